This design comes from an exercise in tuning for small area on the open sky130 flow, not from production work. Only simulation tests tie the RTL to the original design; equivalence was not proved. Runs are listed by start time; runs that overlapped did not see each other's results, and the first one shown may already differ from the original design. The series may have gaps, and a smaller design here may also do less where the tests do not look. Power and IR drop assume default switching activity. No driver is modelled on the clock port, so clocking that relies on it looks cheaper here than on a real chip.

[flow/run.sh]
#!/bin/bash
# synth_recipe.tcl (not shown) runs the flow's synth.tcl, then flattens the netlist and writes it again
# the make line also repeats each setting of config.mk as NAME=value (left out here)
make -C /OpenROAD-flow-scripts/flow DESIGN_CONFIG=/design/flow/config.mk WORK_HOME=/design/flow/orfs CLKGATE_MAP_FILE= SYNTH_SCRIPT=/design/flow/synth_recipe.tcl finish
[flow/config.mk]
export PLATFORM = sky130hd
export DESIGN_NAME = bin2x2_reduce
export DESIGN_NICKNAME = bin2x2_reduce
export VERILOG_FILES = /design/flow/design.v
export SDC_FILE = /design/flow/constraint.sdc
export NUM_CORES = 4
export LEC_CHECK = 0
export ABC_AREA = 1
export CAP_MARGIN = 20
export CORE_MARGIN = 2
export CORE_UTILIZATION = 40
export SLEW_MARGIN = 20
[flow/design.v]
package bin_pkg;
  localparam int unsigned LANES = 8;
  localparam int unsigned PIX_W = 12;
endpackage
module bin_line_buf #(
  parameter int unsigned DEPTH = 60,
  parameter int unsigned DW    = 52
) (
  input  logic          clk,
  input  logic          en,
  input  logic          en_n,
  input  logic          tgl,
  input  logic [DW-1:0] din,
  output logic [DW-1:0] dout
);
  localparam int unsigned N = DEPTH * DW;
  logic [N-1:0] s;
  logic [N-1:0] prev;
  assign prev = {s[N-DW-1:0], din ^ {DW{tgl}}};
  always_ff @(posedge clk) begin
    s <= ~((prev | {N{en_n}}) & (s | {N{en}}));
  end
  assign dout = s[N-1 -: DW] ^ {DW{tgl}};
endmodule
module bin2x2_reduce (
  input  logic         clk,
  input  logic         rst,
  input  logic [95:0]  in_data,
  input  logic         in_valid,
  input  logic         in_sof,
  output logic         in_ready,
  output logic [47:0]  out_data,
  output logic         out_valid,
  output logic         out_eol,
  input  logic         out_ready,
  output logic         sof_err
);
  localparam int unsigned PW = bin_pkg::PIX_W;
  logic       odd_q, odd_d;
  logic [5:0] col_q;
  logic       accept, eff_odd, last;
  logic [5:0] eff_col;
  logic [4*(PW+1)-1:0] h_cur, h_even;
  logic [47:0] bin_pix;
  logic       even_q, out_idle_q;
  logic       accept_n;
  logic       tgl_q;
  assign in_ready = !odd_q || !out_valid || out_ready;
  assign accept   = in_valid && in_ready;
  assign accept_n = !in_valid || (!even_q && !out_idle_q && !out_ready);
  assign eff_odd  = odd_q && !in_sof;
  assign eff_col  = in_sof ? 6'd0 : col_q;
  assign last     = (eff_col == 6'd59);
  assign odd_d    = last ? !eff_odd : eff_odd;
  always_comb begin
    for (int j = 0; j < 4; j++) begin
      logic [PW:0]   h;
      logic [PW+1:0] v;
      h = {1'b0, in_data[2*j*PW +: PW]} + {1'b0, in_data[(2*j+1)*PW +: PW]};
      v = {1'b0, h_even[j*(PW+1) +: PW+1]} + {1'b0, h};
      h_cur[j*(PW+1) +: PW+1] = h;
      bin_pix[j*PW +: PW]     = v[PW+1:2];
    end
  end
  bin_line_buf #(
    .DEPTH (60),
    .DW    (4 * (PW + 1))
  ) u_line_buf (
    .clk  (clk),
    .en   (accept),
    .en_n (accept_n),
    .tgl  (tgl_q),
    .din  (h_cur),
    .dout (h_even)
  );
  always_ff @(posedge clk) begin
    if (rst) begin
      tgl_q <= 1'b0;
    end else begin
      tgl_q <= !tgl_q;
    end
  end
  always_ff @(posedge clk) begin
    if (rst) begin
      odd_q      <= 1'b0;
      even_q     <= 1'b1;
      col_q      <= '0;
      out_valid  <= 1'b0;
      out_idle_q <= 1'b1;
      out_eol    <= 1'b0;
      sof_err    <= 1'b0;
    end else begin
      if (accept) begin
        odd_q  <= odd_d;
        even_q <= !odd_d;
        col_q  <= last ? 6'd0 : eff_col + 6'd1;
        if (in_sof && (odd_q || col_q != '0)) begin
          sof_err <= 1'b1;
        end
      end
      if (accept && eff_odd) begin
        out_valid  <= 1'b1;
        out_idle_q <= 1'b0;
        out_eol    <= last;
      end else if (out_ready) begin
        out_valid  <= 1'b0;
        out_idle_q <= 1'b1;
        out_eol    <= 1'b0;
      end
    end
  end
  always_ff @(posedge clk) begin
    if (accept && eff_odd) begin
      out_data <= bin_pix;
    end
  end
endmodule
[flow/constraint.sdc]
create_clock -name core_clock -period 7.0 [get_ports {clk}]
set_input_delay 1.4000 -clock core_clock [delete_from_list [all_inputs] [get_ports {clk}]]
set_output_delay 1.4000 -clock core_clock [all_outputs]
set_load 0.01 [all_outputs]
==> impl_metrics.tcl, run 1 <==
set metrics [dict create \
    highest_layer "met4" \
    finalPower_mw 43.7 \
    combPwrFrac 0.093 \
    synth-seq-area-share 0.683 \
    ioPinCount 153 \
    die_w_um 489 \
    fin_nets 8253 \
    coreArea_mm2 0.233 \
    dp.cells 10900 \
    synth_seq_cells 3181 \
    remaining_drc_errors 0 \
    wl_met2_mm 92.3 \
    relSlewSlack 0.301 \
    synthAdderAreaFrac 0.0138 \
    cts-hold-fix-buffers 0 \
    grt_pass1_wl_mm 308 \
    clock_power_share 0.386 \
    design_area_mm2 0.107 \
    grt_pass1_vias 59300 \
    place_congestion 0.827 \
    r2r_cells 11 \
    r2r_start "tgl_q" \
    final_cell_mix "dfxtp_1 (3132), o22ai_1 (3084), nand2_1 (421)" \
    holdPathStages 1 \
    rsz0062_at_grt "false" \
    p_leak_nw 41.1 \
    grt.overflow.total 0 \
    cp_max_fo 3 \
    firstDrtPassIters 7 \
    utilization 0.460 \
    synthCells 8209 \
    synthXorXnorAreaFrac 0.0118 \
    worst_setup_path_start_kind "input port" \
    required_ns 5.60 \
    die_h_um 489 \
    drv_cap 0 \
    dpl-instance-area_mm2 0.0967 \
    antenna_found_initial 4 \
    internal_power_mw 33.3 \
    clock_sink_count 3181 \
    post-cts-setup-buffer-count 0 \
    ff2ff_setup_slack_ns 3.93 \
    hp-class "reg2reg" \
    portBuffers 152 \
    route.detailed.wl_per_inst_um 16.7 \
    drt-initial-drc-count 2950 \
    post-dp-hpwl_mm 114 \
    via_per_inst 5.35 \
    tightest_slew_ns 1.05 \
    finClkSkew_ns 0.0940 \
    worst_skew_pair.late_latency_ns 0.95 \
    switching_power_mw 10.5 \
    synth_compound_area_frac 0.215 \
    grt_start_max_net_pins 224 \
    dp_slack_ns 2.15 \
    fmax_ghz 0.241 \
    synth_mux_area_frac 0 \
    critical_path_class "in2out" \
    grt_usage 0.154 \
    final-hold-violation-count 0 \
    die_area_mm2 0.239 \
    final_common_cell "dfxtp_1" \
    num_vias 61100 \
    switching_share 0.239 \
    run_status "complete, no violations" \
    fin_cells 11400 \
    hp-start "u_line_buf.s[3014]" \
    clock_path_buffers 4 \
    start_util 0.403 \
    synth_comb_area_leader "compound AO/OA/AOI/OAI gates" \
    cp.arrival_ns 2.74 \
    cts_tree "done" \
    ant_nets 0 \
    fin_ws_ns 2.86 \
    holdWs_ns 0.357 \
    slew_violations 0 \
    finalSetupViolCount 0 \
    cts_resized 0 \
    seqPwrFrac 0.521 \
    synthSimpleGateAreaFrac 0.0318 \
    h-tree-depth 5 \
    areaGrowthSynthToFinish_pct 14.2 \
    rr_endpoint "out_data[10]" \
    fp-row-count 177 \
    min_to "u_line_buf.s[3066]" \
    setup-tns-final_ns 0 \
    drive_above_1_share 0.0732 \
    syn-cell-area_mm2 0.0939 \
    met3WireLength_mm 4.56 \
    ir_drop_mv 0.249 \
    ys_types 39 \
    wl_mm 190 \
    timing.final.crit_share 0.592 \
    cts_buffers 325 \
    met1_length_mm 89.0 \
    cts.clk_slew.worst_paths_ns 0.06 \
    power_density_mw_per_mm2 408 \
    period_minus_slack_ns 4.14 \
    syn_area_per_cell_um2 11.4 \
    end_kind "output port" \
    root_buffer "clkbuf_16" \
    ys_warn_count 2 \
]
[cell type report]
cell class / count / area, µm²
Tap cell: 3132 / 3920
Fill cell: 21300 / 126000
Antenna cell: 2 / 5.00
Sequential cell: 3181 / 64200
Inverter: 149 / 576
Multi-Input combinational cell: 4170 / 25600
Clock buffer: 465 / 9420
Clock inverter: 98 / 1150
Timing Repair Buffer: 224 / 2470
[per-layer routing]
metal  up-vias  track usage
li1      30900            -
met1     29400        0.199
met2       528        0.264
met3       307       0.0243
met4         0       0.0467
met5         -            0
[worst max-delay path by stage]
| stage | from | endpoint | slack (ns) | depth (start not counted) |
|---|---|---|---|---|
| detailed placement | in_data[24] | out_data[22] | 2.15 | 19 |
| finish | out_ready | in_ready | 2.86 | 4 |
| CTS | out_ready | in_ready | 2.86 | 4 |
| floorplan | out_ready | odd_q | 2.50 | 6 |
| global route | in_data[24] | out_data[22] | 2.81 | 19 |
| global placement | in_data[48] | out_data[33] | 2.13 | 16 |
[cells in the mapped netlist, drive strengths merged]
cell type | n | share of area
a21o | 4 | 0.00032
a21oi | 80 | 0.0043
a31o | 4 | 0.00037
a31oi | 1 | 0.000067
and2 | 8 | 0.00053
buf | 607 | 0.035
clkbuf | 102 | 0.0041
dfxtp | 3133 | 0.67
edfxtp | 48 | 0.015
fa | 4 | 0.00085
ha | 97 | 0.013
inv | 149 | 0.0060
nand2 | 422 | 0.017
nand3 | 122 | 0.0067
nand4 | 19 | 0.0013
nor2 | 101 | 0.0040
nor3 | 14 | 0.00075
o211a | 1 | 0.00011
o211ai | 1 | 0.000080
o21a | 4 | 0.00032
o21ai | 36 | 0.0020
o21bai | 16 | 0.0014
o22ai | 3084 | 0.21
o31ai | 1 | 0.00023
or2 | 24 | 0.0016
xnor2 | 22 | 0.0021
xor2 | 105 | 0.0098
[sequential cells by signal (all words and copies together), names as in the netlist]
| signal | cells |
|---|---|
| out_data | 48 |
| tgl_q | 1 |
| out_idle_q | 1 |
| col_q | 6 |
| even_q | 1 |
| out_valid | 1 |
| u_line_buf.s | 3120 |
| out_eol | 1 |
| sof_err | 1 |
| odd_q | 1 |
[power by group through the flow]
stage	Combinational, mW	Clock (mW)	Sequential, mW
floorplan	3.24	0	22.7
global placement	4.03	0	23.1
detailed placement	4.12	0	23.2
CTS	4.14	17.4	22.8
global route	4.59	18.1	23.1
finish	4.06	16.9	22.8
[cells by family after synthesis]
logic type | count (synthesis)
adder cells (fa/ha/maj) | 101
flip-flops | 3181
AO/OA/AOI/OAI | 3232
buffers and inverters | 858
AND/OR/NAND/NOR | 710
XOR/XNOR | 127
[worst max-delay path, cell delays in order]
cell             delay (ns)
clkdlybuf4s50_1        0.59
inv_2                  0.07
nand3_2                0.10
clkdlybuf4s50_1        0.58
==> inputs of run 2 (changes only) <==
--- a/flow/design.v
+++ b/flow/design.v
@@ -55,8 +55,23 @@
   always_comb begin
     for (int j = 0; j < 4; j++) begin
-      logic [PW:0]   h;
+      logic [PW-1:0] a, b;
+      logic [PW:0]   h, e, hc;
+      logic [PW+1:0] vc;
       logic [PW+1:0] v;
-      h = {1'b0, in_data[2*j*PW +: PW]} + {1'b0, in_data[(2*j+1)*PW +: PW]};
-      v = {1'b0, h_even[j*(PW+1) +: PW+1]} + {1'b0, h};
+      a = in_data[2*j*PW +: PW];
+      b = in_data[(2*j+1)*PW +: PW];
+      e = h_even[j*(PW+1) +: PW+1];
+      hc[0] = 1'b0;
+      for (int i = 0; i < PW; i++) begin
+        h[i]    = a[i] ^ b[i] ^ hc[i];
+        hc[i+1] = (a[i] & b[i]) | (hc[i] & (a[i] ^ b[i]));
+      end
+      h[PW] = hc[PW];
+      vc[0] = 1'b0;
+      for (int i = 0; i < PW + 1; i++) begin
+        v[i]    = e[i] ^ h[i] ^ vc[i];
+        vc[i+1] = (e[i] & h[i]) | (vc[i] & (e[i] ^ h[i]));
+      end
+      v[PW+1] = vc[PW+1];
       h_cur[j*(PW+1) +: PW+1] = h;
       bin_pix[j*PW +: PW]     = v[PW+1:2];
==> impl_metrics.tcl, run 2 <==
set metrics [dict create \
    timing.final.crit_share 0.980 \
    holdPathStages 1 \
    reg.largest.list "u_line_buf.s (3120), out_data (48), col_q (6)" \
    synth_edf_count 48 \
    yosysMostFrequentCell "dfxtp_1" \
    wl_mm 164 \
    power_density_mw_per_mm2 409 \
    end_kind "flop" \
    via_per_inst 5.28 \
    critical_path_class "in2reg" \
    grt_start_max_net_pins 237 \
    tightest_slew_ns 1.14 \
    post-cts-setup-buffer-count 0 \
    h-tree-depth 5 \
    clock_path_buffers 4 \
    synth_top_area_share 0.690 \
    r2r_start "tgl_q" \
    drive_above_1_share 0.0892 \
    dpl-instance-area_mm2 0.0942 \
    ys_dominant_reg_cell "dfxtp_1" \
    syn_area_per_cell_um2 12.2 \
    setup.worst_path.start "in_data[72]" \
    synth_seq_cells 3181 \
    coreArea_mm2 0.227 \
    root_buffer "clkbuf_16" \
    synth-seq-area-share 0.706 \
    clock_sink_count 3181 \
    required_ns 7.62 \
    die_area_mm2 0.231 \
    num_vias 55800 \
    cts_tree "done" \
    relSlewSlack 0.238 \
    worst-path-stages 17 \
    place_congestion 0.841 \
    largest_register_ff_count 3120 \
    portBuffers 152 \
    final_cell_mix "dfxtp_1 (3132), o22ai_1 (3108), clkbuf_16 (332)" \
    internal_power_mw 33.0 \
    fin_nets 7524 \
    syn-cell-area_mm2 0.0909 \
    p_leak_nw 39.3 \
    post-dp-hpwl_mm 88.2 \
    die_w_um 481 \
    grt_pass1_wl_mm 274 \
    finClkSkew_ns 0.0651 \
    remaining_drc_errors 0 \
    route.detailed.wl_per_inst_um 15.5 \
    cp_max_fo 2 \
    firstDrtPassIters 5 \
    dp.cells 10000 \
    clock_power_share 0.393 \
    synthCells 7431 \
    r2r_cells 16 \
    worst_skew_pair.late_latency_ns 0.94 \
    slew_violations 0 \
    hp-class "reg2reg" \
    ys_types 27 \
    fmax_ghz 0.146 \
    drt-initial-drc-count 3251 \
    seqPwrFrac 0.530 \
    yosys.area.top_type "dfxtp_1" \
    finalSetupViolCount 0 \
    final-hold-violation-count 0 \
    fp-row-count 175 \
    crit_path_max_incr_delay_ns 0.55 \
    fillers 20200 \
    design_area_mm2 0.105 \
    start_util 0.401 \
    fin_ws_ns 0.138 \
    cts.clk_slew.worst_paths_ns 0.06 \
    ys_async_sr_fraction 0 \
    combPwrFrac 0.076 \
    grt_pass1_vias 53300 \
    ir_drop_mv 0.292 \
    cts_resized 0 \
    areaGrowthSynthToFinish_pct 15.1 \
    drv_cap 0 \
    cts-hold-fix-buffers 0 \
    run_status "complete, no violations" \
    cpMaxStageDelayCell "fa_1" \
    dp_slack_ns -0.819 \
    final_common_cell "dfxtp_1" \
    worst_setup_path_start_kind "input port" \
    crit_chain "clkdlybuf4s50_1 -> ha_1 -> fa_2 -> fa_2 -> fa_2 -> fa_1 -> inv_1 -> fa_2 -> fa_2 -> fa_2 -> fa_2 -> fa_2 -> fa_2 -> fa_1 -> inv_1 -> fa_2 -> fa_1" \
    crit_family "adder cells" \
    holdWs_ns 0.400 \
    fin_cells 10600 \
    crit_top_cell "fa_2" \
    path_buf_inv 3 \
    grt_usage 0.136 \
    period_minus_slack_ns 6.86 \
    antenna_found_initial 5 \
    switching_share 0.229 \
    cp.arrival_ns 7.48 \
    ant_nets 0 \
    largest_register "u_line_buf.s" \
    hp-start "u_line_buf.s[2979]" \
    synthTopCellsByArea "dfxtp_1 (69%), o22ai_1 (21%), buf_2 (3.4%), fa_1 (1.9%), edfxtp_1 (1.6%)" \
    rsz0062_at_grt "false" \
    ys_top_cells_by_count "dfxtp_1 (3133), o22ai_1 (3108), buf_2 (612)" \
    ys_warn_count 2 \
    ioPinCount 153 \
    die_h_um 481 \
    switching_power_mw 9.82 \
    grt.overflow.total 0 \
    setup-tns-final_ns 0 \
    cts_buffers 324 \
]
[run 2: cell types whose count changed after synthesis, sizes merged, moves of 70 or more]
cell,previous run,this run
nand3,122,12
ha,97,9
fa,4,88
nand2,422,48
a21oi,80,10
nor2,101,25
[run 2: logic make-up after synthesis]
logic type / share of synthesized area
AO/OA/AOI/OAI: 0.216
XOR/XNOR: 0.00867
adder cells (fa/ha/maj): 0.0206
buffers and inverters: 0.0447
flip-flops: 0.706
AND/OR/NAND/NOR: 0.00422
[run 2: worst reg2reg max path, stage by stage (launching register included)]
cell and delay (ns):
dfxtp_4 0.64, buf_4 0.38, xor2_1 0.12, ha_1 0.29, a41oi_1 0.14, fa_2 0.37, fa_2 0.35, fa_2 0.37
fa_2 0.41, fa_2 0.40, fa_2 0.41, fa_2 0.42, fa_2 0.40, fa_1 0.43, inv_1 0.10, fa_2 0.22
fa_1 0.38
[run 2: per-stage QoR]
stage | util | power (mW)
floorplan | - | 25.3
global placement | 0.415 | 26.2
detailed placement | 0.415 | 26.3
CTS | 0.462 | 43.4
global route | 0.462 | 44.9
finish | 0.462 | 42.8
[run 2: worst paths after layout]
path | to | slack, ns
setup / recovery | out_data[46] | 0.14
hold / removal | u_line_buf.s[3031] | 0.40
setup reg to reg | out_data[34] | 0.87
hold reg to reg | u_line_buf.s[3031] | 0.40
[run 2: power by group through the flow]
stage / registers, mW / clock network, mW / logic, mW
floorplan: 22.6 / 0 / 2.70
CTS: 22.7 / 17.3 / 3.31
finish: 22.7 / 16.8 / 3.27
global route: 23.1 / 18.1 / 3.71
detailed placement: 23.1 / 0 / 3.28
global placement: 23.0 / 0 / 3.13
[run 2: cell type report]
type | count | area (µm²) | share of cell area
timing repair buffer | 277 | 2910 | 0.0278
antenna | 2 | 5.00 | 0.0000478
tap | 3009 | 3760 | 0.0360
clock inverter | 87 | 1030 | 0.00988
clock buffer | 458 | 9490 | 0.0907
inverter | 127 | 493 | 0.00471
multi-input combinational | 3415 | 22800 | 0.218
sequential | 3181 | 64200 | 0.613
[run 2: metal layers]
metal,vias up,wire [µm],part of all wire,GRT usage
met5,-,21,0.00013,0
met3,269,6740,0.041,0.0305
met2,747,66600,0.41,0.190
met4,4,3620,0.022,0.0440
met1,26100,86800,0.53,0.206
li1,28600,-,-,-
==> inputs of run 3 (changes only) <==
--- a/flow/config.mk
+++ b/flow/config.mk
@@ -9,4 +9,6 @@
 export CAP_MARGIN = 20
 export CORE_MARGIN = 2
-export CORE_UTILIZATION = 40
+export CORE_UTILIZATION = 60
+export CTS_CLUSTER_DIAMETER = 100
+export CTS_CLUSTER_SIZE = 30
 export SLEW_MARGIN = 20
==> impl_metrics.tcl, run 3 <==
set metrics [dict create \
    run_status "complete, no violations" \
    cpMaxStageDelayCell "fa_2" \
    h-tree-depth 3 \
    synthCells 7431 \
    antenna_found_initial 3 \
    hp-start "u_line_buf.s[2639]" \
    ant_nets 0 \
    switching_power_mw 8.15 \
    cp.arrival_ns 7.36 \
    final_common_cell "dfxtp_1" \
    rsz0062_at_grt "false" \
    grt_pass1_wl_mm 256 \
    p_leak_nw 35.6 \
    yosysMostFrequentCell "dfxtp_1" \
    period_minus_slack_ns 6.84 \
    cts-hold-fix-buffers 0 \
    coreArea_mm2 0.150 \
    ys_warn_count 2 \
    design_area_mm2 0.0960 \
    crit_chain "clkdlybuf4s50_1 -> ha_1 -> fa_2 -> fa_2 -> fa_2 -> fa_2 -> inv_1 -> fa_2 -> fa_2 -> fa_2 -> fa_2 -> fa_2 -> fa_2 -> fa_1 -> inv_1 -> fa_2 -> fa_1" \
    dpl-instance-area_mm2 0.0929 \
    synthTopCellsByArea "dfxtp_1 (69%), o22ai_1 (21%), buf_2 (3.4%), fa_1 (1.9%), edfxtp_1 (1.6%)" \
    grt_usage 0.193 \
    synth_edf_count 48 \
    fin_nets 7316 \
    via_per_inst 5.88 \
    post-dp-hpwl_mm 86.4 \
    yosys.area.top_type "dfxtp_1" \
    clock_power_share 0.238 \
    tightest_slew_ns 1.09 \
    grt_start_max_net_pins 243 \
    drv_cap 0 \
    holdWs_ns 0.427 \
    reg.largest.list "u_line_buf.s (3120), out_data (48), col_q (6)" \
    internal_power_mw 25.9 \
    utilization 0.639 \
    ioPinCount 153 \
    syn_area_per_cell_um2 12.2 \
    r2r_start "tgl_q" \
    drt-initial-drc-count 3431 \
    crit_top_cell "fa_2" \
    end_kind "flop" \
    clock_path_buffers 3 \
    num_vias 53800 \
    cts_tree "done" \
    synth_seq_cells 3181 \
    power_density_mw_per_mm2 355 \
    dp.cells 9014 \
    largest_register "u_line_buf.s" \
    critical_path_class "in2reg" \
    grt_pass1_vias 49100 \
    clock_sink_count 3181 \
    drive_above_1_share 0.0435 \
    wl_mm 154 \
    die_area_mm2 0.155 \
    ys_dominant_reg_cell "dfxtp_1" \
    synth-seq-area-share 0.706 \
    worst_skew_pair.late_latency_ns 0.77 \
    worst_setup_path_start_kind "input port" \
    timing.final.crit_share 0.978 \
    areaGrowthSynthToFinish_pct 5.59 \
    fin_cells 9149 \
    finalPower_mw 34.1 \
    synth_top_area_share 0.690 \
    crit_path_max_incr_delay_ns 0.59 \
    die_h_um 393 \
    start_util 0.606 \
    fmax_ghz 0.146 \
    ys_types 27 \
    place_congestion 0.802 \
    multi_input_comb_area_mm2 0.0228 \
    hp-class "reg2reg" \
    cts_buffers 116 \
    route.detailed.wl_per_inst_um 16.9 \
    ys_async_sr_fraction 0 \
    seqPwrFrac 0.666 \
    fillers 11900 \
    root_buffer "clkbuf_16" \
    remaining_drc_errors 0 \
    combPwrFrac 0.095 \
    portBuffers 152 \
    slew_violations 0 \
    finalSetupViolCount 0 \
    cp_max_fo 2 \
    cts.clk_slew.worst_paths_ns 0.11 \
    final-hold-violation-count 0 \
    grt.overflow.total 0 \
    switching_share 0.239 \
    ys_top_cells_by_count "dfxtp_1 (3133), o22ai_1 (3108), buf_2 (612)" \
    die_w_um 393 \
    final_cell_mix "dfxtp_1 (3132), o22ai_1 (3108), clkdlybuf4s50_1 (151)" \
    ir_drop_mv 0.298 \
    fp-row-count 142 \
    relSlewSlack 0.271 \
    largest_register_ff_count 3120 \
    seqCellArea_mm2 0.0642 \
    finClkSkew_ns 0.0371 \
    firstDrtPassIters 5 \
    setup.worst_path.start "in_data[36]" \
    required_ns 7.52 \
    syn-cell-area_mm2 0.0909 \
]
-- run 3: kinds of logic after synthesis --
family                     after synthesis  synth area share
buffers and inverters                  835            0.0447
AOI/OAI and AO/OA                     3136             0.216
DFF                                   3181             0.706
adders and majority gates               97            0.0206
and+or+nand+nor                         92           0.00422
xor gates and xnor gates                90           0.00867
-- run 3: final cells by class --
| cell class | count | share of cell area |
|---|---|---|
| Inverter | 127 | 0.00514 |
| Multi-Input combinational cell | 3415 | 0.238 |
| Clock buffer | 125 | 0.0310 |
| Clock inverter | 7 | 0.000912 |
| Tap cell | 2016 | 0.0263 |
| Antenna cell | 1 | 0.0000261 |
| Sequential cell | 3181 | 0.668 |
| Timing Repair Buffer | 277 | 0.0304 |
-- run 3: per-stage QoR --
stage | setup TNS (ns) | setup slack (ns)
detailed placement | -7.23 | -0.997
global placement | -6.19 | -0.918
CTS | 0 | 0.0478
finish | 0 | 0.157
floorplan | -0.0104 | -0.0104
global route | 0 | 0.00695
-- run 3: critical path: cells and delay by family --
| kind | cells | cell delay (ns) |
|---|---|---|
| adder cells (fa/ha/maj) | 14 | 5.39 |
| buffers and inverters | 3 | 0.55 |
-- run 3: timing repair --
action,CTS,global route
pin swaps,3,8
cloned,0,0
resized for setup,2,1
endpoints found under the setup margin,1,1
setup buffers,0,1
-- run 3: power groups by stage --
stage	Combinational, mW	Clock [mW]	Sequential (mW)
after CTS	3.28	8.42	22.7
after detailed placement	3.27	0	23.0
final	3.24	8.11	22.7
after global routing	3.69	9.05	23.0
after global placement	3.11	0	23.0
after floorplan	2.70	0	22.6
-- run 3: per-layer routing --
layer,share of wire,vias to the layer above,GRT usage
li1,-,27900,-
met5,0.00019,-,0
met2,0.38,481,0.253
met3,0.043,141,0.0392
met4,0.016,4,0.0367
met1,0.56,25200,0.323
-- run 3: path summary, 6_finish.rpt --
kind,cells after the start,slack [ns],to
setup / recovery,17,0.16,out_data[22]
hold / removal,1,0.43,u_line_buf.s[2691]
setup reg to reg,15,1.06,out_data[10]
hold reg to reg,1,0.43,u_line_buf.s[2691]
==> inputs of run 4 (changes only) <==
--- a/flow/config.mk
+++ b/flow/config.mk
@@ -9,5 +9,5 @@
 export CAP_MARGIN = 20
 export CORE_MARGIN = 2
-export CORE_UTILIZATION = 60
+export CORE_UTILIZATION = 40
 export CTS_CLUSTER_DIAMETER = 100
 export CTS_CLUSTER_SIZE = 30
==> impl_metrics.tcl, run 4 <==
set metrics [dict create \
    via_per_inst 5.33 \
    fp-row-count 175 \
    syn_area_per_cell_um2 12.2 \
    hp-class "reg2reg" \
    synthCells 7431 \
    cp.arrival_ns 7.39 \
    rsz0062_at_grt "false" \
    required_ns 7.51 \
    coreArea_mm2 0.227 \
    ys_warn_count 2 \
    synth_seq_cells 3181 \
    start_util 0.401 \
    cts_resized 0 \
    period_minus_slack_ns 6.88 \
    ys_types 27 \
    grt_pass1_wl_mm 264 \
    portBuffers 152 \
    ant_nets 0 \
    drive_above_1_share 0.0443 \
    crit_top_cell "fa_2" \
    crit_chain "clkdlybuf4s50_1 -> ha_1 -> fa_2 -> fa_2 -> fa_2 -> fa_1 -> inv_1 -> fa_2 -> fa_2 -> fa_2 -> fa_2 -> fa_2 -> fa_2 -> fa_1 -> inv_2 -> fa_2 -> fa_1" \
    clock_sink_count 3181 \
    cts.clk_slew.worst_paths_ns 0.12 \
    antenna_found_initial 5 \
    finalPower_mw 34.2 \
    drv_cap 0 \
    ioPinCount 153 \
    tightest_slew_ns 1.12 \
    path_buf_inv 3 \
    firstDrtPassIters 5 \
    largest_register "u_line_buf.s" \
    finClkSkew_ns 0.0548 \
    relSlewSlack 0.254 \
    reg.largest.list "u_line_buf.s (3120), out_data (48), col_q (6)" \
    route.detailed.wl_per_inst_um 15.5 \
    synth_edf_count 48 \
    ys_dominant_reg_cell "dfxtp_1" \
    slew_violations 0 \
    cts_tree "done" \
    fin_nets 7317 \
    critical_path_class "in2reg" \
    num_vias 54100 \
    yosys.area.top_type "dfxtp_1" \
    final_cell_mix "dfxtp_1 (3132), o22ai_1 (3108), clkdlybuf4s50_1 (151)" \
    dp.cells 10000 \
    clock_path_buffers 3 \
    grt_usage 0.130 \
    die_w_um 481 \
    ys_async_sr_fraction 0 \
    final_common_cell "dfxtp_1" \
    run_status "complete, no violations" \
    end_kind "flop" \
    worst_skew_pair.late_latency_ns 0.81 \
    holdWs_ns 0.415 \
    ys_top_cells_by_count "dfxtp_1 (3133), o22ai_1 (3108), buf_2 (612)" \
    synth_top_area_share 0.690 \
    place_congestion 0.841 \
    synth-seq-area-share 0.706 \
    wl_mm 158 \
    root_buffer "clkbuf_16" \
    finalSetupViolCount 0 \
    cp_max_fo 2 \
    drt-initial-drc-count 3509 \
    areaGrowthSynthToFinish_pct 7.08 \
    grt.overflow.total 0 \
    cts_buffers 117 \
    worst_setup_path_start_kind "input port" \
    post-cts-setup-buffer-count 0 \
    grt_start_max_net_pins 237 \
    die_area_mm2 0.231 \
    crit_family "adder cells" \
    timing.final.crit_share 0.983 \
    h-tree-depth 3 \
    fin_cells 10100 \
    largest_register_ff_count 3120 \
    cts-hold-fix-buffers 0 \
    cpMaxStageDelayCell "fa_1" \
    syn-cell-area_mm2 0.0909 \
    p_leak_nw 35.6 \
    final-hold-violation-count 0 \
    power_density_mw_per_mm2 352 \
    synthTopCellsByArea "dfxtp_1 (69%), o22ai_1 (21%), buf_2 (3.4%), fa_1 (1.9%), edfxtp_1 (1.6%)" \
    crit_path_max_incr_delay_ns 0.55 \
    die_h_um 481 \
    remaining_drc_errors 0 \
    post-dp-hpwl_mm 88.2 \
    yosysMostFrequentCell "dfxtp_1" \
    ir_drop_mv 0.214 \
    grt_pass1_vias 50800 \
    fmax_ghz 0.145 \
]
run 4: logic make-up (layout without fill, tap and decap cells):
group | count (synthesis) | count (layout) | share of synthesized area
compound gates | 3136 | 3136 | 0.216
xor+xnor | 90 | 90 | 0.00867
fa+ha+maj | 97 | 97 | 0.0206
buf+inv | 835 | 542 | 0.0447
flops | 3181 | 3181 | 0.706
other cells | 0 | 2 | 0
simple gates | 92 | 92 | 0.00422
run 4: metrics by stage:
step	area [µm²]	setup WS, ns	TNS (ns)	util
2_1_floorplan	91000	-0.0104	-0.0104	-
3_3_place_gp	94200	-0.761	-6.15	0.415
3_5_place_dp	94200	-0.819	-7.45	0.415
4_1_cts	97300	0.0516	0	0.430
5_1_grt	97400	0.0273	0	0.430
6_report	97400	0.120	0	0.430
run 4: final timing paths:
check	from	endpoint	slack (ns)	depth (start not counted)
worst max register to register	tgl_q	out_data[34]	0.93	16
worst min-delay path	u_line_buf.s[52]	u_line_buf.s[104]	0.41	1
worst min register to register	u_line_buf.s[52]	u_line_buf.s[104]	0.41	1
worst max-delay path	in_data[72]	out_data[46]	0.12	17
run 4: metal layers:
metal / part of all wire / vias to the layer above / GRT usage / wire length (µm)
met5: 0.00013 / - / 0 / 21
met4: 0.020 / 4 / 0.0356 / 3080
met3: 0.031 / 159 / 0.0181 / 4970
met2: 0.41 / 480 / 0.186 / 64500
li1: - / 28000 / - / -
met1: 0.54 / 25400 / 0.204 / 85100
run 4: power by group:
group	leakage [nW]	total, mW	switching [mW]	internal (mW)
clock network	1.55	8.31	5.21	3.10
registers	26.9	22.7	1.59	21.1
logic	7.23	3.27	1.51	1.75
total	35.6	34.2	8.31	25.9
run 4: cell type report:
class	count	area, µm²
clock buffers	126	2970
clock inverters	12	210
inverters	127	493
multi-input cells	3415	22800
diodes	2	5.00
well taps	3009	3760
repair buffers	277	2910
flip-flops and latches	3181	64200
fillers	20800	129000
==> inputs of run 5 (changes only) <==
--- a/flow/config.mk
+++ b/flow/config.mk
@@ -9,6 +9,6 @@
 export CAP_MARGIN = 20
 export CORE_MARGIN = 2
-export CORE_UTILIZATION = 40
-export CTS_CLUSTER_DIAMETER = 100
-export CTS_CLUSTER_SIZE = 30
+export CORE_UTILIZATION = 60
+export CTS_CLUSTER_DIAMETER = 150
+export CTS_CLUSTER_SIZE = 25
 export SLEW_MARGIN = 20
==> impl_metrics.tcl, run 5 <==
set metrics [dict create \
    run_status "complete, no violations" \
    cts_buffers 145 \
    clock_power_share 0.259 \
    final_cell_mix "dfxtp_1 (3132), o22ai_1 (3108), clkbuf_16 (151), clkdlybuf4s50_1 (151), inv_1 (125)" \
    period_minus_slack_ns 6.82 \
    clock_path_buffers 3 \
    syn-cell-area_mm2 0.0909 \
    slew_violations 0 \
    die_w_um 393 \
    worst-path-stages 17 \
    synthCells 7431 \
    ys_warn_count 2 \
    via_per_inst 5.87 \
    p_leak_nw 36.0 \
    tightest_slew_ns 1.09 \
    ant_nets 0 \
    die_h_um 393 \
    post-dp-hpwl_mm 86.4 \
    ys_top_cells_by_count "dfxtp_1 (3133), o22ai_1 (3108), buf_2 (612)" \
    internal_power_mw 26.7 \
    crit_path_max_incr_delay_ns 0.59 \
    dp.cells 9014 \
    grt.overflow.total 0 \
    switching_share 0.237 \
    cp-endpoint "out_data[22]" \
    setup.worst_path.start "in_data[36]" \
    wl_mm 155 \
    seqPwrFrac 0.648 \
    cp_max_fo 2 \
    grt_pass1_wl_mm 258 \
    h-tree-depth 4 \
    cp.arrival_ns 7.35 \
    antennaDiodeCount 0 \
    fmax_ghz 0.147 \
    power_density_mw_per_mm2 362 \
    portBuffers 152 \
    grt_start_max_net_pins 243 \
    syn_area_per_cell_um2 12.2 \
    remaining_drc_errors 0 \
    ys_async_sr_fraction 0 \
    crit_chain "clkdlybuf4s50_1 -> ha_1 -> fa_2 -> fa_2 -> fa_2 -> fa_2 -> inv_1 -> fa_2 -> fa_2 -> fa_2 -> fa_2 -> fa_2 -> fa_2 -> fa_1 -> inv_1 -> fa_2 -> fa_1" \
    rr_endpoint "out_data[10]" \
    ys_types 27 \
    antenna_found_initial 3 \
    die_area_mm2 0.155 \
    fin_cells 9179 \
    worst_skew_pair.late_latency_ns 0.77 \
    yosys.area.top_type "dfxtp_1" \
    crit_top_cell "fa_2" \
    yosysMostFrequentCell "dfxtp_1" \
    largest_register_ff_count 3120 \
    rsz0062_at_grt "false" \
    required_ns 7.52 \
    end_kind "flop" \
    areaGrowthSynthToFinish_pct 6.47 \
    r2r_cells 15 \
    combPwrFrac 0.093 \
    cts_tree "done" \
    root_buffer "clkbuf_16" \
    hp-class "reg2reg" \
    setup-tns-final_ns 0 \
    firstDrtPassIters 6 \
    finClkSkew_ns 0.0177 \
    final-hold-violation-count 0 \
    finalSetupViolCount 0 \
    clock_sink_count 3181 \
    synthTopCellsByArea "dfxtp_1 (69%), o22ai_1 (21%), buf_2 (3.4%), fa_1 (1.9%), edfxtp_1 (1.6%)" \
    critical_path_class "in2reg" \
    place_congestion 0.802 \
    relSlewSlack 0.274 \
    synth_edf_count 48 \
    switching_power_mw 8.29 \
    drt-initial-drc-count 3383 \
    timing.final.crit_share 0.975 \
    grt_pass1_vias 49700 \
    num_vias 53900 \
    crit_family "adder cells" \
    cts-hold-fix-buffers 0 \
    ir_drop_mv 0.268 \
    synth_top_area_share 0.690 \
    synth_seq_cells 3181 \
    r2r_start "tgl_q" \
    synth-seq-area-share 0.706 \
    fin_nets 7345 \
    drive_above_1_share 0.0476 \
    ff2ff_setup_slack_ns 1.06 \
    fp-row-count 142 \
    cpMaxStageDelayCell "fa_2" \
    path_buf_inv 3 \
    holdWs_ns 0.447 \
    cts.clk_slew.worst_paths_ns 0.10 \
    grt_usage 0.195 \
    reg.largest.list "u_line_buf.s (3120), out_data (48), col_q (6)" \
    final_common_cell "dfxtp_1" \
    drv_cap 0 \
    worst_setup_path_start_kind "input port" \
    ioPinCount 153 \
    start_util 0.606 \
    ys_dominant_reg_cell "dfxtp_1" \
    coreArea_mm2 0.150 \
    largest_register "u_line_buf.s" \
    route.detailed.wl_per_inst_um 16.9 \
]
## run 5: cell counts after synthesis
Identical to the previous run, type by type.
## run 5: logic make-up (layout without fill, tap and decap cells)
kind of cell             count (synthesis)  in the layout  share of synthesized area
flip-flops                            3181           3181                      0.706
AO/OA/AOI/OAI                         3136           3136                      0.216
buffers and inverters                  835            567                     0.0447
adder cells (fa/ha/maj)                 97             97                     0.0206
AND/OR/NAND/NOR                         92             92                    0.00422
XOR/XNOR                                90             90                    0.00867
## run 5: how the worst min path moves through the flow
| stage | start | end | depth (start not counted) |
|---|---|---|---|
| after floorplan | u_line_buf.s[1000] | u_line_buf.s[1000] | 1 |
| after global placement | u_line_buf.s[936] | u_line_buf.s[936] | 1 |
| after detailed placement | u_line_buf.s[2454] | u_line_buf.s[2454] | 1 |
| after CTS | u_line_buf.s[2951] | u_line_buf.s[3003] | 1 |
| after global routing | u_line_buf.s[196] | u_line_buf.s[248] | 1 |
| final | u_line_buf.s[851] | u_line_buf.s[851] | 1 |
## run 5: stage by stage
step	cell area [µm²]	total power, mW	util	setup WS [ns]
floorplan	91000	25.3	-	-0.0104
global placement	92900	26.2	0.619	-0.918
detailed placement	92900	26.3	0.619	-0.997
CTS	96800	35.4	0.645	0.0386
global route	96800	36.8	0.645	0.00393
finish	96800	35.0	0.645	0.176
## run 5: what timing repair did
item | in CTS | in global routing
resized for setup | 2 | 1
setup buffers | 0 | 1
endpoints found under the setup margin | 1 | 1
pin swaps | 3 | 8
## run 5: cell type report
| cell class | count | area, µm² |
|---|---|---|
| clock buffers | 158 | 3800 |
| clock inverters | 5 | 70.1 |
| well taps | 2016 | 2520 |
| inverters | 127 | 493 |
| repair buffers | 277 | 2920 |
| fillers | 11800 | 53300 |
| flip-flops and latches | 3181 | 64200 |
| multi-input cells | 3415 | 22800 |
## run 5: power by group through the flow
stage / logic, mW / registers, mW / clock network (mW)
after global routing: 3.69 / 23.0 / 10.1
after detailed placement: 3.27 / 23.0 / 0
after global placement: 3.11 / 23.0 / 0
after floorplan: 2.70 / 22.6 / 0
final: 3.24 / 22.7 / 9.09
after CTS: 3.28 / 22.7 / 9.43
## run 5: metal layers
metal  wire length, µm  vias to the layer above  global-route usage  part of all wire
li1                  -                    28000                   -                 -
met1             85400                    25200               0.319              0.55
met2             59500                      593               0.256              0.38
met3              7730                      172              0.0469             0.050
met4              2490                        4              0.0418             0.016
met5                29                        -                   0           0.00019
==> inputs of run 6 (changes only) <==
--- a/flow/config.mk
+++ b/flow/config.mk
@@ -7,8 +7,8 @@
 export LEC_CHECK = 0
 export ABC_AREA = 1
-export CAP_MARGIN = 20
+export CAP_MARGIN = 0
 export CORE_MARGIN = 2
 export CORE_UTILIZATION = 60
-export CTS_CLUSTER_DIAMETER = 150
-export CTS_CLUSTER_SIZE = 25
-export SLEW_MARGIN = 20
+export CTS_CLUSTER_DIAMETER = 100
+export CTS_CLUSTER_SIZE = 30
+export SLEW_MARGIN = 0
==> impl_metrics.tcl, run 6 <==
set metrics [dict create \
    run_status "complete, no violations" \
    end_kind "flop" \
    grt_pass1_vias 49100 \
    grt-busiest-layer "met1" \
    worst_skew_pair.late_latency_ns 0.77 \
    r2r_cells 15 \
    period_minus_slack_ns 6.84 \
    grt.overflow.total 0 \
    p_leak_nw 35.6 \
    syn-cell-area_mm2 0.0909 \
    synthCells 7431 \
    ir_drop_mv 0.298 \
    synthTopCellsByArea "dfxtp_1 (69%), o22ai_1 (21%), buf_2 (3.4%), fa_1 (1.9%), edfxtp_1 (1.6%)" \
    finalSetupViolCount 0 \
    met2_usage 0.253 \
    yosys.area.top_type "dfxtp_1" \
    cp_max_fo 2 \
    reg.largest.list "u_line_buf.s (3120), out_data (48), col_q (6)" \
    cts-hold-fix-buffers 0 \
    num_vias 53700 \
    slew_violations 0 \
    fp-row-count 142 \
    ys_top_cells_by_count "dfxtp_1 (3133), o22ai_1 (3108), buf_2 (612)" \
    fin_nets 7315 \
    cts_tree "done" \
    coreArea_mm2 0.150 \
    route.detailed.wl_per_inst_um 16.8 \
    h-tree-depth 3 \
    areaGrowthSynthToFinish_pct 5.56 \
    largest_register "u_line_buf.s" \
    finalPower_mw 34.0 \
    root_buffer "clkbuf_16" \
    dp_slack_ns -0.997 \
    cts.clk_slew.worst_paths_ns 0.11 \
    ys_types 27 \
    cts_buffers 116 \
    start_util 0.606 \
    relSlewSlack 0.266 \
    required_ns 7.52 \
    synth_edf_count 48 \
    final-hold-violation-count 0 \
    setup-tns-final_ns 0 \
    final_cell_mix "dfxtp_1 (3132), o22ai_1 (3108), clkdlybuf4s50_1 (151)" \
    die_area_mm2 0.155 \
    portBuffers 152 \
    ys_dominant_reg_cell "dfxtp_1" \
    critical_path_class "in2reg" \
    fin_ws_ns 0.158 \
    fmax_ghz 0.146 \
    grt_usage 0.193 \
    ant_nets 0 \
    ys_warn_count 2 \
    hp-class "reg2reg" \
    holdPathStages 1 \
    power_density_mw_per_mm2 355 \
    synth_seq_cells 3181 \
    drv_cap 0 \
    use_met3 0.0392 \
    worst_setup_path_start_kind "input port" \
    timing.final.crit_share 0.977 \
    tightest_slew_ns 1.10 \
    ys_async_sr_fraction 0 \
    via_per_inst 5.87 \
    globalRouteMet1Util 0.323 \
    holdWs_ns 0.427 \
    drive_above_1_share 0.0433 \
    place_congestion 0.802 \
    die_w_um 393 \
    largest_register_ff_count 3120 \
    clock_path_buffers 3 \
    yosysMostFrequentCell "dfxtp_1" \
    syn_area_per_cell_um2 12.2 \
    antenna_found_initial 3 \
    post-dp-hpwl_mm 86.4 \
    clock_sink_count 3181 \
    cp.arrival_ns 7.36 \
    ioPinCount 153 \
    grt_pass1_wl_mm 256 \
    firstDrtPassIters 5 \
    grt_start_max_net_pins 243 \
    die_h_um 393 \
    remaining_drc_errors 0 \
    final_common_cell "dfxtp_1" \
    synth_top_area_share 0.690 \
    rsz0062_at_grt "false" \
    wl_mm 154 \
    finClkSkew_ns 0.0338 \
    drt-initial-drc-count 3418 \
    fillers 11900 \
    synth-seq-area-share 0.706 \
]
## run 6: cell types whose count changed in the layout (fill, tap and decap cells not counted), sizes merged
cell,change
clkbuf,-33
diode,+1
inv,+2
buf,-1
## run 6: worst paths after layout
path,start,to,slack [ns]
worst min-delay path,u_line_buf.s[2639],u_line_buf.s[2691],0.43
worst max register to register,tgl_q,out_data[10],1.05
worst max-delay path,in_data[36],out_data[22],0.16
worst min register to register,u_line_buf.s[2639],u_line_buf.s[2691],0.43
## run 6: repair_timing
action | CTS | global route
pin swaps | 3 | 8
endpoints found under the setup margin | 1 | 1
hold endpoints to repair | 0 | 0
resized for setup | 2 | 1
setup buffers | 0 | 1
cloned | 0 | 0
## run 6: area by class of cell
cell class	instances	area (µm²)	share of cell area
flip-flops and latches	3181	64200	0.669
diodes	1	2.50	0.0000261
well taps	2016	2520	0.0263
repair buffers	276	2890	0.0301
inverters	127	493	0.00514
clock buffers	125	2980	0.0310
clock inverters	7	87.6	0.000913
multi-input cells	3415	22800	0.238
## run 6: metal layers
metal	vias up	share of wire
li1	27900	-
met1	25100	0.56
met2	525	0.38
met3	143	0.044
met4	4	0.016
met5	-	0.00019
## run 6: logic make-up after synthesis
| logic type | synth area share |
|---|---|
| DFF | 0.706 |
| AOI/OAI and AO/OA | 0.216 |
| buffers and inverters | 0.0447 |
| adders and majority gates | 0.0206 |
| and+or+nand+nor | 0.00422 |
| xor gates and xnor gates | 0.00867 |
## run 6: critical path, stage by stage
cell	delay, ns
clkdlybuf4s50_1	0.40
ha_1	0.19
fa_2	0.34
fa_2	0.35
fa_2	0.39
fa_2	0.59
inv_1	0.07
fa_2	0.55
fa_2	0.45
fa_2	0.41
fa_2	0.40
fa_2	0.39
fa_2	0.35
fa_1	0.41
inv_1	0.08
fa_2	0.20
fa_1	0.38
## run 6: power by group
part / internal [mW] / total, mW / switching [mW]
registers: 21.1 / 22.7 / 1.61
logic: 1.75 / 3.24 / 1.49
clock network: 3.07 / 8.11 / 5.05
## run 6: metrics by stage
| step | area [µm²] | util | instances |
|---|---|---|---|
| 6_report | 96000 | 0.639 | 9148 |
| 5_1_grt | 96000 | 0.639 | 9147 |
| 4_1_cts | 96000 | 0.639 | 9146 |
| 3_5_place_dp | 92900 | 0.619 | 9014 |
| 3_3_place_gp | 92900 | 0.619 | 9014 |
| 2_1_floorplan | 91000 | - | 7431 |
==> inputs of run 7 (changes only) <==
==> flow/flow/run.sh (new file) <==
#!/bin/bash
# The standard layout, except that the input and output ports are buffered with the
# smallest buffer cell (buffer_ports otherwise picks a large delay buffer).
set -euo pipefail
bash standard.sh "BUFFER_PORTS_ARGS=-buffer_cell sky130_fd_sc_hd__buf_1" finish > layout_make.log 2>&1
==> flow/standard.sh (new file) <==
#!/bin/bash
# synth_recipe.tcl (not shown) runs the flow's synth.tcl, then flattens the netlist and writes it again
# the make line also repeats each setting of config.mk as NAME=value (left out here)
make -C /OpenROAD-flow-scripts/flow DESIGN_CONFIG=/design/flow/config.mk WORK_HOME=/design/flow/orfs CLKGATE_MAP_FILE= SYNTH_SCRIPT=/design/flow/synth_recipe.tcl "${@:-finish}"
removed: flow/run.sh
==> impl_metrics.tcl, run 7 <==
set metrics [dict create \
    largest_register "u_line_buf.s" \
    p_leak_nw 35.1 \
    yosysMostFrequentCell "dfxtp_1" \
    ant_nets 0 \
    drv_cap 0 \
    ir_drop_mv 0.228 \
    die_w_um 393 \
    place_congestion 0.844 \
    cts_buffers 116 \
    grt_pass1_wl_mm 256 \
    combPwrFrac 0.095 \
    final_common_cell "dfxtp_1" \
    largest_register_ff_count 3120 \
    grt_start_max_net_pins 240 \
    switching_power_mw 8.14 \
    portBuffers 152 \
    final_cell_mix "dfxtp_1 (3132), o22ai_1 (3108), buf_1 (152)" \
    finalPower_mw 34.0 \
    syn-cell-area_mm2 0.0909 \
    synthCells 7431 \
    critical_path_class "in2reg" \
    ff2ff_setup_slack_ns 1.07 \
    holdPathStages 1 \
    timing.final.crit_share 0.978 \
    ys_warn_count 2 \
    clock_sink_count 3181 \
    min_to "u_line_buf.s[2849]" \
    route.detailed.wl_per_inst_um 16.8 \
    final-hold-violation-count 0 \
    die_h_um 393 \
    coreArea_mm2 0.150 \
    ys_async_sr_fraction 0 \
    internal_power_mw 25.9 \
    h-tree-depth 3 \
    fillers 11800 \
    multi_input_comb_area_mm2 0.0228 \
    hp-class "reg2reg" \
    r2r_cells 15 \
    areaGrowthSynthToFinish_pct 4.34 \
    via_per_inst 5.89 \
    cp.arrival_ns 7.36 \
    yosys.area.top_type "dfxtp_1" \
    setup-tns-final_ns 0 \
    num_vias 53800 \
    cts_resized 0 \
    finClkSkew_ns 0.0232 \
    seqCellArea_mm2 0.0642 \
    seqPwrFrac 0.667 \
    grt_pass1_vias 49400 \
    finalSetupViolCount 0 \
    synth_edf_count 48 \
    drive_above_1_share 0.0410 \
    ys_types 27 \
    rr_endpoint "out_data[22]" \
    fp-row-count 142 \
    power_density_mw_per_mm2 359 \
    required_ns 7.52 \
    synth_seq_cells 3181 \
    worst_skew_pair.late_latency_ns 0.76 \
    cts.clk_slew.worst_paths_ns 0.12 \
    fin_nets 7300 \
    slew_violations 0 \
    ys_top_cells_by_count "dfxtp_1 (3133), o22ai_1 (3108), buf_2 (612)" \
    clock_path_buffers 3 \
    tightest_slew_ns 1.03 \
    fmax_ghz 0.146 \
    drt-initial-drc-count 3777 \
    cp_max_fo 2 \
    holdWs_ns 0.448 \
    remaining_drc_errors 0 \
    r2r_start "tgl_q" \
    start_util 0.606 \
    period_minus_slack_ns 6.85 \
    run_status "complete, no violations" \
    synth_top_area_share 0.690 \
    switching_share 0.239 \
    die_area_mm2 0.155 \
    synth-seq-area-share 0.706 \
    wl_mm 154 \
    antennaDiodeCount 0 \
    antenna_found_initial 7 \
    ys_dominant_reg_cell "dfxtp_1" \
    firstDrtPassIters 5 \
    rsz0062_at_grt "false" \
    cts-hold-fix-buffers 0 \
    post-cts-setup-buffer-count 0 \
    grt_usage 0.193 \
    end_kind "flop" \
    hp-start "u_line_buf.s[2797]" \
    clock_power_share 0.239 \
    root_buffer "clkbuf_16" \
    worst_setup_path_start_kind "input port" \
    relSlewSlack 0.311 \
    synthTopCellsByArea "dfxtp_1 (69%), o22ai_1 (21%), buf_2 (3.4%), fa_1 (1.9%), edfxtp_1 (1.6%)" \
    syn_area_per_cell_um2 12.2 \
    cts_tree "done" \
    grt.overflow.total 0 \
    post-dp-hpwl_mm 84.8 \
    ioPinCount 153 \
    reg.largest.list "u_line_buf.s (3120), out_data (48), col_q (6)" \
]
-- run 7: cell counts after synthesis --
Identical to the previous run, type by type.
-- run 7: cells by family (layout without fill, tap and decap cells) --
kind of cell             after synthesis  in the layout  synth area share
buffers and inverters                835            521            0.0447
AO/OA/AOI/OAI                       3136           3136             0.216
adder cells (fa/ha/maj)               97             97            0.0206
XOR/XNOR                              90             90           0.00867
AND/OR/NAND/NOR                       92             92           0.00422
flip-flops                          3181           3181             0.706
-- run 7: layout make-up --
| class | instances | share of cell area |
|---|---|---|
| clock buffers | 127 | 0.0317 |
| well taps | 2016 | 0.0266 |
| inverters | 127 | 0.00520 |
| repair buffers | 261 | 0.0186 |
| clock inverters | 6 | 0.000897 |
| flip-flops and latches | 3181 | 0.676 |
| multi-input cells | 3415 | 0.241 |
-- run 7: worst max path at each step --
stage              endpoint         from  slack [ns]
6_report       out_data[22]  in_data[24]        0.15
5_1_grt        out_data[22]  in_data[24]        0.04
4_1_cts        out_data[22]  in_data[24]        0.20
3_5_place_dp   out_data[22]  in_data[24]       -0.67
3_3_place_gp   out_data[22]  in_data[24]       -0.56
2_1_floorplan  out_data[22]  in_data[24]       -0.01
-- run 7: per-layer routing --
layer / vias to the layer above / wire length [µm] / GRT usage
met1: 25200 / 86500 / 0.325
met5: - / 0 / 0
li1: 27900 / - / -
met3: 133 / 5530 / 0.0259
met4: 0 / 2040 / 0.0381
met2: 608 / 59500 / 0.259
-- run 7: power groups by stage --
stage | clock network (mW) | registers (mW) | logic, mW
after floorplan | 0 | 22.6 | 2.70
after global placement | 0 | 23.0 | 3.07
after detailed placement | 0 | 23.0 | 3.23
after CTS | 8.47 | 22.7 | 3.24
after global routing | 9.11 | 23.0 | 3.66
final | 8.13 | 22.7 | 3.22
-- run 7: critical path, cell delays in order --
cell and delay [ns]:
buf_1 0.10, ha_1 0.21, fa_2 0.35, fa_2 0.37
fa_1 0.47, fa_1 0.56, inv_1 0.08, fa_2 0.57
fa_2 0.47, fa_2 0.41, fa_2 0.41, fa_2 0.41
fa_2 0.40, fa_1 0.41, inv_1 0.09, fa_2 0.22
fa_1 0.39
-- run 7: per-stage QoR --
step	utilization	cells	cell area, µm²	worst slack (ns)
after floorplan	-	7431	91000	-0.0104
after global placement	0.611	9000	91800	-0.560
after detailed placement	0.611	9000	91800	-0.669
after CTS	0.632	9133	94900	0.202
after global routing	0.632	9133	94900	0.0355
final	0.632	9133	94900	0.154
==> inputs of run 8 (changes only) <==
--- a/flow/design.v
+++ b/flow/design.v
@@ -10,5 +10,4 @@
   input  logic          en,
   input  logic          en_n,
-  input  logic          tgl,
   input  logic [DW-1:0] din,
   output logic [DW-1:0] dout
@@ -17,9 +16,9 @@
   logic [N-1:0] s;
   logic [N-1:0] prev;
-  assign prev = {s[N-DW-1:0], din ^ {DW{tgl}}};
+  assign prev = {s[N-DW-1:0], din};
   always_ff @(posedge clk) begin
     s <= ~((prev | {N{en_n}}) & (s | {N{en}}));
   end
-  assign dout = s[N-1 -: DW] ^ {DW{tgl}};
+  assign dout = s[N-1 -: DW];
 endmodule
 module bin2x2_reduce (
@@ -39,8 +38,9 @@
   logic       odd_q, odd_d;
   logic [5:0] col_q;
-  logic       accept, eff_odd, last;
+  logic       accept, eff_odd, last, load, load_n;
   logic [5:0] eff_col;
-  logic [4*(PW+1)-1:0] h_cur, h_even;
-  logic [47:0] bin_pix;
+  logic [4*(PW+1)-1:0] x_cur, s_even;
+  logic [47:0] y_pix;
+  logic [47:0] out_q;
   logic       even_q, out_idle_q;
   logic       accept_n;
@@ -50,4 +50,6 @@
   assign accept_n = !in_valid || (!even_q && !out_idle_q && !out_ready);
   assign eff_odd  = odd_q && !in_sof;
+  assign load     = accept && eff_odd;
+  assign load_n   = !in_valid || even_q || in_sof || (!out_idle_q && !out_ready);
   assign eff_col  = in_sof ? 6'd0 : col_q;
   assign last     = (eff_col == 6'd59);
@@ -56,10 +58,9 @@
     for (int j = 0; j < 4; j++) begin
       logic [PW-1:0] a, b;
-      logic [PW:0]   h, e, hc;
-      logic [PW+1:0] vc;
-      logic [PW+1:0] v;
+      logic [PW:0]   h, s, hc;
+      logic [PW+1:0] yc, y;
       a = in_data[2*j*PW +: PW];
       b = in_data[(2*j+1)*PW +: PW];
-      e = h_even[j*(PW+1) +: PW+1];
+      s = s_even[j*(PW+1) +: PW+1];
       hc[0] = 1'b0;
       for (int i = 0; i < PW; i++) begin
@@ -68,12 +69,14 @@
       end
       h[PW] = hc[PW];
-      vc[0] = 1'b0;
+      x_cur[j*(PW+1) +: PW+1] = h ^ {(PW+1){tgl_q}};
+      yc[0] = tgl_q;
       for (int i = 0; i < PW + 1; i++) begin
-        v[i]    = e[i] ^ h[i] ^ vc[i];
-        vc[i+1] = (e[i] & h[i]) | (vc[i] & (e[i] ^ h[i]));
+        logic xi;
+        xi      = x_cur[j*(PW+1) + i];
+        y[i]    = s[i] ^ xi ^ yc[i];
+        yc[i+1] = (s[i] & xi) | (yc[i] & (s[i] ^ xi));
       end
-      v[PW+1] = vc[PW+1];
-      h_cur[j*(PW+1) +: PW+1] = h;
-      bin_pix[j*PW +: PW]     = v[PW+1:2];
+      y[PW+1] = yc[PW+1];
+      y_pix[j*PW +: PW] = y[PW+1:2];
     end
   end
@@ -85,7 +88,6 @@
     .en   (accept),
     .en_n (accept_n),
-    .tgl  (tgl_q),
-    .din  (h_cur),
-    .dout (h_even)
+    .din  (x_cur),
+    .dout (s_even)
   );
   always_ff @(posedge clk) begin
@@ -114,5 +116,5 @@
         end
       end
-      if (accept && eff_odd) begin
+      if (load) begin
         out_valid  <= 1'b1;
         out_idle_q <= 1'b0;
@@ -126,7 +128,6 @@
   end
   always_ff @(posedge clk) begin
-    if (accept && eff_odd) begin
-      out_data <= bin_pix;
-    end
+    out_q <= ~((y_pix | {48{load_n}}) & (out_q | {48{load}}));
   end
+  assign out_data = out_q ^ {48{tgl_q}};
 endmodule
==> flow/flow/run.sh (replaced) <==
#!/bin/bash
# The standard layout, with two changes:
# - synthesis skips the ABC pass inside Yosys's synth command (SYNTH_ARGS=-noabc), so the
#   full adders are extracted from the RTL's plain gates instead of an ABC-restructured
#   netlist (fewer inverters around them); the final ABC mapping still runs;
# - the input and output ports are buffered with the smallest buffer cell.
set -euo pipefail
bash standard.sh SYNTH_ARGS=-noabc "BUFFER_PORTS_ARGS=-buffer_cell sky130_fd_sc_hd__buf_1" finish > layout_make.log 2>&1
==> impl_metrics.tcl, run 8 <==
set metrics [dict create \
    period_minus_slack_ns 6.66 \
    wl_mm 158 \
    clock_sink_count 3181 \
    finClkSkew_ns 0.0180 \
    cts_tree "done" \
    root_buffer "clkbuf_16" \
    yosysMostFrequentCell "dfxtp_1" \
    ys_types 23 \
    num_vias 54800 \
    cts.clk_slew.worst_paths_ns 0.11 \
    relSlewSlack 0.188 \
    die_w_um 393 \
    drive_above_1_share 0.0411 \
    synth_edf_count 0 \
    rsz0062_at_grt "false" \
    required_ns 7.61 \
    final-hold-violation-count 0 \
    largest_register "u_line_buf.s" \
    cp.arrival_ns 7.28 \
    antenna_found_initial 0 \
    ir_drop_mv 0.300 \
    cts_buffers 116 \
    die_area_mm2 0.154 \
    synth_top_area_share 0.703 \
    timing.final.crit_share 0.952 \
    ioPinCount 153 \
    run_status "complete, no violations" \
    ant_nets 0 \
    synthCells 7359 \
    worst_skew_pair.late_latency_ns 0.77 \
    fin_ws_ns 0.337 \
    p_leak_nw 34.7 \
    power_density_mw_per_mm2 360 \
    synth-seq-area-share 0.703 \
    finalPower_mw 33.9 \
    design_area_mm2 0.0942 \
    yosys.area.top_type "dfxtp_1" \
    firstDrtPassIters 5 \
    coreArea_mm2 0.150 \
    drv_cap 0 \
    ys_warn_count 2 \
    fin_nets 7220 \
    grt_pass1_wl_mm 258 \
    route.detailed.wl_per_inst_um 17.4 \
    grt_pass1_vias 51300 \
    ys_async_sr_fraction 0 \
    syn_area_per_cell_um2 12.3 \
    synth_seq_cells 3181 \
    grt_usage 0.197 \
    grt.overflow.total 0 \
    finalSetupViolCount 0 \
    clock_path_buffers 3 \
    largest_register_ff_count 3120 \
    tightest_slew_ns 1.22 \
    cp_max_fo 2 \
    synthTopCellsByArea "dfxtp_1 (70%), o22ai_1 (22%), buf_2 (3.2%), fa_1 (1.9%), xor2_1 (0.98%)" \
    ys_top_cells_by_count "dfxtp_1 (3181), o22ai_1 (3168), buf_2 (581)" \
    post-cts-setup-buffer-count 0 \
    via_per_inst 6.06 \
    fmax_ghz 0.150 \
    dpl-instance-area_mm2 0.0911 \
    die_h_um 393 \
    post-dp-hpwl_mm 91.0 \
    slew_violations 0 \
    start_util 0.604 \
    final_common_cell "dfxtp_1" \
    remaining_drc_errors 0 \
    critical_path_class "in2reg" \
    grt_start_max_net_pins 261 \
    final_cell_mix "dfxtp_1 (3180), o22ai_1 (3168), buf_1 (152)" \
    dp_slack_ns -0.453 \
    end_kind "flop" \
    fp-row-count 142 \
    h-tree-depth 3 \
    place_congestion 0.855 \
    syn-cell-area_mm2 0.0906 \
    cts-hold-fix-buffers 0 \
    portBuffers 152 \
    ys_dominant_reg_cell "dfxtp_1" \
    areaGrowthSynthToFinish_pct 3.96 \
    antennaDiodeCount 0 \
    setup-tns-final_ns 0 \
    hp-class "reg2reg" \
    reg.largest.list "u_line_buf.s (3120), out_q (48), col_q (6)" \
    cts_resized 0 \
    worst_setup_path_start_kind "input port" \
    fillers 12200 \
    drt-initial-drc-count 3184 \
]
[run 8: changes by cell type in the layout (fill, tap and decap cells not counted), moves of 7 or more]
cell	change
clkbuf_1	-7
dfxtp_1	+48
edfxtp_1	-48
inv_1	-111
nand2_1	-19
nor2_1	-12
o22ai_1	+60
o32ai_1	-12
xnor2_1	-34
xor2_1	+47
[run 8: layout make-up]
| type | count | area [µm²] | share of cell area |
|---|---|---|---|
| repair buffers | 255 | 1710 | 0.0181 |
| clock inverters | 5 | 83.8 | 0.000890 |
| multi-input cells | 3446 | 23100 | 0.246 |
| clock buffers | 121 | 3010 | 0.0319 |
| inverters | 17 | 71.3 | 0.000757 |
| well taps | 2016 | 2520 | 0.0268 |
| flip-flops and latches | 3181 | 63700 | 0.676 |
[run 8: path summary, 6_finish.rpt]
path / end / slack (ns) / cells after the start / from
setup / recovery: out_q[10] / 0.34 / 19 / in_data[0]
hold / removal: u_line_buf.s[1289] / 0.44 / 1 / u_line_buf.s[1237]
setup reg to reg: out_q[46] / 0.78 / 16 / tgl_q
hold reg to reg: u_line_buf.s[1289] / 0.44 / 1 / u_line_buf.s[1237]
[run 8: critical path: stages]
cell and delay [ns]:
buf_1 0.08, ha_1 0.20, fa_1 0.51, xor2_1 0.23
ha_1 0.27, inv_1 0.05, o21bai_1 0.10, fa_2 0.38
fa_2 0.38, fa_2 0.38, fa_2 0.37, fa_2 0.38
fa_2 0.38, fa_2 0.43, fa_2 0.40, fa_2 0.38
fa_2 0.37, fa_1 0.51, o22ai_1 0.08
[run 8: layer usage]
layer  global-route usage  wire [µm]
met5                    0          0
met4               0.0449       3320
met3               0.0244       3520
met2                0.321      73900
met1                0.282      76800
[run 8: kinds of logic after synthesis]
| group | synth area share |
|---|---|
| fa+ha+maj | 0.0214 |
| simple gates | 0.00239 |
| buf+inv | 0.0436 |
| flops | 0.703 |
| xor+xnor | 0.00995 |
| compound gates | 0.220 |
[run 8: power breakdown]
part	internal (mW)	leakage [nW]	total (mW)	switching, mW
sequential	21.0	26.9	22.6	1.63
combinational	1.68	6.33	3.15	1.47
clock	3.10	1.52	8.16	5.06
[run 8: per-stage QoR]
stage          instances  hold slack (ns)   util
5_1_grt             9041            0.455  0.628
3_5_place_dp        8915            0.435  0.608
6_report            9041            0.443  0.628
2_1_floorplan       7359            0.423      -
4_1_cts             9041            0.443  0.628
3_3_place_gp        8915            0.431  0.608
==> inputs of run 9 (changes only) <==
--- a/flow/config.mk
+++ b/flow/config.mk
@@ -9,5 +9,5 @@
 export CAP_MARGIN = 0
 export CORE_MARGIN = 2
-export CORE_UTILIZATION = 60
+export CORE_UTILIZATION = 75
 export CTS_CLUSTER_DIAMETER = 100
 export CTS_CLUSTER_SIZE = 30
==> impl_metrics.tcl, run 9 <==
set metrics [dict create \
    post-cts-setup-buffer-count 0 \
    finClkSkew_ns 0.0331 \
    clock_path_buffers 3 \
    drt-initial-drc-count 3670 \
    ir_drop_mv 0.266 \
    grt.overflow.total 0 \
    period_minus_slack_ns 6.65 \
    via_per_inst 6.42 \
    switching_power_mw 8.15 \
    seqPwrFrac 0.669 \
    clock_sink_count 3181 \
    coreArea_mm2 0.120 \
    critical_path_class "in2reg" \
    ys_warn_count 2 \
    h-tree-depth 3 \
    fin_ws_ns 0.347 \
    rsz0062_at_grt "false" \
    internal_power_mw 25.8 \
    ys_async_sr_fraction 0 \
    ys_dominant_reg_cell "dfxtp_1" \
    synth_edf_count 0 \
    relSlewSlack 0.296 \
    route.detailed.wl_per_inst_um 18.3 \
    clock_power_share 0.238 \
    p_leak_nw 34.7 \
    num_vias 55500 \
    hp-class "reg2reg" \
    synth_seq_cells 3181 \
    cp.arrival_ns 7.25 \
    place_congestion 0.879 \
    combPwrFrac 0.093 \
    syn_area_per_cell_um2 12.3 \
    synth-seq-area-share 0.703 \
    drv_cap 0 \
    grt_start_max_net_pins 255 \
    final_cell_mix "dfxtp_1 (3180), o22ai_1 (3168), buf_1 (152)" \
    run_status "complete, no violations" \
    timing.final.crit_share 0.950 \
    fin_nets 7210 \
    cts_buffers 116 \
    die_h_um 352 \
    wl_mm 158 \
    final-hold-violation-count 0 \
    drive_above_1_share 0.0396 \
    power_density_mw_per_mm2 362 \
    synthCells 7359 \
    root_buffer "clkbuf_16" \
    areaGrowthSynthToFinish_pct 3.39 \
    remaining_drc_errors 0 \
    final_common_cell "dfxtp_1" \
    synthTopCellsByArea "dfxtp_1 (70%), o22ai_1 (22%), buf_2 (3.2%), fa_1 (1.9%), xor2_1 (0.98%)" \
    ant_nets 0 \
    switching_share 0.240 \
    ys_types 23 \
    tightest_slew_ns 1.06 \
    grt_pass1_vias 51400 \
    die_area_mm2 0.124 \
    required_ns 7.60 \
    cp_max_fo 2 \
    dp_slack_ns -0.434 \
    dp.cells 8501 \
    cts.clk_slew.worst_paths_ns 0.10 \
    cts_tree "done" \
    grt_usage 0.246 \
    die_w_um 352 \
    antenna_found_initial 6 \
    dpl-instance-area_mm2 0.0906 \
    slew_violations 0 \
    syn-cell-area_mm2 0.0906 \
    fp-row-count 127 \
    cts_resized 0 \
    start_util 0.755 \
    ioPinCount 153 \
    yosys.area.top_type "dfxtp_1" \
    end_kind "flop" \
    largest_register_ff_count 3120 \
    grt_pass1_wl_mm 256 \
    post-dp-hpwl_mm 93.2 \
    setup-tns-final_ns 0 \
    yosysMostFrequentCell "dfxtp_1" \
    design_area_mm2 0.0937 \
    portBuffers 152 \
    finalSetupViolCount 0 \
    ys_top_cells_by_count "dfxtp_1 (3181), o22ai_1 (3168), buf_2 (581)" \
    firstDrtPassIters 7 \
    reg.largest.list "u_line_buf.s (3120), out_q (48), col_q (6)" \
    synth_top_area_share 0.703 \
    holdWs_ns 0.430 \
    worst_skew_pair.late_latency_ns 0.75 \
    fin_cells 8631 \
    fmax_ghz 0.150 \
    largest_register "u_line_buf.s" \
    worst_setup_path_start_kind "input port" \
    cts-hold-fix-buffers 0 \
]
==> run 9: cell types whose count changed in the layout (fill, tap and decap cells not counted), sizes merged <==
cell    previous run  this run
diode              0         4
clkbuf           121       122
inv               20        19
buf              255       245
==> run 9: worst max-delay path, cell delays in order <==
cell and delay, ns:
buf_1 0.07, ha_1 0.20, fa_1 0.50, xor2_1 0.21, ha_1 0.27, inv_1 0.07
o21bai_1 0.09, fa_2 0.38, fa_2 0.38, fa_2 0.38, fa_2 0.37, fa_2 0.37
fa_2 0.37, fa_2 0.43, fa_2 0.39, fa_2 0.38, fa_2 0.37, fa_1 0.51
o22ai_1 0.08
==> run 9: kinds of logic (layout without fill, tap and decap cells) <==
family,Yosys count,count (layout),synth area share
compound gates,3190,3190,0.220
buf+inv,732,388,0.0436
fa+ha+maj,102,102,0.0214
xor+xnor,103,103,0.00995
simple gates,51,51,0.00239
other cells,0,4,0
flops,3181,3181,0.703
==> run 9: through the flow <==
stage | util | power (mW)
final | 0.781 | 33.9
after CTS | 0.781 | 34.1
after global routing | 0.781 | 35.4
after floorplan | - | 25.1
after global placement | 0.755 | 25.9
after detailed placement | 0.755 | 26.2
==> run 9: power by group through the flow <==
stage          Sequential (mW)  Clock [mW]  Combinational [mW]
2_1_floorplan             22.5           0                2.64
3_3_place_gp              23.0           0                2.96
3_5_place_dp              23.0           0                3.14
4_1_cts                   22.7        8.23                3.17
5_1_grt                   23.0        8.85                3.54
6_report                  22.7        8.08                3.16
==> run 9: path summary, 6_finish.rpt <==
path,start,endpoint,slack (ns),cells after the start
worst max-delay path,in_data[0],out_q[10],0.35,19
worst min-delay path,u_line_buf.s[280],u_line_buf.s[332],0.43,1
worst max register to register,tgl_q,out_q[46],0.72,16
worst min register to register,u_line_buf.s[280],u_line_buf.s[332],0.43,1
==> run 9: final cells by class <==
class / count / area (µm²)
antenna: 4 / 10.0
clock buffer: 122 / 3010
clock inverter: 4 / 75.1
fill: 7581 / 26300
inverter: 17 / 71.3
multi-input combinational: 3446 / 23100
sequential: 3181 / 63700
tap: 1612 / 2020
timing repair buffer: 245 / 1690
==> run 9: per-layer routing <==
layer  track usage  share of wire  vias to the layer above
li1              -              -                    27600
met4        0.0626          0.022                        2
met1         0.350           0.47                    27000
met2         0.404           0.48                      603
met3        0.0281          0.025                      194
met5             0       0.000082                        -
==> inputs of run 10 (changes only) <==
--- a/flow/design.v
+++ b/flow/design.v
@@ -53,5 +53,5 @@
   assign load_n   = !in_valid || even_q || in_sof || (!out_idle_q && !out_ready);
   assign eff_col  = in_sof ? 6'd0 : col_q;
-  assign last     = (eff_col == 6'd59);
+  assign last     = (eff_col == 6'b010100);
   assign odd_d    = last ? !eff_odd : eff_odd;
   always_comb begin
@@ -111,5 +111,5 @@
         odd_q  <= odd_d;
         even_q <= !odd_d;
-        col_q  <= last ? 6'd0 : eff_col + 6'd1;
+        col_q  <= last ? 6'd0 : {eff_col[4:0], !(eff_col[5] ^ eff_col[4])};
         if (in_sof && (odd_q || col_q != '0)) begin
           sof_err <= 1'b1;
--- a/flow/config.mk
+++ b/flow/config.mk
@@ -9,5 +9,5 @@
 export CAP_MARGIN = 0
 export CORE_MARGIN = 2
-export CORE_UTILIZATION = 75
+export CORE_UTILIZATION = 60
 export CTS_CLUSTER_DIAMETER = 100
 export CTS_CLUSTER_SIZE = 30
==> impl_metrics.tcl, run 10 <==
set metrics [dict create \
    cts_tree "done" \
    coreArea_mm2 0.150 \
    post-dp-hpwl_mm 88.6 \
    rsz0062_at_grt "false" \
    ys_top_cells_by_count "dfxtp_1 (3181), o22ai_1 (3168), buf_2 (592)" \
    slew_violations 0 \
    ant_nets 0 \
    ys_dominant_reg_cell "dfxtp_1" \
    synth-seq-area-share 0.706 \
    drive_above_1_share 0.0415 \
    p_leak_nw 34.6 \
    ys_types 22 \
    die_w_um 392 \
    required_ns 7.62 \
    timing.final.crit_share 0.959 \
    synthCells 7343 \
    ioPinCount 153 \
    cts-hold-fix-buffers 0 \
    utilization 0.629 \
    r2r_start "tgl_q" \
    r2r_cells 16 \
    cp_max_fo 2 \
    largest_register_ff_count 3120 \
    cp.arrival_ns 7.34 \
    root_buffer "clkbuf_16" \
    ff2ff_setup_slack_ns 0.96 \
    areaGrowthSynthToFinish_pct 4.39 \
    h-tree-depth 3 \
    end_kind "flop" \
    power_density_mw_per_mm2 366 \
    grt.overflow.total 0 \
    relSlewSlack 0.167 \
    finClkSkew_ns 0.0185 \
    syn_area_per_cell_um2 12.3 \
    syn-cell-area_mm2 0.0902 \
    ir_drop_mv 0.283 \
    final_cell_mix "dfxtp_1 (3180), o22ai_1 (3168), buf_1 (152)" \
    ys_warn_count 2 \
    yosys.area.top_type "dfxtp_1" \
    remaining_drc_errors 0 \
    wl_mm 156 \
    num_vias 54900 \
    fin_ws_ns 0.287 \
    period_minus_slack_ns 6.71 \
    grt_pass1_wl_mm 258 \
    finalSetupViolCount 0 \
    synthTopCellsByArea "dfxtp_1 (71%), o22ai_1 (22%), buf_2 (3.3%), fa_1 (2.0%), xor2_1 (0.97%)" \
    run_status "complete, no violations" \
    cts.clk_slew.worst_paths_ns 0.10 \
    ys_async_sr_fraction 0 \
    synth_top_area_share 0.706 \
    globalRouteMet1Util 0.284 \
    clock_path_buffers 3 \
    grt_start_max_net_pins 279 \
    drv_cap 0 \
    final_common_cell "dfxtp_1" \
    setup-tns-final_ns 0 \
    hp-class "reg2reg" \
    portBuffers 152 \
    finalPower_mw 34.5 \
    reg.largest.list "u_line_buf.s (3120), out_q (48), col_q (6)" \
    grt_usage 0.196 \
    grt-busiest-layer "met2" \
    use_met3 0.0269 \
    post-cts-setup-buffer-count 0 \
    firstDrtPassIters 5 \
    route.detailed.wl_per_inst_um 17.3 \
    tightest_slew_ns 1.25 \
    cts_buffers 116 \
    dp_slack_ns -0.441 \
    setup.worst_path.start "in_data[48]" \
    worst_setup_path_start_kind "input port" \
    largest_register "u_line_buf.s" \
    fmax_ghz 0.149 \
    rr_endpoint "out_q[34]" \
    via_per_inst 6.07 \
    met2_usage 0.311 \
    cp-endpoint "out_q[34]" \
    final-hold-violation-count 0 \
    die_area_mm2 0.153 \
    clock_sink_count 3181 \
    fin_nets 7205 \
    cts_resized 0 \
    die_h_um 392 \
    antenna_found_initial 4 \
    start_util 0.603 \
    synth_seq_cells 3181 \
    synth_edf_count 0 \
    place_congestion 0.843 \
    worst_skew_pair.late_latency_ns 0.76 \
    fp-row-count 142 \
    drt-initial-drc-count 3143 \
    critical_path_class "in2reg" \
    yosysMostFrequentCell "dfxtp_1" \
    grt_pass1_vias 50900 \
]
## run 10: worst max-delay path: stages
cell and delay [ns]:
buf_1 0.11, ha_1 0.22, fa_1 0.38, fa_1 0.43
fa_1 0.42, fa_1 0.39, fa_1 0.41, fa_1 0.41
fa_1 0.40, fa_2 0.54, xor2_1 0.09, fa_2 0.41
fa_2 0.38, fa_2 0.37, fa_2 0.37, fa_1 0.51
o22ai_1 0.08
## run 10: worst min-delay path by stage
| stage | slack (ns) | end | depth (start not counted) | startpoint |
|---|---|---|---|---|
| after detailed placement | 0.43 | u_line_buf.s[532] | 1 | u_line_buf.s[480] |
| after CTS | 0.44 | u_line_buf.s[1453] | 1 | u_line_buf.s[1401] |
| final | 0.44 | u_line_buf.s[1614] | 1 | u_line_buf.s[1562] |
| after global routing | 0.45 | u_line_buf.s[1614] | 1 | u_line_buf.s[1562] |
| after floorplan | 0.42 | u_line_buf.s[2810] | 1 | u_line_buf.s[2758] |
| after global placement | 0.43 | u_line_buf.s[1614] | 1 | u_line_buf.s[1562] |
## run 10: cell type report
class                      instances  area [µm²]
sequential                      3181       63700
inverter                          15        63.8
antenna                            1        2.50
timing repair buffer             258        1730
fill                           12100       55500
tap                             2016        2520
clock buffer                     120        2960
multi-input combinational       3431       23100
clock inverter                     8        92.6
## run 10: cells by family (layout without fill, tap and decap cells)
group	Yosys count	count (layout)	synth area share
flops	3181	3181	0.706
other cells	0	1	0
buf+inv	731	401	0.0394
xor+xnor	100	100	0.00971
simple gates	38	38	0.00189
compound gates	3192	3192	0.221
fa+ha+maj	101	101	0.0213
## run 10: metrics by stage
stage | std cells | hold WS [ns] | cell area, µm²
floorplan | 7343 | 0.424 | 90300
global placement | 8901 | 0.430 | 91100
detailed placement | 8901 | 0.435 | 91100
CTS | 9029 | 0.441 | 94100
global route | 9029 | 0.447 | 94100
finish | 9030 | 0.440 | 94100
## run 10: per-layer routing
layer | vias up | wire, µm
met4 | 8 | 3750
met2 | 400 | 71800
met1 | 26700 | 76500
li1 | 27500 | -
met5 | - | 42
met3 | 185 | 4010
## run 10: power by group
group / internal [mW] / switching [mW] / total [mW]
Sequential: 21.1 / 1.74 / 22.9
Combinational: 1.83 / 1.68 / 3.51
Clock: 3.06 / 5.04 / 8.10
==> inputs of run 11 (changes only) <==
--- a/flow/config.mk
+++ b/flow/config.mk
@@ -11,4 +11,4 @@
 export CORE_UTILIZATION = 60
 export CTS_CLUSTER_DIAMETER = 100
-export CTS_CLUSTER_SIZE = 30
+export CTS_CLUSTER_SIZE = 34
 export SLEW_MARGIN = 0
==> impl_metrics.tcl, run 11 <==
set metrics [dict create \
    finalSetupViolCount 0 \
    synthXorXnorAreaFrac 0.00971 \
    cts_resized 0 \
    cts-hold-fix-buffers 0 \
    cp_max_fo 2 \
    setup-tns-final_ns 0 \
    required_ns 7.62 \
    timing.final.crit_share 0.959 \
    largest_register_ff_count 3120 \
    areaGrowthSynthToFinish_pct 4.12 \
    relSlewSlack 0.208 \
    final-hold-violation-count 0 \
    fillers 12100 \
    worst_setup_path_start_kind "input port" \
    cpMaxStageDelayCell "fa_1" \
    synth_mux_area_frac 0 \
    utilization 0.628 \
    period_minus_slack_ns 6.71 \
    grt.overflow.total 0 \
    p_leak_nw 34.5 \
    place_congestion 0.843 \
    ys_warn_count 2 \
    coreArea_mm2 0.150 \
    grt_pass1_vias 50700 \
    num_vias 54700 \
    slew_violations 0 \
    crit_path_max_incr_delay_ns 0.52 \
    hp-class "reg2reg" \
    die_h_um 392 \
    post-cts-setup-buffer-count 0 \
    largest_register "u_line_buf.s" \
    synth_seq_cells 3181 \
    fmax_ghz 0.149 \
    firstDrtPassIters 7 \
    portBuffers 152 \
    syn-cell-area_mm2 0.0902 \
    yosys.area.top_type "dfxtp_1" \
    syn_area_per_cell_um2 12.3 \
    synthCells 7343 \
    synth_top_area_share 0.706 \
    cts_buffers 104 \
    fin_nets 7193 \
    grt_usage 0.196 \
    synth_compound_area_frac 0.221 \
    cts_tree "done" \
    finClkSkew_ns 0.0373 \
    tightest_slew_ns 1.19 \
    post-dp-hpwl_mm 88.6 \
    grt_pass1_wl_mm 257 \
    crit_top_cell "fa_2" \
    synthSimpleGateAreaFrac 0.00189 \
    clock_sink_count 3181 \
    ir_drop_mv 0.293 \
    dp.cells 8901 \
    synthAdderAreaFrac 0.0213 \
    synth_edf_count 0 \
    drive_above_1_share 0.0400 \
    die_area_mm2 0.153 \
    yosysMostFrequentCell "dfxtp_1" \
    ioPinCount 153 \
    via_per_inst 6.07 \
    power_density_mw_per_mm2 364 \
    synth-seq-area-share 0.706 \
    worst_skew_pair.late_latency_ns 0.77 \
    final_cell_mix "dfxtp_1 (3180), o22ai_1 (3168), buf_1 (152)" \
    end_kind "flop" \
    holdWs_ns 0.425 \
    ys_top_cells_by_count "dfxtp_1 (3181), o22ai_1 (3168), buf_2 (592)" \
    grt_start_max_net_pins 279 \
    route.detailed.wl_per_inst_um 17.3 \
    remaining_drc_errors 0 \
    crit_chain "buf_1 -> ha_1 -> fa_1 -> xor2_1 -> ha_1 -> inv_1 -> o21bai_1 -> fa_2 -> fa_2 -> fa_2 -> fa_2 -> fa_2 -> fa_2 -> fa_2 -> fa_2 -> fa_2 -> fa_2 -> fa_1 -> o22ai_1" \
    root_buffer "clkbuf_16" \
    drv_cap 0 \
    fp-row-count 142 \
    ant_nets 0 \
    ys_dominant_reg_cell "dfxtp_1" \
    fin_cells 9018 \
    cts.clk_slew.worst_paths_ns 0.12 \
    run_status "complete, no violations" \
    cp.arrival_ns 7.33 \
    drt-initial-drc-count 2994 \
    start_util 0.603 \
    reg.largest.list "u_line_buf.s (3120), out_q (48), col_q (6)" \
    h-tree-depth 3 \
    clock_path_buffers 3 \
    wl_mm 156 \
    die_w_um 392 \
    rsz0062_at_grt "false" \
    ys_types 22 \
    critical_path_class "in2reg" \
    synthTopCellsByArea "dfxtp_1 (71%), o22ai_1 (22%), buf_2 (3.3%), fa_1 (2.0%), xor2_1 (0.97%)" \
    final_common_cell "dfxtp_1" \
    antenna_found_initial 4 \
    ys_async_sr_fraction 0 \
    synth_comb_area_leader "compound AO/OA/AOI/OAI gates" \
]
[run 11: cell counts after synthesis]
Identical to the previous run, type by type.
[run 11: area by class of cell]
type / count / area, µm² / share of cell area
Antenna cell: 1 / 2.50 / 0.0000267
Clock inverter: 9 / 146 / 0.00156
Timing Repair Buffer: 258 / 1730 / 0.0184
Sequential cell: 3181 / 63700 / 0.678
Inverter: 15 / 63.8 / 0.000680
Clock buffer: 107 / 2660 / 0.0283
Multi-Input combinational cell: 3431 / 23100 / 0.246
Tap cell: 2016 / 2520 / 0.0269
[run 11: stage by stage]
stage	power (mW)	instance area (µm²)	setup slack, ns
after floorplan	25.5	90300	-0.0193
final	34.2	93900	0.287
after detailed placement	26.8	91100	-0.441
after CTS	34.5	93900	0.359
after global routing	35.9	93900	0.169
after global placement	26.6	91100	-0.447
[run 11: power by group]
| part | internal [mW] | switching [mW] | leakage (nW) |
|---|---|---|---|
| logic | 1.83 | 1.68 | 6.28 |
| registers | 21.1 | 1.74 | 26.8 |
| clock network | 2.79 | 5.01 | 1.37 |
| total | 25.7 | 8.43 | 34.5 |
[run 11: kinds of logic (layout without fill, tap and decap cells)]
| group | after synthesis | in the layout |
|---|---|---|
| XOR/XNOR | 100 | 100 |
| other | 0 | 1 |
| adder cells (fa/ha/maj) | 101 | 101 |
| buffers and inverters | 731 | 389 |
| AO/OA/AOI/OAI | 3192 | 3192 |
| AND/OR/NAND/NOR | 38 | 38 |
| flip-flops | 3181 | 3181 |
[run 11: worst paths after layout]
kind                      startpoint                  to  slack [ns]  cells after the start
setup reg to reg               tgl_q           out_q[34]        0.95                     16
hold / removal    u_line_buf.s[2347]  u_line_buf.s[2399]        0.42                      1
hold reg to reg   u_line_buf.s[2347]  u_line_buf.s[2399]        0.42                      1
setup / recovery         in_data[48]           out_q[34]        0.29                     19
[run 11: layer usage]
metal | global-route usage | routed length [µm]
met3 | 0.0269 | 3890
met1 | 0.284 | 76000
met5 | 0 | 42
met2 | 0.310 | 72000
met4 | 0.0515 | 3840
[run 11: critical path, delay by kind of cell]
family	cells	cell delay, ns
buffers and inverters	2	0.17
adder cells (fa/ha/maj)	14	5.38
XOR/XNOR	1	0.22
AO/OA/AOI/OAI	2	0.17
==> inputs of run 12 (changes only) <==
--- a/flow/config.mk
+++ b/flow/config.mk
@@ -10,4 +10,5 @@
 export CORE_MARGIN = 2
 export CORE_UTILIZATION = 60
+export CTS_BUF_LIST = sky130_fd_sc_hd__clkbuf_8 sky130_fd_sc_hd__clkbuf_16
 export CTS_CLUSTER_DIAMETER = 100
 export CTS_CLUSTER_SIZE = 34
==> impl_metrics.tcl, run 12 <==
set metrics [dict create \
    run_status "complete, no violations" \
    firstDrtPassIters 7 \
    place_congestion 0.843 \
    grt_usage 0.196 \
    cts_resized 0 \
    yosysMostFrequentCell "dfxtp_1" \
    coreArea_mm2 0.150 \
    power_density_mw_per_mm2 364 \
    syn_area_per_cell_um2 12.3 \
    portBuffers 152 \
    slew_violations 0 \
    die_area_mm2 0.153 \
    relSlewSlack 0.208 \
    cts_buffers 104 \
    p_leak_nw 34.5 \
    crit_top_cell "fa_2" \
    clock_sink_count 3181 \
    via_per_inst 6.07 \
    internal_power_mw 25.7 \
    synth_seq_cells 3181 \
    final_common_cell "dfxtp_1" \
    ys_async_sr_fraction 0 \
    period_minus_slack_ns 6.71 \
    cpMaxStageDelayCell "fa_1" \
    drt-initial-drc-count 2993 \
    critical_path_class "in2reg" \
    fp-row-count 142 \
    ant_nets 0 \
    grt.overflow.total 0 \
    ioPinCount 153 \
    worst_skew_pair.late_latency_ns 0.77 \
    synthCells 7343 \
    die_w_um 392 \
    areaGrowthSynthToFinish_pct 4.12 \
    fmax_ghz 0.149 \
    start_util 0.603 \
    cts-hold-fix-buffers 0 \
    antenna_found_initial 4 \
    synthTopCellsByArea "dfxtp_1 (71%), o22ai_1 (22%), buf_2 (3.3%), fa_1 (2.0%), xor2_1 (0.97%)" \
    cts_tree "done" \
    ys_warn_count 2 \
    post-dp-hpwl_mm 88.6 \
    switching_share 0.247 \
    end_kind "flop" \
    largest_register_ff_count 3120 \
    final_cell_mix "dfxtp_1 (3180), o22ai_1 (3168), buf_1 (152)" \
    ys_top_cells_by_count "dfxtp_1 (3181), o22ai_1 (3168), buf_2 (592)" \
    crit_chain "buf_1 -> ha_1 -> fa_1 -> xor2_1 -> ha_1 -> inv_1 -> o21bai_1 -> fa_2 -> fa_2 -> fa_2 -> fa_2 -> fa_2 -> fa_2 -> fa_2 -> fa_2 -> fa_2 -> fa_2 -> fa_1 -> o22ai_1" \
    die_h_um 392 \
    synth_top_area_share 0.706 \
    setup-tns-final_ns 0 \
    num_vias 54700 \
    root_buffer "clkbuf_16" \
    switching_power_mw 8.43 \
    grt_pass1_wl_mm 257 \
    rsz0062_at_grt "false" \
    clock_path_buffers 3 \
    grt_start_max_net_pins 279 \
    ys_types 22 \
    post-cts-setup-buffer-count 0 \
    drv_cap 0 \
    finalSetupViolCount 0 \
    h-tree-depth 3 \
    tightest_slew_ns 1.19 \
    utilization 0.628 \
    ys_dominant_reg_cell "dfxtp_1" \
    timing.final.crit_share 0.959 \
    synth-seq-area-share 0.706 \
    cp_max_fo 2 \
    worst_setup_path_start_kind "input port" \
    seqPwrFrac 0.669 \
    crit_family "adder cells" \
    drive_above_1_share 0.0400 \
    reg.largest.list "u_line_buf.s (3120), out_q (48), col_q (6)" \
    route.detailed.wl_per_inst_um 17.3 \
    cp.arrival_ns 7.33 \
    required_ns 7.62 \
    path_buf_inv 2 \
    ir_drop_mv 0.293 \
    synth_edf_count 0 \
    yosys.area.top_type "dfxtp_1" \
    final-hold-violation-count 0 \
    cts.clk_slew.worst_paths_ns 0.12 \
    clock_power_share 0.228 \
    grt_pass1_vias 50700 \
    fin_nets 7193 \
    crit_path_max_incr_delay_ns 0.52 \
    wl_mm 156 \
    syn-cell-area_mm2 0.0902 \
    largest_register "u_line_buf.s" \
    hp-class "reg2reg" \
    finClkSkew_ns 0.0373 \
    remaining_drc_errors 0 \
    combPwrFrac 0.103 \
]
## run 12: cell counts after synthesis
No cell type changed its count.
## run 12: area by class of cell
cell class,instances,area (µm²)
flip-flops and latches,3181,63700
clock buffers,106,2650
multi-input cells,3431,23100
diodes,1,2.50
fillers,12100,55700
inverters,15,63.8
clock inverters,10,150
well taps,2016,2520
repair buffers,258,1730
## run 12: per-stage QoR
stage	setup slack, ns	power [mW]	instance area (µm²)	hold WS (ns)	std cells
after CTS	0.359	34.5	93900	0.430	9017
final	0.287	34.2	93900	0.425	9018
after global placement	-0.447	26.6	91100	0.430	8901
after floorplan	-0.0193	25.5	90300	0.424	7343
after global routing	0.169	35.9	93900	0.428	9017
after detailed placement	-0.441	26.8	91100	0.435	8901
## run 12: logic make-up (layout without fill, tap and decap cells)
group | count (synthesis) | count (layout) | share of synthesized area
AO/OA/AOI/OAI | 3192 | 3192 | 0.221
XOR/XNOR | 100 | 100 | 0.00971
adder cells (fa/ha/maj) | 101 | 101 | 0.0213
buffers and inverters | 731 | 389 | 0.0394
flip-flops | 3181 | 3181 | 0.706
other | 0 | 1 | 0
AND/OR/NAND/NOR | 38 | 38 | 0.00189
## run 12: per-layer routing
metal,track usage,wire [µm],part of all wire,vias up
met5,0,42,0.00027,-
met4,0.0515,3840,0.025,8
met3,0.0269,3870,0.025,190
met2,0.310,72000,0.46,344
li1,-,-,-,27500
met1,0.284,76100,0.49,26700
## run 12: final timing paths
path | slack [ns] | end | startpoint | cells past startpoint
setup reg to reg | 0.95 | out_q[34] | tgl_q | 16
setup / recovery | 0.29 | out_q[34] | in_data[48] | 19
hold / removal | 0.42 | u_line_buf.s[2399] | u_line_buf.s[2347] | 1
hold reg to reg | 0.42 | u_line_buf.s[2399] | u_line_buf.s[2347] | 1
## run 12: power groups by stage
stage | sequential [mW] | clock (mW) | combinational [mW]
after floorplan | 22.7 | 0 | 2.82
after global placement | 23.2 | 0 | 3.37
after detailed placement | 23.3 | 0 | 3.52
after CTS | 22.9 | 8.10 | 3.54
after global routing | 23.2 | 8.71 | 3.94
final | 22.9 | 7.80 | 3.51
==> inputs of run 13 (changes only) <==
--- a/flow/config.mk
+++ b/flow/config.mk
@@ -10,6 +10,6 @@
 export CORE_MARGIN = 2
 export CORE_UTILIZATION = 60
-export CTS_BUF_LIST = sky130_fd_sc_hd__clkbuf_8 sky130_fd_sc_hd__clkbuf_16
 export CTS_CLUSTER_DIAMETER = 100
 export CTS_CLUSTER_SIZE = 34
+export PLACE_DENSITY = 0.8
 export SLEW_MARGIN = 0
==> impl_metrics.tcl, run 13 <==
set metrics [dict create \
    end_kind "flop" \
    ys_types 22 \
    run_status "complete, no violations" \
    firstDrtPassIters 5 \
    via_per_inst 6.12 \
    relSlewSlack 0.246 \
    worst_skew_pair.late_latency_ns 0.77 \
    yosys.area.top_type "dfxtp_1" \
    yosysMostFrequentCell "dfxtp_1" \
    die_area_mm2 0.153 \
    synthAdderAreaFrac 0.0213 \
    drt-initial-drc-count 3235 \
    hp-class "reg2reg" \
    ys_dominant_reg_cell "dfxtp_1" \
    largest_register_ff_count 3120 \
    slew_violations 0 \
    largest_register "u_line_buf.s" \
    synthCells 7343 \
    cp.arrival_ns 7.49 \
    rsz0062_at_grt "false" \
    cts_tree "done" \
    areaGrowthSynthToFinish_pct 3.92 \
    period_minus_slack_ns 6.86 \
    ant_nets 0 \
    clock_path_buffers 3 \
    post-dp-hpwl_mm 91.2 \
    synth_top_area_share 0.706 \
    synth-seq-area-share 0.706 \
    cp_max_fo 2 \
    finalSetupViolCount 0 \
    remaining_drc_errors 0 \
    setup.worst_path.start "in_data[24]" \
    fp-row-count 142 \
    cts-hold-fix-buffers 0 \
    die_h_um 392 \
    required_ns 7.63 \
    wl_mm 155 \
    hp-start "u_line_buf.s[2395]" \
    cpMaxStageDelayCell "fa_1" \
    h-tree-depth 3 \
    grt.overflow.total 0 \
    place_congestion 0.876 \
    portBuffers 152 \
    tightest_slew_ns 1.13 \
    cts_buffers 103 \
    grt_usage 0.194 \
    coreArea_mm2 0.150 \
    ys_async_sr_fraction 0 \
    synthSimpleGateAreaFrac 0.00189 \
    synth_comb_area_leader "compound AO/OA/AOI/OAI gates" \
    num_vias 55100 \
    holdWs_ns 0.434 \
    clock_sink_count 3181 \
    syn_area_per_cell_um2 12.3 \
    cts.clk_slew.worst_paths_ns 0.12 \
    finalPower_mw 34.1 \
    grt_pass1_vias 51200 \
    final_cell_mix "dfxtp_1 (3180), o22ai_1 (3168), buf_1 (152)" \
    ys_warn_count 2 \
    antenna_found_initial 2 \
    synthXorXnorAreaFrac 0.00971 \
    synth_seq_cells 3181 \
    final_common_cell "dfxtp_1" \
    timing.final.crit_share 0.980 \
    start_util 0.603 \
    ys_top_cells_by_count "dfxtp_1 (3181), o22ai_1 (3168), buf_2 (592)" \
    die_w_um 392 \
    crit_path_max_incr_delay_ns 0.51 \
    grt_start_max_net_pins 266 \
    fin_nets 7178 \
    ioPinCount 153 \
    final-hold-violation-count 0 \
    finClkSkew_ns 0.0246 \
    power_density_mw_per_mm2 364 \
    syn-cell-area_mm2 0.0902 \
    p_leak_nw 34.4 \
    reg.largest.list "u_line_buf.s (3120), out_q (48), col_q (6)" \
    crit_chain "buf_1 -> ha_1 -> fa_1 -> fa_2 -> buf_4 -> fa_1 -> fa_1 -> fa_1 -> fa_1 -> fa_1 -> xor2_1 -> fa_2 -> fa_2 -> fa_2 -> fa_2 -> fa_2 -> fa_1 -> o22ai_1" \
    drive_above_1_share 0.0379 \
    synth_compound_area_frac 0.221 \
    ir_drop_mv 0.283 \
    fmax_ghz 0.146 \
    root_buffer "clkbuf_16" \
    r2r_start "tgl_q" \
    worst_setup_path_start_kind "input port" \
    antennaDiodeCount 0 \
    synth_edf_count 0 \
    critical_path_class "in2reg" \
    grt_pass1_wl_mm 255 \
    synthTopCellsByArea "dfxtp_1 (71%), o22ai_1 (22%), buf_2 (3.3%), fa_1 (2.0%), xor2_1 (0.97%)" \
    crit_top_cell "fa_1" \
    route.detailed.wl_per_inst_um 17.3 \
    drv_cap 0 \
    fillers 11300 \
    synth_mux_area_frac 0 \
]
==> run 13: changes by cell type in the layout (fill, tap and decap cells not counted), sizes merged <==
cell,previous run,this run
inv,20,19
clkbuf,106,105
bufinv,0,1
diode,1,0
buf,258,244
clkinv,5,4
==> run 13: layer usage <==
layer | global-route usage | part of all wire
met5 | 0 | 0.00018
met4 | 0.0473 | 0.020
met1 | 0.278 | 0.48
met2 | 0.315 | 0.47
met3 | 0.0241 | 0.028
==> run 13: worst paths after layout <==
check | cells past startpoint | slack [ns] | end
hold / removal | 1 | 0.43 | u_line_buf.s[2447]
setup / recovery | 18 | 0.14 | out_q[22]
setup reg to reg | 16 | 0.89 | out_q[34]
hold reg to reg | 1 | 0.43 | u_line_buf.s[2447]
==> run 13: layout make-up <==
type | instances | area, µm² | share of cell area
clock buffer | 105 | 2590 | 0.0277
clock inverter | 9 | 133 | 0.00142
inverter | 15 | 63.8 | 0.000681
multi-input combinational | 3431 | 23100 | 0.246
sequential | 3181 | 63700 | 0.680
tap | 2016 | 2520 | 0.0269
timing repair buffer | 244 | 1620 | 0.0173
==> run 13: repair_timing <==
action                                  CTS  global route
resized for setup                         0             1
setup buffers                             0             0
endpoints found under the setup margin    0             2
hold endpoints to repair                  0             0
==> run 13: through the flow <==
stage,util,cell area [µm²],cells,setup slack [ns],setup TNS [ns]
floorplan,-,90300,7343,-0.0193,-0.0771
finish,0.626,93700,9001,0.142,0
detailed placement,0.608,91000,8887,-0.838,-5.15
global route,0.626,93700,9001,0.00797,0
global placement,0.608,91000,8887,-0.728,-4.07
CTS,0.626,93700,9001,0.0120,0
==> run 13: critical path: cells and delay by family <==
kind | cells | cell delay [ns]
xor+xnor | 1 | 0.19
fa+ha+maj | 14 | 5.54
compound gates | 1 | 0.08
buf+inv | 2 | 0.27
==> run 13: cell families (layout without fill, tap and decap cells) <==
| family | Yosys count | after routing |
|---|---|---|
| AOI/OAI and AO/OA | 3192 | 3192 |
| adders and majority gates | 101 | 101 |
| DFF | 3181 | 3181 |
| xor gates and xnor gates | 100 | 100 |
| and+or+nand+nor | 38 | 38 |
| buffers and inverters | 731 | 373 |
==> run 13: power by group <==
group          internal [mW]  total [mW]  leakage [nW]  switching [mW]
sequential              21.1        22.9          26.8            1.78
combinational           1.82        3.52          6.21            1.70
clock                   2.75        7.68          1.34            4.93
==> inputs of run 14 (changes only) <==
--- a/flow/config.mk
+++ b/flow/config.mk
@@ -11,5 +11,7 @@
 export CORE_UTILIZATION = 60
 export CTS_CLUSTER_DIAMETER = 100
-export CTS_CLUSTER_SIZE = 34
+export CTS_CLUSTER_SIZE = 30
+export GPL_ROUTABILITY_DRIVEN = 0
 export PLACE_DENSITY = 0.8
 export SLEW_MARGIN = 0
+export TNS_END_PERCENT = 5
==> impl_metrics.tcl, run 14 <==
set metrics [dict create \
    run_status "complete, no violations" \
    slew_violations 0 \
    final_common_cell "dfxtp_1" \
    hp-class "reg2reg" \
    grt_pass1_wl_mm 254 \
    period_minus_slack_ns 6.85 \
    root_buffer "clkbuf_16" \
    ant_nets 0 \
    dpl-instance-area_mm2 0.0910 \
    required_ns 7.62 \
    remaining_drc_errors 0 \
    portBuffers 152 \
    synth_edf_count 0 \
    final_cell_mix "dfxtp_1 (3180), o22ai_1 (3168), buf_1 (152)" \
    ys_types 22 \
    crit_path_max_incr_delay_ns 0.53 \
    num_vias 55100 \
    fmax_ghz 0.146 \
    h-tree-depth 3 \
    power_density_mw_per_mm2 367 \
    die_h_um 392 \
    synth_top_area_share 0.706 \
    cts.clk_slew.worst_paths_ns 0.11 \
    dp.cells 8885 \
    tightest_slew_ns 1.12 \
    cts-hold-fix-buffers 0 \
    grt_usage 0.193 \
    fin_ws_ns 0.146 \
    worst_skew_pair.late_latency_ns 0.78 \
    ff2ff_setup_slack_ns 0.72 \
    firstDrtPassIters 5 \
    crit_family "adder cells" \
    timing.final.crit_share 0.979 \
    reg.largest.list "u_line_buf.s (3120), out_q (48), col_q (6)" \
    end_kind "flop" \
    die_w_um 392 \
    coreArea_mm2 0.150 \
    finalPower_mw 34.5 \
    utilization 0.628 \
    path_buf_inv 3 \
    finalSetupViolCount 0 \
    drt-initial-drc-count 3796 \
    relSlewSlack 0.250 \
    crit_chain "buf_1 -> buf_12 -> ha_1 -> fa_1 -> xor2_1 -> ha_1 -> inv_1 -> o21bai_1 -> fa_2 -> fa_2 -> fa_2 -> fa_2 -> fa_2 -> fa_2 -> fa_2 -> fa_2 -> fa_2 -> fa_2 -> fa_1 -> o22ai_1" \
    grt_pass1_vias 51900 \
    via_per_inst 6.11 \
    setup-tns-final_ns 0 \
    ys_top_cells_by_count "dfxtp_1 (3181), o22ai_1 (3168), buf_2 (592)" \
    route.detailed.wl_per_inst_um 17.1 \
    drv_cap 0 \
    clock_path_buffers 3 \
    largest_register "u_line_buf.s" \
    ir_drop_mv 0.266 \
    cts_buffers 116 \
    antenna_found_initial 4 \
    drive_above_1_share 0.0393 \
    p_leak_nw 34.5 \
    syn-cell-area_mm2 0.0902 \
    areaGrowthSynthToFinish_pct 4.26 \
    fp-row-count 142 \
    cts_resized 0 \
    crit_top_cell "fa_2" \
    clock_sink_count 3181 \
    synthCells 7343 \
    start_util 0.603 \
    design_area_mm2 0.0940 \
    seqCellArea_mm2 0.0637 \
    dp_slack_ns -0.804 \
    wl_mm 154 \
    post-dp-hpwl_mm 89.9 \
    holdWs_ns 0.429 \
    die_area_mm2 0.153 \
    synth_seq_cells 3181 \
    synth-seq-area-share 0.706 \
    ys_async_sr_fraction 0 \
    finClkSkew_ns 0.0365 \
    yosysMostFrequentCell "dfxtp_1" \
    critical_path_class "in2reg" \
    cp_max_fo 2 \
    rsz0062_at_grt "false" \
    fillers 11300 \
    fin_nets 7189 \
    fin_cells 9013 \
    yosys.area.top_type "dfxtp_1" \
    ioPinCount 153 \
    cp.arrival_ns 7.48 \
    post-cts-setup-buffer-count 0 \
    syn_area_per_cell_um2 12.3 \
    cpMaxStageDelayCell "fa_1" \
    synthTopCellsByArea "dfxtp_1 (71%), o22ai_1 (22%), buf_2 (3.3%), fa_1 (2.0%), xor2_1 (0.97%)" \
    grt_start_max_net_pins 237 \
    ys_warn_count 2 \
    grt.overflow.total 0 \
    cts_tree "done" \
    multi_input_comb_area_mm2 0.0231 \
    final-hold-violation-count 0 \
    largest_register_ff_count 3120 \
    ys_dominant_reg_cell "dfxtp_1" \
    worst_setup_path_start_kind "input port" \
]
run 14: metal layers:
layer,part of all wire,GRT usage,routed length [µm]
met3,0.038,0.0313,5820
met4,0.022,0.0490,3400
met1,0.47,0.269,71900
met2,0.47,0.314,72600
met5,0.000091,0,14
run 14: cells by family after synthesis:
| group | synth area share |
|---|---|
| AOI/OAI and AO/OA | 0.221 |
| xor gates and xnor gates | 0.00971 |
| and+or+nand+nor | 0.00189 |
| adders and majority gates | 0.0213 |
| DFF | 0.706 |
| buffers and inverters | 0.0394 |
run 14: final cells by class:
type | count | area share
Timing Repair Buffer | 242 | 0.0171
Tap cell | 2016 | 0.0268
Sequential cell | 3181 | 0.677
Antenna cell | 2 | 0.0000532
Clock buffer | 117 | 0.0309
Clock inverter | 9 | 0.00152
Inverter | 15 | 0.000679
Multi-Input combinational cell | 3431 | 0.246
run 14: worst paths after layout:
kind                        end                from  depth (start not counted)
max                   out_q[10]         in_data[12]                         20
min          u_line_buf.s[2428]  u_line_buf.s[2376]                          1
max reg2reg           out_q[22]               tgl_q                         16
min reg2reg  u_line_buf.s[2428]  u_line_buf.s[2376]                          1
run 14: report_power, final:
group / leakage, nW / switching (mW) / internal, mW
Sequential: 26.8 / 1.79 / 21.1
Combinational: 6.20 / 1.70 / 1.83
Clock: 1.50 / 5.01 / 3.02
==> inputs of run 15 (changes only) <==
--- a/flow/config.mk
+++ b/flow/config.mk
@@ -11,7 +11,6 @@
 export CORE_UTILIZATION = 60
 export CTS_CLUSTER_DIAMETER = 100
-export CTS_CLUSTER_SIZE = 30
+export CTS_CLUSTER_SIZE = 32
 export GPL_ROUTABILITY_DRIVEN = 0
-export PLACE_DENSITY = 0.8
 export SLEW_MARGIN = 0
 export TNS_END_PERCENT = 5
==> impl_metrics.tcl, run 15 <==
set metrics [dict create \
    holdPathStages 1 \
    fin_cells 9013 \
    ys_dominant_reg_cell "dfxtp_1" \
    crit_top_cell "fa_1" \
    final_common_cell "dfxtp_1" \
    seqPwrFrac 0.668 \
    rr_endpoint "out_q[34]" \
    ff2ff_setup_slack_ns 0.84 \
    wl_mm 156 \
    r2r_cells 16 \
    cts.clk_slew.worst_paths_ns 0.11 \
    post-dp-hpwl_mm 89.4 \
    syn-cell-area_mm2 0.0902 \
    ys_top_cells_by_count "dfxtp_1 (3181), o22ai_1 (3168), buf_2 (592)" \
    final_cell_mix "dfxtp_1 (3180), o22ai_1 (3168), buf_1 (152)" \
    grt_usage 0.196 \
    die_area_mm2 0.153 \
    slew_violations 0 \
    ant_nets 0 \
    cp_max_fo 2 \
    dpl-instance-area_mm2 0.0910 \
    drive_above_1_share 0.0392 \
    cts_resized 0 \
    yosys.area.top_type "dfxtp_1" \
    firstDrtPassIters 5 \
    period_minus_slack_ns 6.71 \
    synthCells 7343 \
    num_vias 54600 \
    design_area_mm2 0.0939 \
    finalSetupViolCount 0 \
    fp-row-count 142 \
    largest_register "u_line_buf.s" \
    start_util 0.603 \
    holdWs_ns 0.437 \
    finalPower_mw 34.3 \
    relSlewSlack 0.187 \
    clock_sink_count 3181 \
    cts_tree "done" \
    switching_share 0.246 \
    portBuffers 152 \
    synthTopCellsByArea "dfxtp_1 (71%), o22ai_1 (22%), buf_2 (3.3%), fa_1 (2.0%), xor2_1 (0.97%)" \
    drv_cap 0 \
    worst_skew_pair.late_latency_ns 0.77 \
    hp-class "reg2reg" \
    fmax_ghz 0.149 \
    internal_power_mw 25.9 \
    worst_setup_path_start_kind "input port" \
    timing.final.crit_share 0.958 \
    route.detailed.wl_per_inst_um 17.3 \
    die_w_um 392 \
    synth_seq_cells 3181 \
    finClkSkew_ns 0.0243 \
    tightest_slew_ns 1.22 \
    ys_warn_count 2 \
    grt_start_max_net_pins 265 \
    setup-tns-final_ns 0 \
    dp.cells 8893 \
    setup.worst_path.start "in_data[48]" \
    root_buffer "clkbuf_16" \
    cts_buffers 109 \
    synth-seq-area-share 0.706 \
    combPwrFrac 0.101 \
    critical_path_class "in2reg" \
    clock_path_buffers 3 \
    synth_top_area_share 0.706 \
    die_h_um 392 \
    grt_pass1_wl_mm 257 \
    yosysMostFrequentCell "dfxtp_1" \
    areaGrowthSynthToFinish_pct 4.09 \
    via_per_inst 6.06 \
    cpMaxStageDelayCell "fa_2" \
    drt-initial-drc-count 3220 \
    synth_edf_count 0 \
    grt_pass1_vias 50800 \
    p_leak_nw 34.5 \
    final-hold-violation-count 0 \
    reg.largest.list "u_line_buf.s (3120), out_q (48), col_q (6)" \
    crit_chain "buf_1 -> ha_1 -> fa_1 -> fa_1 -> fa_1 -> fa_1 -> fa_1 -> fa_1 -> fa_1 -> fa_2 -> xor2_1 -> fa_2 -> fa_2 -> fa_2 -> fa_2 -> fa_1 -> o22ai_1" \
    post-cts-setup-buffer-count 0 \
    cts-hold-fix-buffers 0 \
    coreArea_mm2 0.150 \
    ys_async_sr_fraction 0 \
    syn_area_per_cell_um2 12.3 \
    crit_path_max_incr_delay_ns 0.54 \
    cp-endpoint "out_q[34]" \
    ys_types 22 \
    power_density_mw_per_mm2 365 \
    ioPinCount 153 \
    rsz0062_at_grt "false" \
    run_status "complete, no violations" \
    end_kind "flop" \
    grt.overflow.total 0 \
    remaining_drc_errors 0 \
    fin_nets 7190 \
    switching_power_mw 8.43 \
    r2r_start "tgl_q" \
    largest_register_ff_count 3120 \
    antenna_found_initial 5 \
    ir_drop_mv 0.282 \
    clock_power_share 0.231 \
    h-tree-depth 3 \
    cp.arrival_ns 7.31 \
    required_ns 7.61 \
]
==> run 15: logic make-up after synthesis <==
| kind of cell | Yosys count | synth area share |
|---|---|---|
| AOI/OAI and AO/OA | 3192 | 0.221 |
| xor gates and xnor gates | 100 | 0.00971 |
| adders and majority gates | 101 | 0.0213 |
| buffers and inverters | 731 | 0.0394 |
| DFF | 3181 | 0.706 |
| and+or+nand+nor | 38 | 0.00189 |
==> run 15: per-layer routing <==
layer / up-vias / wire [µm] / part of all wire / GRT usage
met2: 365 / 72600 / 0.46 / 0.316
met3: 172 / 3740 / 0.024 / 0.0269
li1: 27500 / - / - / -
met5: - / 37 / 0.00024 / 0
met1: 26600 / 76700 / 0.49 / 0.283
met4: 6 / 3160 / 0.020 / 0.0436
==> run 15: power groups by stage <==
stage	clock, mW	combinational, mW	sequential, mW
finish	7.92	3.48	22.9
global route	8.83	3.91	23.3
CTS	8.23	3.50	22.9
detailed placement	0	3.49	23.3
global placement	0	3.33	23.3
floorplan	0	2.82	22.7
==> run 15: worst min path at each step <==
stage,from,endpoint
after floorplan,u_line_buf.s[2758],u_line_buf.s[2810]
after global placement,u_line_buf.s[1144],u_line_buf.s[1196]
after detailed placement,u_line_buf.s[2671],u_line_buf.s[2723]
after CTS,u_line_buf.s[404],u_line_buf.s[456]
after global routing,u_line_buf.s[2956],u_line_buf.s[3008]
final,u_line_buf.s[404],u_line_buf.s[456]
==> run 15: cell type report <==
cell class                 count  area (µm²)
fill                       12100       55700
multi-input combinational   3431       23100
tap                         2016        2520
clock inverter                 6        92.6
timing repair buffer         250        1630
clock buffer                 112        2780
inverter                      15        63.8
antenna                        2        5.00
sequential                  3181       63700
==> run 15: through the flow <==
step	worst slack, ns	utilization
floorplan	-0.0193	-
global placement	-0.362	0.608
detailed placement	-0.419	0.608
CTS	0.401	0.627
global route	0.215	0.627
finish	0.293	0.627
==> run 15: critical path: cells and delay by family <==
family	cells	cell delay (ns)
buffers and inverters	1	0.07
adders and majority gates	14	5.64
xor gates and xnor gates	1	0.11
AOI/OAI and AO/OA	1	0.08
==> inputs of run 16 (changes only) <==
==> flow/flow/run.sh (replaced) <==
#!/bin/bash
# The standard layout, with these changes:
# - synthesis skips the ABC pass inside Yosys's synth command (SYNTH_ARGS=-noabc), so the
#   full adders are extracted from the RTL's plain gates instead of an ABC-restructured
#   netlist (fewer inverters around them); the final ABC mapping still runs;
# - the input and output ports are buffered with the smallest buffer cell.
set -euo pipefail
bash standard.sh SYNTH_ARGS=-noabc REMOVE_ABC_BUFFERS=1 "BUFFER_PORTS_ARGS=-buffer_cell sky130_fd_sc_hd__buf_1" finish > layout_make.log 2>&1
--- a/flow/config.mk
+++ b/flow/config.mk
@@ -11,6 +11,5 @@
 export CORE_UTILIZATION = 60
 export CTS_CLUSTER_DIAMETER = 100
-export CTS_CLUSTER_SIZE = 32
-export GPL_ROUTABILITY_DRIVEN = 0
+export CTS_CLUSTER_SIZE = 34
+export GPL_TIMING_DRIVEN = 0
 export SLEW_MARGIN = 0
-export TNS_END_PERCENT = 5
==> impl_metrics.tcl, run 16 <==
set metrics [dict create \
    run_status "complete, no violations" \
    tightest_slew_ns 0.850 \
    holdPathStages 1 \
    ys_warn_count 2 \
    wl_mm 140 \
    via_per_inst 5.99 \
    die_area_mm2 0.153 \
    utilization 0.642 \
    die_w_um 392 \
    synthAdderAreaFrac 0.0213 \
    num_vias 54400 \
    synth-seq-area-share 0.706 \
    timing.final.crit_share 0.987 \
    clock_path_buffers 3 \
    syn-cell-area_mm2 0.0902 \
    fmax_ghz 0.145 \
    end_kind "flop" \
    route.detailed.wl_per_inst_um 15.4 \
    cts_tree "done" \
    ant_nets 0 \
    synth_top_area_share 0.706 \
    grt.overflow.total 0 \
    dp_slack_ns -1.64 \
    r2r_cells 17 \
    worst_skew_pair.late_latency_ns 0.74 \
    worst_setup_path_start_kind "input port" \
    synthXorXnorAreaFrac 0.00971 \
    cp.arrival_ns 7.56 \
    largest_register_ff_count 3120 \
    coreArea_mm2 0.150 \
    synthTopCellsByArea "dfxtp_1 (71%), o22ai_1 (22%), buf_2 (3.3%), fa_1 (2.0%), xor2_1 (0.97%)" \
    ioPinCount 153 \
    drt-initial-drc-count 2689 \
    finalSetupViolCount 0 \
    synth_edf_count 0 \
    rsz0062_at_grt "true" \
    ys_dominant_reg_cell "dfxtp_1" \
    cts_buffers 103 \
    start_util 0.603 \
    drv_cap 0 \
    power_density_mw_per_mm2 353 \
    cp_max_fo 2 \
    final_cell_mix "dfxtp_1 (3180), o22ai_1 (3168), buf_1 (152)" \
    final-hold-violation-count 0 \
    grt-busiest-layer "met2" \
    antenna_found_initial 0 \
    grt_usage 0.178 \
    reg.largest.list "u_line_buf.s (3120), out_q (48), col_q (6)" \
    fin_cells 9076 \
    slew_violations 0 \
    relSlewSlack 0.433 \
    synthSimpleGateAreaFrac 0.00189 \
    met2_usage 0.287 \
    globalRouteMet1Util 0.255 \
    clock_sink_count 3181 \
    fin_ws_ns 0.0935 \
    ys_top_cells_by_count "dfxtp_1 (3181), o22ai_1 (3168), buf_2 (592)" \
    die_h_um 392 \
    areaGrowthSynthToFinish_pct 6.54 \
    h-tree-depth 3 \
    use_met3 0.0247 \
    firstDrtPassIters 6 \
    ys_types 22 \
    synth_seq_cells 3181 \
    synthCells 7343 \
    largest_register "u_line_buf.s" \
    cts.clk_slew.worst_paths_ns 0.11 \
    finalPower_mw 33.9 \
    yosysMostFrequentCell "dfxtp_1" \
    required_ns 7.66 \
    finClkSkew_ns 0.0183 \
    root_buffer "clkbuf_16" \
    grt_pass1_wl_mm 238 \
    drive_above_1_share 0.0508 \
    syn_area_per_cell_um2 12.3 \
    final_common_cell "dfxtp_1" \
    portBuffers 152 \
    ir_drop_mv 0.248 \
    synth_mux_area_frac 0 \
    synth_comb_area_leader "compound AO/OA/AOI/OAI gates" \
    grt_start_max_net_pins 194 \
    place_congestion 0.724 \
    grt_pass1_vias 50600 \
    dp.cells 8960 \
    fp-row-count 142 \
    ys_async_sr_fraction 0 \
    p_leak_nw 35.4 \
    synth_compound_area_frac 0.221 \
    remaining_drc_errors 0 \
    antennaDiodeCount 0 \
    hp-class "reg2reg" \
    fin_nets 7260 \
    critical_path_class "in2reg" \
    yosys.area.top_type "dfxtp_1" \
    period_minus_slack_ns 6.91 \
    post-dp-hpwl_mm 84.0 \
]
-- run 16: cell count changes in the layout (fill, tap and decap cells not counted), moves of 7 or more --
cell | before | now
xor2_2 | 0 | 7
buf_16 | 0 | 66
buf_4 | 72 | 8
xor2_1 | 100 | 92
buf_8 | 0 | 93
buf_12 | 26 | 4
-- run 16: power by group --
part | leakage (nW) | switching [mW] | internal [mW]
clock network | 1.30 | 4.85 | 2.73
registers | 26.8 | 1.56 | 21.1
logic | 7.26 | 1.74 | 1.94
-- run 16: area by class of cell --
class / instances / area, µm²
Timing Repair Buffer: 326 / 3960
Sequential cell: 3181 / 63700
Clock inverter: 1 / 16.3
Multi-Input combinational cell: 3431 / 23200
Fill cell: 11800 / 53500
Clock buffer: 106 / 2630
Inverter: 15 / 63.8
Tap cell: 2016 / 2520
-- run 16: metrics by stage --
step / cell area (µm²) / hold slack [ns] / TNS (ns)
floorplan: 86700 / 0.426 / -
global placement: 89800 / 0.432 / -
detailed placement: 93100 / 0.435 / -23.46
CTS: 96000 / 0.439 / -0.0163
global route: 96100 / 0.456 / -0.0433
finish: 96100 / 0.439 / 0
-- run 16: critical path, cell delays in order --
cell and delay, ns:
buf_1 0.07, ha_1 0.20, fa_1 0.39, fa_1 0.41
fa_1 0.40, fa_2 0.36, fa_2 0.55, fa_1 0.45
fa_1 0.39, fa_2 0.47, fa_1 0.42, fa_1 0.39
fa_1 0.45, xor2_1 0.19, fa_2 0.37, fa_1 0.45
o22ai_1 0.18
-- run 16: worst paths after layout --
path	slack (ns)	from	to
setup / recovery	0.09	in_data[24]	out_q[23]
setup reg to reg	0.60	tgl_q	out_q[10]
hold / removal	0.44	u_line_buf.s[557]	u_line_buf.s[609]
hold reg to reg	0.44	u_line_buf.s[557]	u_line_buf.s[609]
-- run 16: cells by family (layout without fill, tap and decap cells) --
logic type / after synthesis / count (layout)
AO/OA/AOI/OAI: 3192 / 3192
XOR/XNOR: 100 / 100
flip-flops: 3181 / 3181
buffers and inverters: 731 / 448
AND/OR/NAND/NOR: 38 / 38
adder cells (fa/ha/maj): 101 / 101
-- run 16: repair_timing --
item	4_1_cts	5_1_grt
pin swaps	19	20
endpoints found under the setup margin	12	8
setup buffers	4	5
hold endpoints to repair	0	0
hold buffers	0	0
gates resized for setup	61	13
-- run 16: layer usage --
layer | vias to the layer above | wire length, µm
met5 | - | 0
met4 | 0 | 2810
met3 | 139 | 3980
met2 | 388 | 61000
met1 | 26200 | 72400
li1 | 27600 | -
==> inputs of run 17 (changes only) <==
==> flow/flow/run.sh (replaced) <==
#!/bin/bash
# The standard layout, with two changes:
# - synthesis skips the ABC pass inside Yosys's synth command (SYNTH_ARGS=-noabc), so the
#   full adders are extracted from the RTL's plain gates instead of an ABC-restructured
#   netlist (fewer inverters around them); the final ABC mapping still runs;
# - the input and output ports are buffered with the smallest buffer cell.
set -euo pipefail
bash standard.sh SYNTH_ARGS=-noabc "BUFFER_PORTS_ARGS=-buffer_cell sky130_fd_sc_hd__buf_1" finish > layout_make.log 2>&1
--- a/flow/config.mk
+++ b/flow/config.mk
@@ -12,4 +12,5 @@
 export CTS_CLUSTER_DIAMETER = 100
 export CTS_CLUSTER_SIZE = 34
-export GPL_TIMING_DRIVEN = 0
+export GPL_ROUTABILITY_DRIVEN = 0
 export SLEW_MARGIN = 0
+export TNS_END_PERCENT = 5
==> impl_metrics.tcl, run 17 <==
set metrics [dict create \
    run_status "complete, no violations" \
    clock_path_buffers 3 \
    yosys.area.top_type "dfxtp_1" \
    cts_buffers 103 \
    ys_async_sr_fraction 0 \
    cts_resized 0 \
    grt_usage 0.196 \
    ant_nets 0 \
    portBuffers 152 \
    fillers 12100 \
    holdPathStages 1 \
    start_util 0.603 \
    met2_usage 0.314 \
    ioPinCount 153 \
    seqCellArea_mm2 0.0637 \
    globalRouteMet1Util 0.283 \
    synth-seq-area-share 0.706 \
    drt-initial-drc-count 3229 \
    relSlewSlack 0.190 \
    largest_register_ff_count 3120 \
    ys_top_cells_by_count "dfxtp_1 (3181), o22ai_1 (3168), buf_2 (592)" \
    ir_drop_mv 0.227 \
    rsz0062_at_grt "false" \
    synth_edf_count 0 \
    hp-start "u_line_buf.s[403]" \
    dp_slack_ns -0.419 \
    ys_types 22 \
    grt_start_max_net_pins 265 \
    cts.clk_slew.worst_paths_ns 0.12 \
    syn-cell-area_mm2 0.0902 \
    timing.final.crit_share 0.956 \
    yosysMostFrequentCell "dfxtp_1" \
    grt_pass1_vias 50500 \
    syn_area_per_cell_um2 12.3 \
    antenna_found_initial 5 \
    worst_setup_path_start_kind "input port" \
    required_ns 7.61 \
    reg.largest.list "u_line_buf.s (3120), out_q (48), col_q (6)" \
    cts-hold-fix-buffers 0 \
    power_density_mw_per_mm2 363 \
    grt-busiest-layer "met2" \
    drv_cap 0 \
    final_cell_mix "dfxtp_1 (3180), o22ai_1 (3168), buf_1 (152)" \
    via_per_inst 6.06 \
    cp_max_fo 2 \
    largest_register "u_line_buf.s" \
    fmax_ghz 0.149 \
    r2r_cells 16 \
    synth_top_area_share 0.706 \
    die_h_um 392 \
    synth_seq_cells 3181 \
    slew_violations 0 \
    use_met3 0.0252 \
    h-tree-depth 3 \
    post-cts-setup-buffer-count 0 \
    finalPower_mw 34.0 \
    areaGrowthSynthToFinish_pct 3.84 \
    worst_skew_pair.late_latency_ns 0.74 \
    rr_endpoint "out_q[34]" \
    period_minus_slack_ns 6.69 \
    r2r_start "tgl_q" \
    ys_warn_count 2 \
    design_area_mm2 0.0936 \
    firstDrtPassIters 5 \
    multi_input_comb_area_mm2 0.0231 \
    grt_pass1_wl_mm 257 \
    final-hold-violation-count 0 \
    min_to "u_line_buf.s[455]" \
    coreArea_mm2 0.150 \
    drive_above_1_share 0.0377 \
    fin_nets 7184 \
    fp-row-count 142 \
    end_kind "flop" \
    ff2ff_setup_slack_ns 0.89 \
    wl_mm 156 \
    cp.arrival_ns 7.30 \
    fin_ws_ns 0.308 \
    synthCells 7343 \
    remaining_drc_errors 0 \
    finalSetupViolCount 0 \
    root_buffer "clkbuf_16" \
    critical_path_class "in2reg" \
    num_vias 54600 \
    synthTopCellsByArea "dfxtp_1 (71%), o22ai_1 (22%), buf_2 (3.3%), fa_1 (2.0%), xor2_1 (0.97%)" \
    post-dp-hpwl_mm 89.4 \
    die_area_mm2 0.153 \
    tightest_slew_ns 1.22 \
    holdWs_ns 0.442 \
    hp-class "reg2reg" \
    ys_dominant_reg_cell "dfxtp_1" \
    utilization 0.626 \
    final_common_cell "dfxtp_1" \
    cts_tree "done" \
    die_w_um 392 \
    p_leak_nw 34.4 \
    dpl-instance-area_mm2 0.0910 \
    grt.overflow.total 0 \
    finClkSkew_ns 0.0226 \
    clock_sink_count 3181 \
    route.detailed.wl_per_inst_um 17.3 \
]
-- run 17: cell count changes in the layout (fill, tap and decap cells not counted), moves of 3 or more --
cell      change
buf_12       +22
buf_16       -66
buf_4        +64
buf_6         -3
buf_8        -93
fa_1          +6
fa_2          -6
o21bai_1      +3
xor2_1        +8
xor2_2        -7
-- run 17: how the worst max path moves through the flow --
stage / start / to / slack (ns) / depth (start not counted)
after global placement: in_data[48] / out_q[34] / -0.36 / 17
after global routing: in_data[0] / out_q[10] / 0.18 / 19
after floorplan: in_data[24] / out_q[22] / -0.02 / 18
after CTS: in_data[48] / out_q[34] / 0.40 / 17
after detailed placement: in_data[24] / out_q[22] / -0.42 / 19
final: in_data[48] / out_q[34] / 0.31 / 17
-- run 17: cells by family (layout without fill, tap and decap cells) --
logic type	count (synthesis)	in the layout	synth area share
compound gates	3192	3192	0.221
xor+xnor	100	100	0.00971
fa+ha+maj	101	101	0.0213
buf+inv	731	372	0.0394
flops	3181	3181	0.706
other cells	0	2	0
simple gates	38	38	0.00189
-- run 17: worst max-delay path: stages --
cell     delay, ns
buf_1         0.07
ha_1          0.20
fa_1          0.40
fa_1          0.40
fa_1          0.43
fa_1          0.41
fa_1          0.41
fa_1          0.40
fa_1          0.41
fa_2          0.54
xor2_1        0.11
fa_2          0.41
fa_2          0.38
fa_2          0.37
fa_2          0.37
fa_1          0.51
o22ai_1       0.08
-- run 17: layout make-up --
cell class              count  area share
clock buffers             106      0.0281
inverters                  15    0.000681
clock inverters             1    0.000174
multi-input cells        3431       0.246
repair buffers            250      0.0174
diodes                      2   0.0000534
well taps                2016      0.0269
flip-flops and latches   3181       0.680
-- run 17: power breakdown --
| part | switching, mW | internal, mW |
|---|---|---|
| combinational | 1.66 | 1.82 |
| sequential | 1.79 | 21.1 |
| clock | 4.90 | 2.73 |
-- run 17: stage by stage --
stage               TNS [ns]  instances
CTS                        0       9000
global route               0       9000
detailed placement     -3.08       8893
finish                     0       9002
global placement       -2.12       8893
floorplan            -0.0771       7343
-- run 17: per-layer routing --
metal / up-vias / share of wire / wire (µm)
li1: 27500 / - / -
met1: 26600 / 0.49 / 76800
met2: 398 / 0.46 / 71900
met3: 142 / 0.028 / 4300
met4: 6 / 0.017 / 2720
met5: - / 0.00024 / 37

-- port drivers added, routing unchanged --
Ports are ideal in the flow. The routed layouts listed here were re-timed in OpenROAD. Step 1 assumes that a clkbuf_16 drives the clock port and a buf_2 every other input. Step 2, shift: input delay + t, output delay - t, t = (earliest + latest rising clock arrival at the registers) / 2. This alone moves slack from input paths to output paths. Slacks: ideal / step 1 / step 2; pairs: ideal / step 1.
| run | shift t [ns] | setup WS [ns] | hold WS [ns] |
|---|---|---|---|
| run 1 | 0.984 | 2.857 / 2.816 / 2.139 | 0.357 / 0.357 / 0.357 |
| run 2 | 0.991 | 0.138 / 0.209 / -0.782 | 0.400 / 0.400 / 0.400 |
| run 3 | 0.835 | 0.157 / 0.216 / -0.618 | 0.427 / 0.427 / 0.427 |
| run 4 | 0.878 | 0.120 / 0.190 / -0.688 | 0.415 / 0.415 / 0.415 |
| run 5 | 0.847 | 0.176 / 0.235 / -0.613 | 0.447 / 0.447 / 0.447 |
| run 6 | 0.835 | 0.158 / 0.217 / -0.617 | 0.427 / 0.427 / 0.427 |
| run 7 | 0.835 | 0.154 / 0.212 / -0.622 | 0.448 / 0.448 / 0.448 |
| run 8 | 0.830 | 0.337 / 0.387 / -0.443 | 0.443 / 0.443 / 0.443 |
| run 9 | 0.807 | 0.347 / 0.399 / -0.408 | 0.430 / 0.430 / 0.430 |
| run 10 | 0.826 | 0.287 / 0.340 / -0.486 | 0.440 / 0.440 / 0.440 |
| run 11 | 0.823 | 0.287 / 0.340 / -0.483 | 0.425 / 0.425 / 0.425 |
| run 12 | 0.823 | 0.287 / 0.340 / -0.483 | 0.425 / 0.425 / 0.425 |
| run 13 | 0.839 | 0.142 / 0.201 / -0.638 | 0.434 / 0.434 / 0.434 |
| run 14 | 0.837 | 0.146 / 0.194 / -0.642 | 0.429 / 0.429 / 0.429 |
| run 15 | 0.828 | 0.293 / 0.345 / -0.483 | 0.437 / 0.437 / 0.437 |
| run 16 | 0.807 | 0.094 / 0.148 / -0.659 | 0.439 / 0.439 / 0.439 |
| run 17 | 0.806 | 0.308 / 0.360 / -0.446 | 0.442 / 0.442 / 0.442 |
With both steps, setup timing fails in 16 of these runs, where it was met with ideal ports. The setup slack of run 2, which loses most, moves by +0.071 ns with the drivers and by -0.920 ns with both steps.
